Background: an optimization exercise with open tools, aiming at small area. Do not read the settings as production practice. The RTL was checked by simulation tests, not by an equivalence proof against the original design. Runs are listed by start time; runs that overlapped did not see each other's results, and the first one shown may already differ from the original design. The series may have gaps, and a smaller design here may also do less where the tests do not look.

File: flow/run.sh
#!/bin/bash
# synth_recipe.tcl (not shown) runs the flow's synth.tcl, then flattens the netlist and writes it again
# the make line also repeats each setting of config.mk as NAME=value (left out here)
make -C /OpenROAD-flow-scripts/flow DESIGN_CONFIG=/design/flow/config.mk WORK_HOME=/design/flow/orfs CLKGATE_MAP_FILE= SYNTH_SCRIPT=/design/flow/synth_recipe.tcl finish
File: flow/config.mk
export PLATFORM = sky130hd
export DESIGN_NAME = sc_io_test_sequencer
export DESIGN_NICKNAME = sc_io_test_sequencer
export VERILOG_FILES = /design/flow/design.v
export SDC_FILE = /design/flow/constraint.sdc
export NUM_CORES = 4
export LEC_CHECK = 0
export CAP_MARGIN = 20
export CORE_MARGIN = 2
export CORE_UTILIZATION = 45
export PLACE_DENSITY = 0.6
export SLEW_MARGIN = 20
File: flow/constraint.sdc
create_clock -name core_clock -period 6.5 [get_ports {clock}]
set_input_delay 1.3000 -clock core_clock [delete_from_list [all_inputs] [get_ports {clock}]]
set_output_delay 1.3000 -clock core_clock [all_outputs]
set_load 0.01 [all_outputs]
File: flow/design.v
package sc_seq_pkg;
  typedef enum logic [2:0] {
    IDLE,
    RST_DUT,
    APPLY,
    SETTLE,
    CHECK,
    DONE
  } seq_state_e;
  localparam int CMP_W = 96;   
  function automatic integer idx_w(input integer depth);
    idx_w = $clog2(depth);
  endfunction
  function automatic integer cnt_w(input integer depth);
    cnt_w = $clog2(depth) + 1;
  endfunction
  function automatic logic masked_miss(
    input logic [CMP_W-1:0] act,
    input logic [CMP_W-1:0] want,
    input logic [CMP_W-1:0] mask
  );
    masked_miss = |((act ^ want) & mask);
  endfunction
endpackage
module sc_seq_vec_ram #(
  parameter int DEPTH = 16,
  parameter int W     = 32
) (
  input  logic                     clock,
  input  logic                     we,
  input  logic [$clog2(DEPTH)-1:0] waddr,
  input  logic [W-1:0]             wdata,
  input  logic [$clog2(DEPTH)-1:0] raddr,
  output logic [W-1:0]             rdata
);
  logic [W-1:0] mem [DEPTH];
  always_ff @(posedge clock) begin
    if (we) mem[waddr] <= wdata;
  end
  assign rdata = mem[raddr];
endmodule
module sc_io_test_sequencer #(
  parameter int DATA_W        = 32,
  parameter int NUM_IN        = 2,
  parameter int NUM_OUT       = 3,
  parameter int DEPTH         = 16,
  parameter int RESET_CYCLES  = 4,
  parameter int SETTLE_CYCLES = 64
) (
  input  logic                        clock,
  input  logic                        reset,
  input  logic                        start,
  input  logic [$clog2(DEPTH):0]      num_vec,
  input  logic                        vec_we,
  input  logic [$clog2(DEPTH)-1:0]    vec_addr,
  input  logic [NUM_IN*DATA_W-1:0]    vec_in,
  input  logic [NUM_OUT*DATA_W-1:0]   vec_exp,
  input  logic [NUM_OUT*DATA_W-1:0]   vec_mask,
  input  logic [NUM_OUT*DATA_W-1:0]   dut_out,
  output logic                        dut_resetn,
  output logic [NUM_IN*DATA_W-1:0]    dut_in,
  output logic                        busy,
  output logic                        done,
  output logic                        pass,
  output logic [$clog2(DEPTH):0]      fail_count,
  output logic [$clog2(DEPTH)-1:0]    first_fail,
  output logic [31:0]                 cycle_count
);
  localparam int IDX_W = sc_seq_pkg::idx_w(DEPTH);
  localparam int CNT_W = sc_seq_pkg::cnt_w(DEPTH);
  localparam int IN_W  = NUM_IN * DATA_W;
  localparam int OUT_W = NUM_OUT * DATA_W;
  localparam int ROW_W = IN_W + 2 * OUT_W;
  sc_seq_pkg::seq_state_e state, nxt;
  logic [IDX_W-1:0] idx;
  logic [CNT_W-1:0] nv;
  logic [CNT_W-1:0] nv_clamp;
  logic [31:0]      tmr;
  logic             tmr_zero;
  logic             last;
  logic             mism;
  logic             fail;
  logic             poll_hit;
  logic [ROW_W-1:0] ent;
  logic [IN_W-1:0]  ent_in;
  logic [OUT_W-1:0] ent_exp;
  logic [OUT_W-1:0] ent_mask;
  logic go, tmr_dec, rel, apply, chk, fin;
  sc_seq_vec_ram #(
    .DEPTH (DEPTH),
    .W     (ROW_W)
  ) u_ram (
    .clock (clock),
    .we    (vec_we && !busy),
    .waddr (vec_addr),
    .wdata ({vec_mask, vec_exp, vec_in}),
    .raddr (idx),
    .rdata (ent)
  );
  assign ent_in   = ent[IN_W-1:0];
  assign ent_exp  = ent[IN_W+OUT_W-1:IN_W];
  assign ent_mask = ent[ROW_W-1:IN_W+OUT_W];
  assign mism = sc_seq_pkg::masked_miss(sc_seq_pkg::CMP_W'(dut_out),
                            sc_seq_pkg::CMP_W'(ent_exp),
                            sc_seq_pkg::CMP_W'(ent_mask));
  assign tmr_zero = (tmr == 32'd0);
  assign last     = ({1'b0, idx} == nv - CNT_W'(1));
  assign nv_clamp = (num_vec > CNT_W'(DEPTH)) ?
                    CNT_W'(DEPTH) : num_vec;
  assign pass     = done && (fail_count == '0);
  assign poll_hit = 1'b0;
  assign fail     = mism;
  always_ff @(posedge clock or posedge reset) begin
    if (reset) state <= sc_seq_pkg::IDLE;
    else       state <= nxt;
  end
  always_comb begin
    nxt = state;
    unique case (state)
      sc_seq_pkg::IDLE:    if (start) nxt = sc_seq_pkg::RST_DUT;
      sc_seq_pkg::DONE:    if (start) nxt = sc_seq_pkg::RST_DUT;
      sc_seq_pkg::RST_DUT: if (tmr_zero)
                 nxt = (nv == '0) ? sc_seq_pkg::DONE : sc_seq_pkg::APPLY;
      sc_seq_pkg::APPLY:   nxt = sc_seq_pkg::SETTLE;
      sc_seq_pkg::SETTLE:  if (tmr_zero || poll_hit) nxt = sc_seq_pkg::CHECK;
      sc_seq_pkg::CHECK:   nxt = last ? sc_seq_pkg::DONE : sc_seq_pkg::APPLY;
      default: nxt = sc_seq_pkg::IDLE;
    endcase
  end
  always_comb begin
    go      = 1'b0;
    tmr_dec = 1'b0;
    rel     = 1'b0;
    apply   = 1'b0;
    chk     = 1'b0;
    fin     = 1'b0;
    unique case (state)
      sc_seq_pkg::IDLE, sc_seq_pkg::DONE: go = start;
      sc_seq_pkg::RST_DUT: begin
        tmr_dec = !tmr_zero;
        rel     = tmr_zero;
        fin     = tmr_zero && (nv == '0);
      end
      sc_seq_pkg::APPLY:  apply   = 1'b1;
      sc_seq_pkg::SETTLE: tmr_dec = !tmr_zero;
      sc_seq_pkg::CHECK: begin
        chk = 1'b1;
        fin = last;
      end
      default: ;
    endcase
  end
  always_ff @(posedge clock or posedge reset) begin
    if (reset) begin
      dut_resetn  <= 1'b0;
      dut_in      <= '0;
      busy        <= 1'b0;
      done        <= 1'b0;
      fail_count  <= '0;
      first_fail  <= '0;
      cycle_count <= '0;
      idx         <= '0;
      nv          <= '0;
      tmr         <= '0;
    end else begin
      if (busy && dut_resetn && cycle_count != '1)
        cycle_count <= cycle_count + 32'd1;
      if (tmr_dec) tmr <= tmr - 32'd1;
      if (rel) dut_resetn <= 1'b1;
      if (apply) begin
        dut_in <= ent_in;
        tmr    <= 32'(SETTLE_CYCLES - 1);
      end
      if (chk) begin
        if (fail) begin
          fail_count <= fail_count + CNT_W'(1);
          if (fail_count == '0) first_fail <= idx;
        end
        if (!last) idx <= idx + IDX_W'(1);
      end
      if (fin) begin
        busy <= 1'b0;
        done <= 1'b1;
      end
      if (go) begin
        busy        <= 1'b1;
        done        <= 1'b0;
        dut_resetn  <= 1'b0;
        nv          <= nv_clamp;
        idx         <= '0;
        fail_count  <= '0;
        first_fail  <= '0;
        cycle_count <= '0;
        tmr         <= 32'(RESET_CYCLES - 1);
      end
    end
  end
endmodule
==> impl_metrics.env, run 1 <==
export IMPL_mappedNetlistArea_um2=165000
export IMPL_number_of_warning_messages_in_the_yosys_log=2
export IMPL_parity_gate_share_of_the_synthesized_area_counting_xor_and_xnor_cells=0.0563
export IMPL_design_die_area_um2=372000
export IMPL_worst_setup_path_startpoint="idx[0]"
export IMPL_critPathArrivalTime_ns=6.25
export IMPL_drc=0
export IMPL_gr_usage_all_layers=0.231
export IMPL_number_of_pins_with_negative_max_slew_slack_in_the_final_report=0
export IMPL_core_rowCount=222
export IMPL_maxCapViolCount=0
export IMPL_postSynthCellCount=8700
export IMPL_detailedRoute_firstPassIterationCount=6
export IMPL_count_of_boundary_i_o_pins=474
export IMPL_max_clock_freq_mhz=185
export IMPL_muxShareOfSynthArea=0.0840
export IMPL_cts_max_path_buffers=4
export IMPL_finish_net_count=9733
export IMPL_post_dp_hpwl_mm=250
export IMPL_path_buf_inv=1
export IMPL_worstPathRequired_ns=7.34
export IMPL_pin_count_of_the_biggest_net_entering_global_routing=118
export IMPL_final_hold_fails=0
export IMPL_postCtsHoldBufs=0
export IMPL_synth_comb_area_leader="multiplexers"
export IMPL_synthesized_area_fraction_occupied_by_ao_oa_aoi_and_oai_cells=0.0453
export IMPL_ant_nets=0
export IMPL_cts_buffers_inserted=434
export IMPL_gpl_wtd_cong=0.803
export IMPL_numClockSinks=4248
export IMPL_post_cts_resize_count=0
export IMPL_post_cts_repair_setup_buffers=0
export IMPL_rsz0062_at_grt="false"
export IMPL_floorplan_initialDensity=0.452
export IMPL_ys_top_cells_by_count="4096 x sky130_fd_sc_hd__edfxtp_1, 941 x sky130_fd_sc_hd__xor2_1, 424 x sky130_fd_sc_hd__mux4_2, 356 x sky130_fd_sc_hd__mux2i_1, 354 x sky130_fd_sc_hd__nand2_1"
export IMPL_cpLargestDelayFamily="compound AO/OA/AOI/OAI gates"
export IMPL_post_synth_num_cell_types=90
export IMPL_worst_slew_pin_transition_ns=1.16
export IMPL_synth_fa_ha_area_frac=0.000531
export IMPL_drt_wl_total_mm=435
export IMPL_synth_largest_area_cell="sky130_fd_sc_hd__edfxtp_1"
export IMPL_finalClockSkew_ns=0.0749
export IMPL_die_width_um=610
export IMPL_post_synthesis_share_of_cell_area_spent_on_and_or_nand_and_nor_gates=0.0304
export IMPL_antenna_found_initial=124
export IMPL_final_setup_viol_count=0
export IMPL_timing_setup_critical_path_class="reg2reg"
export IMPL_via_count_of_the_first_global_routing_pass=85500
export IMPL_crit_path_cell_trace="buf_4 > mux4_2 > xor2_1 > a22o_1 > a2111oi_0 > a31oi_1 > or3_1 > o31ai_4 > o22ai_4 > o21ai_4 > mux2i_1"
export IMPL_h_tree_depth=5
export IMPL_grt_pass1_wl_mm=621
export IMPL_post_layout_min_period_ns=5.42
export IMPL_worst_flop_to_flop_path_startpoint="idx[0]"
export IMPL_async_reset_ff_frac=0.0358
export IMPL_post_synth_cell_area_avg_um2=19.0
export IMPL_vias_per_cell=5.83
export IMPL_final_hold_worst_slack_ns=0.485
export IMPL_max_stage_delay_ns=1.06
export IMPL_hold_path_class="reg2reg"
export IMPL_clk_pin_slew_worst_setup_hold_paths_ns=0.07
export IMPL_synth_seq_cells=4248
export IMPL_post_route_period_util=0.833
export IMPL_tritoncts="built"
export IMPL_buffer_ports_inserted=473
export IMPL_dr_total_vias=84900
export IMPL_worst_slew_margin_rel=0.225
export IMPL_yosys_most_used_dff="sky130_fd_sc_hd__edfxtp_1"
export IMPL_timing_critical_path_from_type="register"
export IMPL_area_growth_syn_to_layout_pct=15.3
export IMPL_synth_edff_count=4096
export IMPL_worstSkewPairLatency_ns=0.99
export IMPL_clockRootBuffer="sky130_fd_sc_hd__clkbuf_16"
export IMPL_crit_path_end_kind="register"
export IMPL_min_from="dut_in[18]"
export IMPL_yosysSeqAreaShare=0.768
export IMPL_layout_drive_gt1_share=0.139
export IMPL_floorplan_die_height_um=610
export IMPL_synth_top_cell_area_share=0.745
export IMPL_critical_path_max_fanout=34
export IMPL_run_status="timing/DRC/antenna clean"
export IMPL_wl_per_cell_um=29.9
export IMPL_dr_first_iter_drc_count=8758
export IMPL_globalRoute_totalOverflow=0
export IMPL_post_synth_top_count_cell="sky130_fd_sc_hd__edfxtp_1"
export IMPL_synthTopCellsByArea="sky130_fd_sc_hd__edfxtp_1 75%, sky130_fd_sc_hd__mux4_2 5.8%, sky130_fd_sc_hd__xor2_1 5.0%, sky130_fd_sc_hd__dfrtp_1 2.3%, sky130_fd_sc_hd__mux2i_1 2.2%"
export IMPL_core_um2=365000
export IMPL_crit_path_top_delay_cell="sky130_fd_sc_hd__dfrtp_4"
==> cell families after synthesis <==
kind of cell | count (synthesis)
xor+xnor | 1061
compound gates | 997
simple gates | 1049
mux | 846
fa+ha+maj | 7
buf+inv | 492
flops | 4248
==> state kept, by name, summed over array words and instances (netlist names) <==
signal / cells
busy: 1
cycle_count: 32
done: 1
dut_in: 64
dut_resetn: 1
fail_count: 5
first_fail: 4
idx: 4
nv: 5
state: 3
tmr: 32
u_ram.mem: 4096
==> worst min-delay path, cell delays in order, from the launching register on <==
cell and delay, ns:
sky130_fd_sc_hd__dfrtp_1 0.34, sky130_fd_sc_hd__nand2_1 0.05, sky130_fd_sc_hd__o21ai_0 0.06
==> metal layers <==
layer  part of all wire  up-vias  track usage
met5            0.00069        -            0
met4              0.024       48       0.0598
met3              0.065      640       0.0384
met2               0.49     2899        0.380
met1               0.42    45200        0.320
li1                   -    36200            -
==> metrics by stage <==
stage	worst slack, ns	TNS [ns]	instance area, um^2	util	cells
2_1_floorplan	-2.37	-8763.23	165000	-	8700
3_3_place_gp	0.557	0	176000	0.482	13700
3_5_place_dp	0.591	0	176000	0.482	13700
4_1_cts	0.911	0	190000	0.521	14500
5_1_grt	0.787	0	190000	0.521	14600
6_report	1.08	0	190000	0.521	14600
==> cell usage in the layout (no fill, tap or decap), types with 59 or more instances in the layout <==
| master | instances |
|---|---|
| sky130_fd_sc_hd__a21oi_1 | 116 |
| sky130_fd_sc_hd__a221oi_1 | 169 |
| sky130_fd_sc_hd__a22oi_1 | 87 |
| sky130_fd_sc_hd__buf_12 | 74 |
| sky130_fd_sc_hd__buf_4 | 118 |
| sky130_fd_sc_hd__clkbuf_1 | 93 |
| sky130_fd_sc_hd__clkbuf_16 | 439 |
| sky130_fd_sc_hd__clkdlybuf4s50_1 | 472 |
| sky130_fd_sc_hd__clkinv_1 | 92 |
| sky130_fd_sc_hd__clkinv_2 | 75 |
| sky130_fd_sc_hd__dfrtp_1 | 148 |
| sky130_fd_sc_hd__edfxtp_1 | 4096 |
| sky130_fd_sc_hd__mux2_2 | 59 |
| sky130_fd_sc_hd__mux2i_1 | 356 |
| sky130_fd_sc_hd__mux4_2 | 424 |
| sky130_fd_sc_hd__nand2_1 | 350 |
| sky130_fd_sc_hd__nand3_1 | 203 |
| sky130_fd_sc_hd__nor2_1 | 180 |
| sky130_fd_sc_hd__o21ai_0 | 137 |
| sky130_fd_sc_hd__o221ai_1 | 62 |
| sky130_fd_sc_hd__xnor2_1 | 120 |
| sky130_fd_sc_hd__xor2_1 | 941 |
==> final timing paths <==
path / endpoint / slack (ns) / depth (start not counted)
max: first_fail[0] / 1.08 / 11
min in group asynchronous: cycle_count[16] / 0.89 / 2
max in group asynchronous: dut_in[21] / 4.30 / 3
min: dut_in[18] / 0.49 / 2
min reg2reg: dut_in[18] / 0.49 / 2
max reg2reg: first_fail[0] / 1.08 / 11
==> layout make-up <==
class	instances	area [um^2]
well taps	4816	6030
fillers	28700	175000
inverters	49	209
clock inverters	246	2380
multi-input cells	3960	36000
flip-flops and latches	4248	127000
diodes	40	100
clock buffers	551	11600
repair buffers	668	7180
Power of run 1 is not shown: the default activity estimate is doubtful for this run.
==> run 2, diff against run 1 <==
==> flow/design.v (replaced) <==
package sc_seq_pkg;
  localparam int DATA_W = 32;
  localparam int NUM_IN = 2;
  localparam int NUM_OUT = 3;
  localparam int DEPTH = 16;
  localparam int IN_W = NUM_IN * DATA_W;           
  localparam int OUT_W = NUM_OUT * DATA_W;         
  localparam int NGRP = OUT_W / 3;                 
  localparam int CODE_W = 5 * NGRP;                
  localparam int ROW_W = IN_W + CODE_W;            
endpackage
module sc_seq_vec_ram #(
  parameter int DEPTH = 16,
  parameter int W     = 32
) (
  input  logic                     clock,
  input  logic                     we,
  input  logic [$clog2(DEPTH)-1:0] waddr,
  input  logic [W-1:0]             wdata,
  input  logic [$clog2(DEPTH)-1:0] raddr,
  output logic [W-1:0]             rdata
);
  logic [W-1:0] mem [DEPTH];
  always_ff @(posedge clock) begin
    if (we) mem[waddr] <= wdata;
  end
  assign rdata = mem[raddr];
endmodule
module sc_io_test_sequencer #(
  parameter int DATA_W        = 32,
  parameter int NUM_IN        = 2,
  parameter int NUM_OUT       = 3,
  parameter int DEPTH         = 16,
  parameter int RESET_CYCLES  = 4,
  parameter int SETTLE_CYCLES = 64
) (
  input  logic                        clock,
  input  logic                        reset,
  input  logic                        start,
  input  logic [$clog2(DEPTH):0]      num_vec,
  input  logic                        vec_we,
  input  logic [$clog2(DEPTH)-1:0]    vec_addr,
  input  logic [NUM_IN*DATA_W-1:0]    vec_in,
  input  logic [NUM_OUT*DATA_W-1:0]   vec_exp,
  input  logic [NUM_OUT*DATA_W-1:0]   vec_mask,
  input  logic [NUM_OUT*DATA_W-1:0]   dut_out,
  output logic                        dut_resetn,
  output logic [NUM_IN*DATA_W-1:0]    dut_in,
  output logic                        busy,
  output logic                        done,
  output logic                        pass,
  output logic [$clog2(DEPTH):0]      fail_count,
  output logic [$clog2(DEPTH)-1:0]    first_fail,
  output logic [31:0]                 cycle_count
);
  localparam int IN_W   = sc_seq_pkg::IN_W;
  localparam int NGRP   = sc_seq_pkg::NGRP;
  localparam int CODE_W = sc_seq_pkg::CODE_W;
  localparam int ROW_W  = sc_seq_pkg::ROW_W;
  logic [CODE_W-1:0] wcode;
  logic [CODE_W-1:0] rcode;
  logic [NGRP-1:0]   gmiss;
  for (genvar g = 0; g < NGRP; g++) begin : g_code
    logic       am, ae, bm, be, cm, ce;
    logic [1:0] wa, wb;
    logic       wx;
    logic [1:0] ra, rb;
    logic       rx, a_ill, b_ill;
    logic       dam, dae, dbm, dbe, dcm, dce;
    logic [2:0] d;
    assign am = vec_mask[3*g];
    assign bm = vec_mask[3*g+1];
    assign cm = vec_mask[3*g+2];
    assign ae = vec_exp[3*g]   & am;
    assign be = vec_exp[3*g+1] & bm;
    assign ce = vec_exp[3*g+2] & cm;
    always_comb begin
      if (!ce) begin
        wa = {am, ae};
        wb = {bm, be};
        wx = cm;
      end else if (!ae) begin
        wa = 2'b01;
        wb = {bm, be};
        wx = am;
      end else begin
        wa = {bm, be};
        wb = 2'b01;
        wx = 1'b0;
      end
    end
    assign wcode[5*g +: 5] = {wx, wb, wa};
    assign {rx, rb, ra} = rcode[5*g +: 5];
    assign a_ill = !ra[1] & ra[0];
    assign b_ill = !rb[1] & rb[0];
    assign dcm = rx | a_ill | b_ill;
    assign dce = a_ill | b_ill;
    assign dam = a_ill ? rx : (b_ill | ra[1]);
    assign dae = !a_ill & (b_ill | ra[0]);
    assign dbm = b_ill ? ra[1] : rb[1];
    assign dbe = b_ill ? ra[0] : rb[0];
    assign d   = dut_out[3*g +: 3];
    assign gmiss[g] = (dam & (d[0] ^ dae)) | (dbm & (d[1] ^ dbe)) |
                      (dcm & (d[2] ^ dce));
  end
  logic [3:0]  idx;
  logic [3:0]  last_idx;    
  logic        nv_zero;
  logic [6:0]  ph;          
  logic [ROW_W-1:0] ent;
  logic        go, mism, apply, chk, last, rel;
  sc_seq_vec_ram #(
    .DEPTH (DEPTH),
    .W     (ROW_W)
  ) u_ram (
    .clock (clock),
    .we    (vec_we && !busy),
    .waddr (vec_addr),
    .wdata ({wcode, vec_in}),
    .raddr (idx),
    .rdata (ent)
  );
  assign rcode = ent[ROW_W-1:IN_W];
  assign mism  = |gmiss;
  assign go    = start && !busy;
  assign rel   = busy && !dut_resetn && (ph[1:0] == 2'd3);
  assign apply = busy && dut_resetn && (ph == 7'd0);
  assign chk   = busy && dut_resetn && (ph == 7'd65);
  assign last  = (idx == last_idx);
  assign pass  = done && (fail_count == '0);
  assign cycle_count = dut_resetn ?
      32'({idx, 6'd0} + {idx, 1'b0} + {4'd0, ph}) : 32'd0;
  always_ff @(posedge clock) begin
    if (go) begin
      idx      <= '0;
      ph       <= '0;
      nv_zero  <= (num_vec == 5'd0);
      last_idx <= (num_vec > 5'd16) ? 4'd15 : 4'(num_vec - 5'd1);
    end else if (busy) begin
      if (rel)
        ph <= '0;
      else if (chk) begin
        ph <= last ? 7'd66 : 7'd0;
        if (!last) idx <= idx + 4'd1;
      end else
        ph <= ph + 7'd1;
    end
  end
  always_ff @(posedge clock or posedge reset) begin
    if (reset) begin
      dut_resetn  <= 1'b0;
      dut_in      <= '0;
      busy        <= 1'b0;
      done        <= 1'b0;
      fail_count  <= '0;
      first_fail  <= '0;
    end else begin
      if (go) begin
        busy        <= 1'b1;
        done        <= 1'b0;
        dut_resetn  <= 1'b0;
        fail_count  <= '0;
        first_fail  <= '0;
      end
      if (rel) begin
        dut_resetn <= 1'b1;
        if (nv_zero) begin
          busy <= 1'b0;
          done <= 1'b1;
        end
      end
      if (apply) dut_in <= ent[IN_W-1:0];
      if (chk) begin
        if (mism) begin
          fail_count <= fail_count + 5'd1;
          if (fail_count == '0) first_fail <= idx;
        end
        if (last) begin
          busy <= 1'b0;
          done <= 1'b1;
        end
      end
    end
  end
endmodule
==> run 2 against run 1 <==
Net effect:
- largest cell class unchanged
- highest routed layer unchanged
- setup slack worse by 0.73 ns
- critical path type unchanged
- cell count down 16%
- critical endpoint is now fail_count[1]
- critical path depth is 3 higher
- sequential cell count decreased by 568
- first-iteration DRC count up 1.5%
- via count shrank 12%
- routed wire length shrank 6.4%
- still clean on timing, DRC and antenna
==> impl_metrics.env, run 2 <==
export IMPL_globalRoute_totalOverflow=0
export IMPL_final_hold_fails=0
export IMPL_cts_max_path_buffers=4
export IMPL_global_route_peak_usage_layer="met2"
export IMPL_largest_register_ffs=3584
export IMPL_timing_critical_path_from_type="register"
export IMPL_worstPathRequired_ns=7.31
export IMPL_mostFrequentLayoutCell="sky130_fd_sc_hd__edfxtp_1"
export IMPL_number_of_warning_messages_in_the_yosys_log=2
export IMPL_critical_path_max_fanout=25
export IMPL_synthTopCellsByArea="sky130_fd_sc_hd__edfxtp_1 74%, sky130_fd_sc_hd__mux4_2 15%, sky130_fd_sc_hd__dfrtp_1 1.3%, sky130_fd_sc_hd__mux2i_1 1.1%, sky130_fd_sc_hd__nand2_1 0.90%"
export IMPL_maxCapViolCount=0
export IMPL_worst_r2r_endpoint="fail_count[1]"
export IMPL_gpl_wtd_cong=0.862
export IMPL_floorplan_initialDensity=0.452
export IMPL_clockRootBuffer="sky130_fd_sc_hd__clkbuf_16"
export IMPL_dr_first_iter_drc_count=8890
export IMPL_yosysSeqAreaShare=0.759
export IMPL_numClockSinks=3680
export IMPL_core_um2=321000
export IMPL_drc=0
export IMPL_worstSkewPairLatency_ns=0.95
export IMPL_die_width_um=571
export IMPL_post_layout_min_period_ns=6.15
export IMPL_design_die_area_um2=327000
export IMPL_postSynthCellCount=6758
export IMPL_mappedNetlistArea_um2=145000
export IMPL_pin_count_of_the_biggest_net_entering_global_routing=147
export IMPL_drt_wl_total_mm=408
export IMPL_max_clock_freq_mhz=163
export IMPL_number_of_pins_with_negative_max_slew_slack_in_the_final_report=0
export IMPL_yosys_most_used_dff="sky130_fd_sc_hd__edfxtp_1"
export IMPL_grtUsageMet1=0.341
export IMPL_dr_total_vias=74700
export IMPL_tritoncts="built"
export IMPL_post_cts_repair_setup_buffers=0
export IMPL_ys_top_cells_by_count="3589 x sky130_fd_sc_hd__edfxtp_1, 944 x sky130_fd_sc_hd__mux4_2, 347 x sky130_fd_sc_hd__nand2_1, 155 x sky130_fd_sc_hd__mux2i_1, 149 x sky130_fd_sc_hd__a21oi_1"
export IMPL_worst_r2r_setup_slack_ns=0.35
export IMPL_synth_largest_area_cell="sky130_fd_sc_hd__edfxtp_1"
export IMPL_layout_filler_cells=24800
export IMPL_final_cell_area_um2=169000
export IMPL_largest_registers="u_ram.mem: 3584 flops, dut_in: 64 flops, ph: 7 flops"
export IMPL_synth_edff_count=3589
export IMPL_placed_cell_area_um2=157000
export IMPL_final_cell_mix="3589 x sky130_fd_sc_hd__edfxtp_1, 944 x sky130_fd_sc_hd__mux4_2, 452 x sky130_fd_sc_hd__clkdlybuf4s50_1"
export IMPL_ant_nets=0
export IMPL_finish_net_count=7955
export IMPL_crit_path_end_kind="register"
export IMPL_worst_hold_path_num_cells=1
export IMPL_core_rowCount=208
export IMPL_timing_setup_critical_path_class="reg2reg"
export IMPL_top_reg_by_flops="u_ram.mem"
export IMPL_vias_per_cell=6.13
export IMPL_synth_top_cell_area_share=0.744
export IMPL_final_setup_viol_count=0
export IMPL_floorplan_die_height_um=571
export IMPL_rsz0062_at_grt="false"
export IMPL_post_route_period_util=0.946
export IMPL_detailedRoute_firstPassIterationCount=5
export IMPL_via_count_of_the_first_global_routing_pass=74800
export IMPL_count_of_boundary_i_o_pins=474
export IMPL_cts_buffers_inserted=379
export IMPL_post_synth_cell_area_avg_um2=21.4
export IMPL_h_tree_depth=5
export IMPL_grt_pass1_wl_mm=569
export IMPL_finish_utilization=0.526
export IMPL_synth_seq_cells=3680
export IMPL_gr_usage_all_layers=0.248
export IMPL_finalClockSkew_ns=0.0481
export IMPL_reg2reg_depth=14
export IMPL_buffer_ports_inserted=452
export IMPL_final_hold_worst_slack_ns=0.506
export IMPL_antenna_found_initial=23
export IMPL_critPathArrivalTime_ns=6.96
export IMPL_worst_slew_margin_rel=0.221
export IMPL_worst_slew_pin_transition_ns=1.14
export IMPL_post_synth_top_count_cell="sky130_fd_sc_hd__edfxtp_1"
export IMPL_grt_met3_usage=0.0305
export IMPL_seq_area_um2=110000
export IMPL_pre_cts_slack_ns=0.0157
export IMPL_clk_pin_slew_worst_setup_hold_paths_ns=0.06
export IMPL_multi_input_area_um2=33500
export IMPL_wl_per_cell_um=33.5
export IMPL_final_critical_path_setup_slack_ns=0.350
export IMPL_critPathCapture="fail_count[1]"
export IMPL_hold_path_class="reg2reg"
export IMPL_met2_usage=0.409
export IMPL_layout_drive_gt1_share=0.250
export IMPL_post_synth_num_cell_types=92
export IMPL_async_reset_ff_frac=0.0207
export IMPL_post_dp_hpwl_mm=236
export IMPL_area_growth_syn_to_layout_pct=16.5
export IMPL_run_status="timing/DRC/antenna clean"
## run 2: changes by cell type after synthesis, sizes merged, moves of 76 or more
cell,change
xnor2,-110
a221oi,-150
dfrtp,-76
o21ai,-98
xor2,-937
edfxtp,-507
mux4,+520
nand3,-168
mux2i,-201
clkbuf,-88
## run 2: kinds of logic after synthesis
group | Yosys count | share of synthesized area
buffers and inverters | 345 | 0.0128
AND/OR/NAND/NOR | 876 | 0.0300
XOR/XNOR | 14 | 0.000846
flip-flops | 3680 | 0.759
AO/OA/AOI/OAI | 627 | 0.0306
multiplexers | 1202 | 0.165
adder cells (fa/ha/maj) | 13 | 0.00117
other | 1 | 0.0000259
## run 2: layout make-up
| cell class | count | share of cell area |
|---|---|---|
| well taps | 4305 | 0.0319 |
| diodes | 14 | 0.000208 |
| multi-input cells | 2753 | 0.199 |
| clock buffers | 467 | 0.0592 |
| repair buffers | 734 | 0.0458 |
| clock inverters | 204 | 0.0119 |
| flip-flops and latches | 3680 | 0.652 |
| inverters | 29 | 0.000704 |
## run 2: how the worst min path moves through the flow
stage          startpoint          to  slack (ns)
2_1_floorplan       ph[1]       ph[1]        0.47
3_3_place_gp   dut_in[48]  dut_in[48]        0.49
3_5_place_dp   dut_in[31]  dut_in[31]        0.50
4_1_cts        dut_in[31]  dut_in[31]        0.51
5_1_grt        dut_in[24]  dut_in[24]        0.52
6_report       dut_in[63]  dut_in[63]        0.51
## run 2: per-stage QoR
| stage | instances | TNS [ns] |
|---|---|---|
| after floorplan | 6778 | -4912.55 |
| after global placement | 11500 | -0.142 |
| after detailed placement | 11500 | 0 |
| after CTS | 12200 | 0 |
| after global routing | 12200 | 0 |
| final | 12200 | 0 |
## run 2: routing by layer
layer / vias up / wire (um)
met4: 20 / 15500
met5: - / 125
met2: 3308 / 200000
met1: 40500 / 164000
met3: 630 / 28400
li1: 30200 / -
## run 2: timing repair
item | CTS | global route
hold buffers | 0 | 0
setup endpoints to repair | 2 | 0
resized for setup | 1 | 0
## run 2: critical path: stages, from the launching register on
cell and delay (ns):
sky130_fd_sc_hd__dfxtp_4 0.82, sky130_fd_sc_hd__buf_12 0.32, sky130_fd_sc_hd__buf_4 0.40, sky130_fd_sc_hd__mux4_2 0.55, sky130_fd_sc_hd__a22o_1 0.25, sky130_fd_sc_hd__a221oi_1 0.35
sky130_fd_sc_hd__nand2b_1 0.23, sky130_fd_sc_hd__o32a_1 0.17, sky130_fd_sc_hd__o21ai_0 0.35, sky130_fd_sc_hd__a211oi_1 0.74, sky130_fd_sc_hd__nand4_1 0.42, sky130_fd_sc_hd__nor4_2 0.68
sky130_fd_sc_hd__buf_4 0.26, sky130_fd_sc_hd__a21oi_2 0.07, sky130_fd_sc_hd__mux2_1 0.33
Power of run 2 is not shown: the default activity estimate is doubtful for this run.
==> run 3, diff against run 2 <==
--- a/flow/design.v
+++ b/flow/design.v
@@ -13,18 +13,38 @@
   parameter int DEPTH = 16,
   parameter int W     = 32
 ) (
-  input  logic                     clock,
-  input  logic                     we,
-  input  logic [$clog2(DEPTH)-1:0] waddr,
-  input  logic [W-1:0]             wdata,
-  input  logic [$clog2(DEPTH)-1:0] raddr,
-  output logic [W-1:0]             rdata
+  input  logic         clock,
+  input  logic         we,
+  input  logic [3:0]   waddr,
+  input  logic [W-1:0] wdata,
+  output logic [3:0]   ph,
+  output logic [W-1:0] tap0,
+  output logic [W-1:0] tap1,
+  output logic [W-1:0] tap2,
+  output logic [W-1:0] tap3
 );
-  logic [W-1:0] mem [DEPTH];
-  always_ff @(posedge clock) begin
-    if (we) mem[waddr] <= wdata;
-  end
-  assign rdata = mem[raddr];
+  logic [W-1:0] ring [DEPTH];
+  logic [3:0]   wrow;
+  always_ff @(posedge clock) ph <= ph + 4'd1;
+  assign wrow = waddr + ph + 4'd1;
+  for (genvar r = 0; r < DEPTH; r++) begin : g_row
+    logic sel;
+    assign sel = we && (wrow == 4'(r));
+    if (r == 0) begin : g_first
+      always_ff @(posedge clock)
+        ring[r] <= sel ? wdata : ~ring[DEPTH-1];
+    end else if (r % 2 == 1) begin : g_odd
+      always_ff @(posedge clock)
+        ring[r] <= sel ? ~wdata : ~ring[r-1];
+    end else begin : g_even
+      always_ff @(posedge clock)
+        ring[r] <= sel ? wdata : ~ring[r-1];
+    end
+  end
+  assign tap0 = ring[0];
+  assign tap1 = ring[4];
+  assign tap2 = ring[8];
+  assign tap3 = ring[12];
 endmodule
 module sc_io_test_sequencer #(
   parameter int DATA_W        = 32,
@@ -58,7 +78,7 @@
   localparam int CODE_W = sc_seq_pkg::CODE_W;
   localparam int ROW_W  = sc_seq_pkg::ROW_W;
   logic [CODE_W-1:0] wcode;
-  logic [CODE_W-1:0] rcode;
+  logic [CODE_W-1:0] hcode;    
   logic [NGRP-1:0]   gmiss;
   for (genvar g = 0; g < NGRP; g++) begin : g_code
     logic       am, ae, bm, be, cm, ce;
@@ -90,7 +110,7 @@
       end
     end
     assign wcode[5*g +: 5] = {wx, wb, wa};
-    assign {rx, rb, ra} = rcode[5*g +: 5];
+    assign {rx, rb, ra} = hcode[5*g +: 5];
     assign a_ill = !ra[1] & ra[0];
     assign b_ill = !rb[1] & rb[0];
     assign dcm = rx | a_ill | b_ill;
@@ -106,9 +126,12 @@
   logic [3:0]  idx;
   logic [3:0]  last_idx;    
   logic        nv_zero;
-  logic [6:0]  ph;          
-  logic [ROW_W-1:0] ent;
-  logic        go, mism, apply, chk, last, rel;
+  logic [6:0]  vph;         
+  logic [3:0]  ph;
+  logic [ROW_W-1:0] tap0, tap1, tap2, tap3, ntap;
+  logic [IN_W-1:0]  nxt_in;   
+  logic [3:0]  nrow, hrow;
+  logic        run, go, mism, apply, chk, last, rel;
   sc_seq_vec_ram #(
     .DEPTH (DEPTH),
     .W     (ROW_W)
@@ -117,33 +140,50 @@
     .we    (vec_we && !busy),
     .waddr (vec_addr),
     .wdata ({wcode, vec_in}),
-    .raddr (idx),
-    .rdata (ent)
+    .ph    (ph),
+    .tap0  (tap0),
+    .tap1  (tap1),
+    .tap2  (tap2),
+    .tap3  (tap3)
   );
-  assign rcode = ent[ROW_W-1:IN_W];
-  assign mism  = |gmiss;
+  assign run   = busy && dut_resetn;
   assign go    = start && !busy;
-  assign rel   = busy && !dut_resetn && (ph[1:0] == 2'd3);
-  assign apply = busy && dut_resetn && (ph == 7'd0);
-  assign chk   = busy && dut_resetn && (ph == 7'd65);
+  assign rel   = busy && !dut_resetn && (vph[1:0] == 2'd3);
+  assign apply = run && (vph == 7'd0);
+  assign chk   = run && (vph == 7'd65);
   assign last  = (idx == last_idx);
-  assign pass  = done && (fail_count == '0);
+  assign nrow = (run ? idx + 4'd1 : 4'd0) + ph;
+  always_comb begin
+    unique case (nrow[3:2])
+      2'd0: ntap = tap0;
+      2'd1: ntap = tap1;
+      2'd2: ntap = tap2;
+      default: ntap = tap3;
+    endcase
+  end
+  always_ff @(posedge clock)
+    if (nrow[1:0] == 2'd0) nxt_in <= ntap[IN_W-1:0];
+  assign hrow = idx + ph;
+  always_ff @(posedge clock)
+    if (hrow == 4'd0) hcode <= tap0[ROW_W-1:IN_W];
+  assign mism = |gmiss;
+  assign pass = done && (fail_count == '0);
   assign cycle_count = dut_resetn ?
-      32'({idx, 6'd0} + {idx, 1'b0} + {4'd0, ph}) : 32'd0;
+      32'({idx, 6'd0} + {idx, 1'b0} + {4'd0, vph}) : 32'd0;
   always_ff @(posedge clock) begin
     if (go) begin
       idx      <= '0;
-      ph       <= '0;
+      vph      <= '0;
       nv_zero  <= (num_vec == 5'd0);
       last_idx <= (num_vec > 5'd16) ? 4'd15 : 4'(num_vec - 5'd1);
     end else if (busy) begin
       if (rel)
-        ph <= '0;
+        vph <= '0;
       else if (chk) begin
-        ph <= last ? 7'd66 : 7'd0;
+        vph <= last ? 7'd66 : 7'd0;
         if (!last) idx <= idx + 4'd1;
       end else
-        ph <= ph + 7'd1;
+        vph <= vph + 7'd1;
     end
   end
   always_ff @(posedge clock or posedge reset) begin
@@ -169,7 +209,7 @@
           done <= 1'b1;
         end
       end
-      if (apply) dut_in <= ent[IN_W-1:0];
+      if (apply) dut_in <= nxt_in;
       if (chk) begin
         if (mism) begin
           fail_count <= fail_count + 5'd1;
==> run 3 against run 2 <==
Net effect:
- sequential share of layout area fell by 11 points
- cell count rose by 41%
- critical path depth fell by 5
- die area fell by 12%
- register-to-register slack improved by 2.2 ns
- cell area fell by 12%
- setup slack improved by 1.2 ns
- sequential cell count rose by 224
- first-iteration DRC count fell by 22%
- critical endpoint is now cycle_count[9]
- highest routed layer unchanged
==> impl_metrics.env, run 3 <==
export IMPL_run_status="timing/DRC/antenna clean"
export IMPL_area_growth_syn_to_layout_pct=16.4
export IMPL_mostFrequentLayoutCell="sky130_fd_sc_hd__dfxtp_1"
export IMPL_synth_top_cell_area_share=0.566
export IMPL_ys_top_cells_by_count="3599 x sky130_fd_sc_hd__dfxtp_1, 2327 x sky130_fd_sc_hd__a21oi_1, 2305 x sky130_fd_sc_hd__nor2_1, 1149 x sky130_fd_sc_hd__nand2_1, 900 x sky130_fd_sc_hd__o21ai_0"
export IMPL_core_um2=282000
export IMPL_post_cts_repair_setup_buffers=0
export IMPL_number_of_pins_with_negative_max_slew_slack_in_the_final_report=0
export IMPL_min_from="u_ram.ring[9][164]"
export IMPL_postCtsHoldBufs=0
export IMPL_fin_tns_setup_ns=0
export IMPL_post_synth_top_count_cell="sky130_fd_sc_hd__dfxtp_1"
export IMPL_count_of_boundary_i_o_pins=474
export IMPL_critPathArrivalTime_ns=3.65
export IMPL_dr_total_vias=90400
export IMPL_cts_buffers_inserted=392
export IMPL_worstPathRequired_ns=5.20
export IMPL_detailedRoute_firstPassIterationCount=6
export IMPL_pin_count_of_the_biggest_net_entering_global_routing=171
export IMPL_core_rowCount=195
export IMPL_post_route_period_util=0.762
export IMPL_final_setup_viol_count=0
export IMPL_grt_pass1_wl_mm=555
export IMPL_die_width_um=536
export IMPL_mappedNetlistArea_um2=127000
export IMPL_floorplan_die_height_um=536
export IMPL_worst_slew_pin_transition_ns=1.14
export IMPL_drc=0
export IMPL_critical_path_max_fanout=9
export IMPL_h_tree_depth=5
export IMPL_post_synth_num_cell_types=77
export IMPL_synthTopCellsByArea="sky130_fd_sc_hd__dfxtp_1 57%, sky130_fd_sc_hd__a21oi_1 9.1%, sky130_fd_sc_hd__nor2_1 6.8%, sky130_fd_sc_hd__edfxtp_1 5.4%, sky130_fd_sc_hd__mux2i_1 4.3%"
export IMPL_drt_wl_total_mm=373
export IMPL_post_synth_cell_area_avg_um2=9.75
export IMPL_gpl_wtd_cong=0.875
export IMPL_floorplan_initialDensity=0.452
export IMPL_wl_per_cell_um=21.8
export IMPL_post_layout_min_period_ns=4.95
export IMPL_async_reset_ff_frac=0.0195
export IMPL_largest_registers="u_ram.ring: 3584 flops, hcode: 160 flops"
export IMPL_worstSkewPairLatency_ns=0.96
export IMPL_dr_first_iter_drc_count=6896
export IMPL_ant_nets=0
export IMPL_layout_filler_cells=24600
export IMPL_numClockSinks=3904
export IMPL_postSynthCellCount=13100
export IMPL_final_hold_worst_slack_ns=0.361
export IMPL_post_dp_hpwl_mm=225
export IMPL_finalClockSkew_ns=0.0522
export IMPL_timing_critical_path_from_type="register"
export IMPL_hold_path_class="reg2reg"
export IMPL_globalRoute_totalOverflow=0
export IMPL_antenna_found_initial=79
export IMPL_maxCapViolCount=0
export IMPL_synth_edff_count=229
export IMPL_top_reg_by_flops="u_ram.ring"
export IMPL_clockRootBuffer="sky130_fd_sc_hd__clkbuf_16"
export IMPL_max_clock_freq_mhz=202
export IMPL_worst_slew_margin_rel=0.239
export IMPL_via_count_of_the_first_global_routing_pass=87500
export IMPL_design_die_area_um2=287000
export IMPL_tritoncts="built"
export IMPL_rsz0062_at_grt="false"
export IMPL_yosys_most_used_dff="sky130_fd_sc_hd__dfxtp_1"
export IMPL_layout_drive_gt1_share=0.0732
export IMPL_buffer_ports_inserted=452
export IMPL_final_hold_fails=0
export IMPL_worst_flop_to_flop_path_startpoint="u_ram.ph[1]"
export IMPL_timing_setup_critical_path_class="reg2out"
export IMPL_synth_seq_cells=3904
export IMPL_cts_max_path_buffers=4
export IMPL_yosysSeqAreaShare=0.635
export IMPL_vias_per_cell=5.28
export IMPL_number_of_warning_messages_in_the_yosys_log=3
export IMPL_synth_largest_area_cell="sky130_fd_sc_hd__dfxtp_1"
export IMPL_finish_net_count=13400
export IMPL_crit_path_end_kind="output port"
export IMPL_largest_register_ffs=3584
export IMPL_gr_usage_all_layers=0.253
export IMPL_worst_setup_path_startpoint="idx[1]"
export IMPL_clk_pin_slew_worst_setup_hold_paths_ns=0.06
export IMPL_post_cts_resize_count=0
export IMPL_final_cell_mix="3596 x sky130_fd_sc_hd__dfxtp_1, 2327 x sky130_fd_sc_hd__a21oi_1, 2305 x sky130_fd_sc_hd__nor2_1"
run 3: cell types whose count changed after synthesis, moves of 393 or more:
cell,before,now
sky130_fd_sc_hd__edfxtp_1,3589,229
sky130_fd_sc_hd__clkbuf_1,91,675
sky130_fd_sc_hd__a21oi_1,149,2327
sky130_fd_sc_hd__mux2i_1,155,548
sky130_fd_sc_hd__nor2_1,123,2305
sky130_fd_sc_hd__nand2_1,347,1149
sky130_fd_sc_hd__dfxtp_1,15,3599
sky130_fd_sc_hd__o21ai_0,53,900
sky130_fd_sc_hd__mux4_2,944,64
run 3: worst max-delay path, cell delays in order, from the launching register on:
cell and delay, ns:
sky130_fd_sc_hd__dfxtp_2 0.47, sky130_fd_sc_hd__inv_2 0.15, sky130_fd_sc_hd__fa_1 0.46, sky130_fd_sc_hd__nor2b_1 0.17
sky130_fd_sc_hd__o21ai_0 0.11, sky130_fd_sc_hd__nand2b_1 0.12, sky130_fd_sc_hd__a31oi_1 0.14, sky130_fd_sc_hd__or3_1 0.34
sky130_fd_sc_hd__a21oi_1 0.19, sky130_fd_sc_hd__clkdlybuf4s50_1 0.56
run 3: cell type report:
type | count | area, um^2 | share of cell area
clock inverters | 148 | 1800 | 0.0121
inverters | 78 | 295 | 0.00199
diodes | 31 | 77.6 | 0.000523
well taps | 3743 | 4680 | 0.0316
flip-flops and latches | 3904 | 80800 | 0.545
repair buffers | 590 | 6660 | 0.0449
clock buffers | 577 | 11700 | 0.0790
multi-input cells | 8069 | 42200 | 0.285
run 3: cells by family after synthesis:
family / count (synthesis) / synth area share
flip-flops: 3904 / 0.635
AND/OR/NAND/NOR: 3862 / 0.123
AO/OA/AOI/OAI: 3408 / 0.138
buffers and inverters: 1110 / 0.0362
multiplexers: 692 / 0.0615
XOR/XNOR: 60 / 0.00418
adder cells (fa/ha/maj): 26 / 0.00279
other: 1 / 0.0000294
run 3: path summary, 6_finish.rpt:
path | cells after the start | slack (ns) | to
hold reg to reg | 1 | 0.36 | u_ram.ring[10][164]
setup reg to reg | 10 | 2.50 | u_ram.ring[5][30]
hold / removal | 1 | 0.36 | u_ram.ring[10][164]
max in group asynchronous | 3 | 4.49 | dut_in[62]
min in group asynchronous | 2 | 0.85 | dut_in[20]
setup / recovery | 9 | 1.55 | cycle_count[9]
run 3: layer usage:
layer	track usage	part of all wire	vias to the layer above
li1	-	-	43500
met1	0.333	0.43	43600
met2	0.409	0.46	2560
met3	0.0416	0.061	689
met4	0.112	0.044	80
met5	0	0.0014	-
run 3: metrics by stage:
step	utilization	cells	worst slack [ns]	cell area (um^2)
2_1_floorplan	-	13100	-0.145	128000
3_3_place_gp	0.478	16400	1.16	135000
3_5_place_dp	0.478	16400	1.20	135000
4_1_cts	0.526	17100	1.52	148000
5_1_grt	0.526	17100	1.32	148000
6_report	0.526	17100	1.55	148000
Power of run 3 is not shown: the default activity estimate is doubtful for this run.
==> run 4, diff against run 3 <==
--- a/flow/config.mk
+++ b/flow/config.mk
@@ -7,6 +7,8 @@
 export LEC_CHECK = 0
 export CAP_MARGIN = 20
 export CORE_MARGIN = 2
-export CORE_UTILIZATION = 45
-export PLACE_DENSITY = 0.6
+export CORE_UTILIZATION = 65
+export CTS_CLUSTER_DIAMETER = 100
+export CTS_CLUSTER_SIZE = 30
+export PLACE_DENSITY = 0.75
 export SLEW_MARGIN = 20
==> run 4 against run 3 <==
Net effect:
- maximum frequency up 3.1%
- register-to-register slack better by 0.10 ns
- area after synthesis unchanged
- setup slack better by 0.15 ns
- cell count down 9.2%
- utilization up 18 points
- worst hold slack better by 0.028 ns
- first-iteration DRC count up 27%
- routed wire length down 8.0%
- clock skew down 0.014 ns
- non-clock buffer count down 9
==> impl_metrics.env, run 4 <==
export IMPL_crit_path_end_kind="output port"
export IMPL_clk_pin_slew_worst_setup_hold_paths_ns=0.12
export IMPL_finalClockSkew_ns=0.0386
export IMPL_max_stage_delay_ns=0.56
export IMPL_worst_slew_pin_transition_ns=1.17
export IMPL_via_count_of_the_first_global_routing_pass=86100
export IMPL_dr_total_vias=90600
export IMPL_cts_buffers_inserted=148
export IMPL_maxCapViolCount=0
export IMPL_detailedRoute_firstPassIterationCount=12
export IMPL_design_die_area_um2=200000
export IMPL_ant_nets=0
export IMPL_h_tree_depth=4
export IMPL_crit_path_top_delay_cell="sky130_fd_sc_hd__clkdlybuf4s50_1"
export IMPL_critical_path_max_fanout=9
export IMPL_area_growth_syn_to_layout_pct=8.06
export IMPL_worst_slew_margin_rel=0.213
export IMPL_post_synth_cell_area_avg_um2=9.75
export IMPL_antenna_found_initial=77
export IMPL_postCtsHoldBufs=0
export IMPL_worst_hold_path_num_cells=1
export IMPL_drt_wl_total_mm=343
export IMPL_drc=0
export IMPL_gr_usage_all_layers=0.336
export IMPL_post_synth_top_count_cell="sky130_fd_sc_hd__dfxtp_1"
export IMPL_worstPathRequired_ns=5.20
export IMPL_final_cell_mix="3596 x sky130_fd_sc_hd__dfxtp_1, 2327 x sky130_fd_sc_hd__a21oi_1, 2305 x sky130_fd_sc_hd__nor2_1"
export IMPL_worst_r2r_endpoint="u_ram.ring[5][30]"
export IMPL_dr_first_iter_drc_count=8747
export IMPL_numClockSinks=3904
export IMPL_vias_per_cell=5.82
export IMPL_pin_count_of_the_biggest_net_entering_global_routing=159
export IMPL_rsz0062_at_grt="false"
export IMPL_postSynthCellCount=13100
export IMPL_post_cts_resize_count=0
export IMPL_timing_setup_critical_path_class="reg2out"
export IMPL_yosysSeqAreaShare=0.635
export IMPL_wl_per_cell_um=22.1
export IMPL_max_clock_freq_mhz=208
export IMPL_final_setup_viol_count=0
export IMPL_ys_top_cells_by_count="3599 x sky130_fd_sc_hd__dfxtp_1, 2327 x sky130_fd_sc_hd__a21oi_1, 2305 x sky130_fd_sc_hd__nor2_1, 1149 x sky130_fd_sc_hd__nand2_1, 900 x sky130_fd_sc_hd__o21ai_0"
export IMPL_synth_seq_cells=3904
export IMPL_worst_r2r_setup_slack_ns=2.60
export IMPL_cts_max_path_buffers=3
export IMPL_worstSkewPairLatency_ns=0.87
export IMPL_floorplan_initialDensity=0.654
export IMPL_path_buf_inv=2
export IMPL_worst_path_stages=9
export IMPL_globalRoute_totalOverflow=0
export IMPL_run_status="timing/DRC/antenna clean"
export IMPL_reg2reg_depth=9
export IMPL_top_reg_by_flops="u_ram.ring"
export IMPL_cpLargestDelayFamily="buffers and inverters"
export IMPL_synth_edff_count=229
export IMPL_grt_pass1_wl_mm=515
export IMPL_number_of_warning_messages_in_the_yosys_log=3
export IMPL_post_synth_num_cell_types=77
export IMPL_finish_net_count=13200
export IMPL_critPathArrivalTime_ns=3.50
export IMPL_worst_setup_path_startpoint="idx[1]"
export IMPL_crit_path_cell_trace="inv_2 > fa_1 > nor2b_1 > o21ai_0 > nand2b_1 > a31oi_1 > or3_1 > a21oi_1 > clkdlybuf4s50_1"
export IMPL_clockRootBuffer="sky130_fd_sc_hd__clkbuf_16"
export IMPL_die_width_um=447
export IMPL_gpl_wtd_cong=0.948
export IMPL_async_reset_ff_frac=0.0195
export IMPL_hold_path_class="reg2reg"
export IMPL_layout_drive_gt1_share=0.0387
export IMPL_post_layout_min_period_ns=4.80
export IMPL_mostFrequentLayoutCell="sky130_fd_sc_hd__dfxtp_1"
export IMPL_timing_critical_path_from_type="register"
export IMPL_critPathCapture="cycle_count[9]"
export IMPL_worst_flop_to_flop_path_startpoint="u_ram.ph[1]"
export IMPL_count_of_boundary_i_o_pins=474
export IMPL_floorplan_die_height_um=447
export IMPL_number_of_pins_with_negative_max_slew_slack_in_the_final_report=0
export IMPL_synthTopCellsByArea="sky130_fd_sc_hd__dfxtp_1 57%, sky130_fd_sc_hd__a21oi_1 9.1%, sky130_fd_sc_hd__nor2_1 6.8%, sky130_fd_sc_hd__edfxtp_1 5.4%, sky130_fd_sc_hd__mux2i_1 4.3%"
export IMPL_yosys_most_used_dff="sky130_fd_sc_hd__dfxtp_1"
export IMPL_largest_registers="u_ram.ring: 3584 flops, hcode: 160 flops"
export IMPL_mappedNetlistArea_um2=127000
export IMPL_core_rowCount=162
export IMPL_tritoncts="built"
export IMPL_post_cts_repair_setup_buffers=0
export IMPL_synth_largest_area_cell="sky130_fd_sc_hd__dfxtp_1"
export IMPL_core_um2=195000
export IMPL_placed_cells_incl_taps=15300
export IMPL_post_dp_hpwl_mm=210
export IMPL_finalNonFillerCells=15600
export IMPL_synth_top_cell_area_share=0.566
export IMPL_final_hold_fails=0
export IMPL_post_route_period_util=0.739
export IMPL_buffer_ports_inserted=452
export IMPL_largest_register_ffs=3584
run 4: worst min path at each step:
stage                       startpoint                   to  slack [ns]
floorplan           u_ram.ring[9][100]  u_ram.ring[10][100]        0.38
global placement    u_ram.ring[1][217]   u_ram.ring[2][217]        0.38
detailed placement   u_ram.ring[4][86]    u_ram.ring[5][86]        0.39
CTS                 u_ram.ring[10][94]   u_ram.ring[11][94]        0.39
global route        u_ram.ring[14][98]   u_ram.ring[15][98]        0.39
finish              u_ram.ring[10][94]   u_ram.ring[11][94]        0.39
run 4: metrics by stage:
stage / util / instance area (um^2) / setup WS (ns) / hold WS (ns) / TNS [ns]
after detailed placement: 0.684 / 133000 / 1.23 / 0.389 / 0
after floorplan: - / 128000 / -0.145 / 0.383 / -23.24
after CTS: 0.706 / 138000 / 1.66 / 0.391 / 0
after global routing: 0.707 / 138000 / 1.47 / 0.395 / 0
after global placement: 0.684 / 133000 / 1.32 / 0.384 / 0
final: 0.707 / 138000 / 1.70 / 0.389 / 0
run 4: kinds of logic after synthesis:
logic type,Yosys count,synth area share
other,1,0.0000294
and+or+nand+nor,3862,0.123
adders and majority gates,26,0.00279
muxes,692,0.0615
buffers and inverters,1110,0.0362
xor gates and xnor gates,60,0.00418
AOI/OAI and AO/OA,3408,0.138
DFF,3904,0.635
run 4: cell type report:
type / count / area (um^2)
antenna: 53 / 133
multi-input combinational: 8069 / 42200
clock inverter: 12 / 149
tap: 2624 / 3280
sequential: 3904 / 80800
clock buffer: 239 / 4150
inverter: 78 / 295
fill: 14500 / 57100
timing repair buffer: 581 / 6560
run 4: routing by layer:
metal,part of all wire,global-route usage,wire [um]
met4,0.053,0.177,18300
met3,0.070,0.0473,23900
met2,0.46,0.540,159000
met1,0.41,0.444,142000
met5,0.00072,0,248
Power of run 4 is not shown: the default activity estimate is doubtful for this run.
==> run 5, diff against run 4 <==
--- a/flow/design.v
+++ b/flow/design.v
@@ -25,21 +25,18 @@
 );
   logic [W-1:0] ring [DEPTH];
   logic [3:0]   wrow;
+  logic [W-1:0] wtrue, winv;    
   always_ff @(posedge clock) ph <= ph + 4'd1;
   assign wrow = waddr + ph + 4'd1;
+  assign wtrue = wdata & {W{we}};
+  assign winv  = ~wdata & {W{we}};
   for (genvar r = 0; r < DEPTH; r++) begin : g_row
-    logic sel;
-    assign sel = we && (wrow == 4'(r));
-    if (r == 0) begin : g_first
-      always_ff @(posedge clock)
-        ring[r] <= sel ? wdata : ~ring[DEPTH-1];
-    end else if (r % 2 == 1) begin : g_odd
-      always_ff @(posedge clock)
-        ring[r] <= sel ? ~wdata : ~ring[r-1];
-    end else begin : g_even
-      always_ff @(posedge clock)
-        ring[r] <= sel ? wdata : ~ring[r-1];
-    end
+    logic hit, keep;
+    assign hit  = (wrow == 4'(r));
+    assign keep = ~(hit & we);
+    always_ff @(posedge clock)
+      ring[r] <= ~(({W{keep}} & ring[(r + DEPTH - 1) % DEPTH]) |
+                   ({W{hit}} & ((r % 2 == 1) ? wtrue : winv)));
   end
   assign tap0 = ring[0];
   assign tap1 = ring[4];
--- a/flow/config.mk
+++ b/flow/config.mk
@@ -5,6 +5,7 @@
 export SDC_FILE = /design/flow/constraint.sdc
 export NUM_CORES = 4
 export LEC_CHECK = 0
+export ABC_AREA = 1
 export CAP_MARGIN = 20
 export CORE_MARGIN = 2
 export CORE_UTILIZATION = 65
==> run 5 against run 4 <==
Net effect:
- routed wire length increased by 19%
- via count increased by 5.9%
- cell count shrank 13%
- die area fell by 3.1%
- area after synthesis is 3.1% lower
- critical endpoint unchanged
- cell area fell by 2.5%
- still clean
==> impl_metrics.env, run 5 <==
export IMPL_ant_nets=0
export IMPL_h_tree_depth=4
export IMPL_mostFrequentLayoutCell="sky130_fd_sc_hd__dfxtp_1"
export IMPL_final_hold_fails=0
export IMPL_mappedNetlistArea_um2=123000
export IMPL_synth_seq_cells=3904
export IMPL_max_clock_freq_mhz=206
export IMPL_worst_path_stages=11
export IMPL_final_cell_mix="3596 x sky130_fd_sc_hd__dfxtp_1, 3584 x sky130_fd_sc_hd__a22oi_1, 1000 x sky130_fd_sc_hd__nand2_1"
export IMPL_detailedRoute_firstPassIterationCount=10
export IMPL_layout_drive_gt1_share=0.0425
export IMPL_critPathCapture="cycle_count[9]"
export IMPL_dr_first_iter_drc_count=15000
export IMPL_crit_path_top_delay_cell="sky130_fd_sc_hd__clkdlybuf4s50_1"
export IMPL_async_reset_ff_frac=0.0195
export IMPL_design_die_area_um2=193000
export IMPL_drt_wl_total_mm=409
export IMPL_post_synth_cell_area_avg_um2=11.2
export IMPL_timing_setup_critical_path_class="reg2out"
export IMPL_maxCapViolCount=0
export IMPL_seq_area_um2=80800
export IMPL_finish_utilization=0.713
export IMPL_reg2reg_depth=14
export IMPL_cpLargestDelayFamily="buffers and inverters"
export IMPL_gr_usage_all_layers=0.407
export IMPL_finalClockSkew_ns=0.0380
export IMPL_top_reg_by_flops="u_ram.ring"
export IMPL_critical_path_max_fanout=10
export IMPL_finish_net_count=11300
export IMPL_largest_register_ffs=3584
export IMPL_crit_path_cell_trace="ha_1 > inv_1 > fa_1 > o31ai_1 > nand2_1 > o21bai_1 > nand2_1 > inv_1 > a21oi_1 > nor3_1 > clkdlybuf4s50_1"
export IMPL_worst_r2r_setup_slack_ns=2.44
export IMPL_count_of_boundary_i_o_pins=474
export IMPL_largest_registers="u_ram.ring: 3584 flops, hcode: 160 flops"
export IMPL_clockRootBuffer="sky130_fd_sc_hd__clkbuf_16"
export IMPL_worst_setup_path_startpoint="idx[0]"
export IMPL_post_route_period_util=0.748
export IMPL_worstPathRequired_ns=5.20
export IMPL_tritoncts="built"
export IMPL_max_stage_delay_ns=0.57
export IMPL_via_count_of_the_first_global_routing_pass=91500
export IMPL_yosys_most_used_dff="sky130_fd_sc_hd__dfxtp_1"
export IMPL_core_um2=188000
export IMPL_postCtsHoldBufs=0
export IMPL_hold_path_class="reg2reg"
export IMPL_antenna_found_initial=18
export IMPL_run_status="timing/DRC/antenna clean"
export IMPL_worstSkewPairLatency_ns=0.88
export IMPL_critPathArrivalTime_ns=3.56
export IMPL_gpl_wtd_cong=0.899
export IMPL_cts_buffers_inserted=148
export IMPL_pin_count_of_the_biggest_net_entering_global_routing=128
export IMPL_yosysSeqAreaShare=0.655
export IMPL_area_growth_syn_to_layout_pct=8.80
export IMPL_post_dp_hpwl_mm=217
export IMPL_synth_edff_count=229
export IMPL_post_cts_resize_count=0
export IMPL_wl_per_cell_um=30.1
export IMPL_floorplan_initialDensity=0.656
export IMPL_number_of_pins_with_negative_max_slew_slack_in_the_final_report=0
export IMPL_numClockSinks=3904
export IMPL_cts_max_path_buffers=3
export IMPL_multi_input_area_um2=37300
export IMPL_vias_per_cell=7.08
export IMPL_worst_slew_margin_rel=0.248
export IMPL_globalRoute_totalOverflow=0
export IMPL_die_width_um=440
export IMPL_clk_pin_slew_worst_setup_hold_paths_ns=0.12
export IMPL_dr_total_vias=95900
export IMPL_rsz0062_at_grt="false"
export IMPL_drc=0
export IMPL_post_synth_top_count_cell="sky130_fd_sc_hd__dfxtp_1"
export IMPL_floorplan_die_height_um=440
export IMPL_path_buf_inv=3
export IMPL_final_setup_viol_count=0
export IMPL_synth_top_cell_area_share=0.584
export IMPL_timing_critical_path_from_type="register"
export IMPL_crit_path_end_kind="output port"
export IMPL_postSynthCellCount=11000
export IMPL_ys_top_cells_by_count="3599 x sky130_fd_sc_hd__dfxtp_1, 3584 x sky130_fd_sc_hd__a22oi_1, 1010 x sky130_fd_sc_hd__nand2_1, 473 x sky130_fd_sc_hd__inv_1, 469 x sky130_fd_sc_hd__clkbuf_1"
export IMPL_layout_filler_cells=13500
export IMPL_post_cts_repair_setup_buffers=0
export IMPL_core_rowCount=159
export IMPL_number_of_warning_messages_in_the_yosys_log=3
export IMPL_synth_largest_area_cell="sky130_fd_sc_hd__dfxtp_1"
export IMPL_post_layout_min_period_ns=4.86
export IMPL_buffer_ports_inserted=452
export IMPL_worst_slew_pin_transition_ns=1.13
export IMPL_post_synth_num_cell_types=43
export IMPL_worst_r2r_endpoint="nxt_in[40]"
export IMPL_grt_pass1_wl_mm=595
export IMPL_worst_flop_to_flop_path_startpoint="idx[2]"
export IMPL_synthTopCellsByArea="sky130_fd_sc_hd__dfxtp_1 58%, sky130_fd_sc_hd__a22oi_1 22%, sky130_fd_sc_hd__edfxtp_1 5.6%, sky130_fd_sc_hd__nand2_1 3.1%, sky130_fd_sc_hd__dfrtp_1 1.5%"
-- run 5: cell count changes after synthesis, moves of 133 or more --
cell and delta:
sky130_fd_sc_hd__mux2i_1 -548, sky130_fd_sc_hd__nand2_1 -139, sky130_fd_sc_hd__nor2_1 -1875, sky130_fd_sc_hd__a22oi_1 +3567
sky130_fd_sc_hd__clkbuf_1 -206, sky130_fd_sc_hd__inv_1 +395, sky130_fd_sc_hd__and2_1 -133, sky130_fd_sc_hd__nand3_1 +181
sky130_fd_sc_hd__a21oi_1 -2186, sky130_fd_sc_hd__o21ai_0 -802
-- run 5: final cells by class --
class                           instances  area share
Sequential cell                      3904       0.602
Multi-Input combinational cell       5786       0.278
Timing Repair Buffer                  629      0.0511
Clock buffer                          234      0.0305
Tap cell                             2495      0.0233
Inverter                              485      0.0141
Clock inverter                         14     0.00113
Antenna cell                           10    0.000186
-- run 5: per-layer routing --
layer	global-route usage	share of wire
met5	0	0.00026
met4	0.194	0.054
met3	0.0874	0.13
met2	0.629	0.45
met1	0.546	0.37
-- run 5: cell families (layout without fill, tap and decap cells) --
logic type / Yosys count / in the layout / synth area share
flops: 3904 / 3904 / 0.655
xor+xnor: 21 / 21 / 0.00164
other cells: 1 / 31 / 0.0000304
buf+inv: 1362 / 1362 / 0.0453
compound gates: 3841 / 3841 / 0.229
fa+ha+maj: 26 / 26 / 0.00288
simple gates: 1813 / 1813 / 0.0605
mux: 64 / 64 / 0.00584
-- run 5: how the worst min path moves through the flow --
stage / startpoint / end / slack [ns] / cells past startpoint
2_1_floorplan: u_ram.ring[15][0] / u_ram.ring[0][0] / 0.39 / 1
3_3_place_gp: u_ram.ring[11][47] / u_ram.ring[12][47] / 0.40 / 1
3_5_place_dp: u_ram.ring[15][70] / u_ram.ring[0][70] / 0.40 / 1
4_1_cts: u_ram.ring[9][91] / u_ram.ring[10][91] / 0.40 / 1
5_1_grt: u_ram.ring[2][124] / u_ram.ring[3][124] / 0.41 / 1
6_report: u_ram.ring[2][124] / u_ram.ring[3][124] / 0.39 / 1
-- run 5: stage by stage --
step | worst slack (ns) | hold slack [ns] | instance area [um^2] | setup TNS (ns) | std cells
finish | 1.64 | 0.388 | 134000 | 0 | 13600
global route | 1.39 | 0.413 | 134000 | 0 | 13600
CTS | 1.58 | 0.402 | 134000 | 0 | 13500
detailed placement | 1.40 | 0.399 | 130000 | 0 | 13300
global placement | 1.34 | 0.395 | 130000 | 0 | 13300
floorplan | -0.221 | 0.394 | 124000 | -35.29 | 11100
Power of run 5 is not shown: the default activity estimate is doubtful for this run.
==> run 6, diff against run 5 <==
--- a/flow/config.mk
+++ b/flow/config.mk
@@ -8,8 +8,8 @@
 export ABC_AREA = 1
 export CAP_MARGIN = 20
 export CORE_MARGIN = 2
-export CORE_UTILIZATION = 65
-export CTS_CLUSTER_DIAMETER = 100
-export CTS_CLUSTER_SIZE = 30
-export PLACE_DENSITY = 0.75
+export CORE_UTILIZATION = 50
+export CTS_CLUSTER_DIAMETER = 80
+export CTS_CLUSTER_SIZE = 25
+export PLACE_DENSITY = 0.65
 export SLEW_MARGIN = 20
==> run 6 against run 5 <==
Net effect:
- sequential cell count is the same
- cell area grew 1.6%
- critical path depth shrank 1
- utilization shrank 16 points
- global-route usage shrank 8.5 points
- count of clock-buffer cells in the layout grew 31
- worst hold slack lost 0.0049 ns
==> impl_metrics.env, run 6 <==
export IMPL_hold_path_class="reg2reg"
export IMPL_global_route_peak_usage_layer="met2"
export IMPL_post_dp_hpwl_mm=227
export IMPL_number_of_warning_messages_in_the_yosys_log=3
export IMPL_post_synth_num_cell_types=43
export IMPL_crit_path_top_delay_cell="sky130_fd_sc_hd__clkdlybuf4s50_1"
export IMPL_buffer_ports_inserted=452
export IMPL_worst_r2r_setup_slack_ns=2.37
export IMPL_maxCapViolCount=0
export IMPL_largest_registers="u_ram.ring: 3584 flops, hcode: 160 flops"
export IMPL_worst_r2r_endpoint="nxt_in[4]"
export IMPL_finalClockSkew_ns=0.0669
export IMPL_worst_hold_path_num_cells=1
export IMPL_wl_per_cell_um=29.4
export IMPL_met2_usage=0.500
export IMPL_crit_path_cell_trace="inv_2 > fa_1 > o31ai_1 > nand2_1 > o21bai_1 > nand2_1 > inv_1 > a21oi_1 > nor3_1 > clkdlybuf4s50_1"
export IMPL_pin_count_of_the_biggest_net_entering_global_routing=127
export IMPL_via_count_of_the_first_global_routing_pass=91200
export IMPL_postSynthCellCount=11000
export IMPL_core_um2=246000
export IMPL_post_route_period_util=0.772
export IMPL_final_cell_mix="3596 x sky130_fd_sc_hd__dfxtp_1, 3584 x sky130_fd_sc_hd__a22oi_1, 1000 x sky130_fd_sc_hd__nand2_1"
export IMPL_clockRootBuffer="sky130_fd_sc_hd__clkbuf_16"
export IMPL_gr_usage_all_layers=0.322
export IMPL_worst_flop_to_flop_path_startpoint="idx[1]"
export IMPL_layout_drive_gt1_share=0.0468
export IMPL_post_cts_repair_setup_buffers=0
export IMPL_postCtsHoldBufs=0
export IMPL_ys_top_cells_by_count="3599 x sky130_fd_sc_hd__dfxtp_1, 3584 x sky130_fd_sc_hd__a22oi_1, 1010 x sky130_fd_sc_hd__nand2_1, 473 x sky130_fd_sc_hd__inv_1, 469 x sky130_fd_sc_hd__clkbuf_1"
export IMPL_worst_slew_pin_transition_ns=1.13
export IMPL_post_layout_min_period_ns=5.02
export IMPL_cts_max_path_buffers=3
export IMPL_mappedNetlistArea_um2=123000
export IMPL_design_die_area_um2=251000
export IMPL_number_of_pins_with_negative_max_slew_slack_in_the_final_report=0
export IMPL_ant_nets=0
export IMPL_largest_register_ffs=3584
export IMPL_dr_total_vias=94300
export IMPL_synthTopCellsByArea="sky130_fd_sc_hd__dfxtp_1 58%, sky130_fd_sc_hd__a22oi_1 22%, sky130_fd_sc_hd__edfxtp_1 5.6%, sky130_fd_sc_hd__nand2_1 3.1%, sky130_fd_sc_hd__dfrtp_1 1.5%"
export IMPL_rsz0062_at_grt="false"
export IMPL_worst_slew_margin_rel=0.248
export IMPL_post_synth_top_count_cell="sky130_fd_sc_hd__dfxtp_1"
export IMPL_finish_net_count=11400
export IMPL_die_width_um=501
export IMPL_mostFrequentLayoutCell="sky130_fd_sc_hd__dfxtp_1"
export IMPL_timing_critical_path_from_type="register"
export IMPL_yosys_most_used_dff="sky130_fd_sc_hd__dfxtp_1"
export IMPL_hold_end="u_ram.ring[7][69]"
export IMPL_floorplan_initialDensity=0.502
export IMPL_yosysSeqAreaShare=0.655
export IMPL_detailedRoute_firstPassIterationCount=7
export IMPL_max_stage_delay_ns=0.58
export IMPL_globalRoute_totalOverflow=0
export IMPL_area_growth_syn_to_layout_pct=10.5
export IMPL_tritoncts="built"
export IMPL_numClockSinks=3904
export IMPL_final_cell_area_um2=136000
export IMPL_synth_seq_cells=3904
export IMPL_dr_first_iter_drc_count=12700
export IMPL_critical_path_max_fanout=9
export IMPL_grtUsageMet1=0.436
export IMPL_fin_tns_setup_ns=0
export IMPL_max_clock_freq_mhz=199
export IMPL_count_of_boundary_i_o_pins=474
export IMPL_grt_pass1_wl_mm=612
export IMPL_placed_cell_area_um2=131000
export IMPL_synth_largest_area_cell="sky130_fd_sc_hd__dfxtp_1"
export IMPL_synth_edff_count=229
export IMPL_antenna_found_initial=10
export IMPL_reg2reg_depth=15
export IMPL_worstSkewPairLatency_ns=0.90
export IMPL_cts_buffers_inserted=181
export IMPL_floorplan_die_height_um=501
export IMPL_timing_critical_path_mode_cell="sky130_fd_sc_hd__nand2_1"
export IMPL_synth_top_cell_area_share=0.584
export IMPL_worstPathRequired_ns=5.20
export IMPL_core_rowCount=182
export IMPL_async_reset_ff_frac=0.0195
export IMPL_critPathArrivalTime_ns=3.72
export IMPL_final_hold_fails=0
export IMPL_drc=0
export IMPL_clk_pin_slew_worst_setup_hold_paths_ns=0.10
export IMPL_vias_per_cell=6.58
export IMPL_gpl_wtd_cong=0.865
export IMPL_min_from="u_ram.ring[6][69]"
export IMPL_h_tree_depth=4
export IMPL_post_cts_resize_count=0
export IMPL_top_reg_by_flops="u_ram.ring"
export IMPL_drt_wl_total_mm=421
export IMPL_run_status="timing/DRC/antenna clean"
export IMPL_post_synth_cell_area_avg_um2=11.2
export IMPL_timing_setup_critical_path_class="reg2out"
export IMPL_final_setup_viol_count=0
export IMPL_crit_path_end_kind="output port"
export IMPL_grt_met3_usage=0.0583
-- run 6: cell type report --
type | count | area, um^2
antenna | 7 | 17.5
clock buffer | 265 | 4950
clock inverter | 28 | 397
fill | 20500 | 109000
inverter | 485 | 1900
multi-input combinational | 5786 | 37300
sequential | 3904 | 80800
tap | 3220 | 4030
timing repair buffer | 626 | 6940
-- run 6: logic make-up after synthesis --
family | synth area share
DFF | 0.655
AOI/OAI and AO/OA | 0.229
and+or+nand+nor | 0.0605
adders and majority gates | 0.00288
xor gates and xnor gates | 0.00164
muxes | 0.00584
other | 0.0000304
buffers and inverters | 0.0453
-- run 6: critical path, delay by kind of cell, from the launching register on --
family / cells / cell delay (ns)
flops: 1 / 0.52
simple gates: 3 / 0.46
buf+inv: 3 / 0.82
fa+ha+maj: 1 / 0.47
compound gates: 3 / 0.60
-- run 6: worst max-delay path by stage --
stage               depth (start not counted)  slack [ns]         from                  to
floorplan                                   5       -0.22       idx[0]            hcode[0]
global placement                           10        1.26  vec_addr[0]  u_ram.ring[0][138]
detailed placement                         10        1.28  vec_addr[0]  u_ram.ring[0][137]
CTS                                        10        1.47       idx[1]      cycle_count[9]
global route                               10        1.34       idx[1]      cycle_count[9]
finish                                     10        1.48       idx[1]      cycle_count[9]
-- run 6: layer usage --
metal / vias up / routed length (um)
met5: - / 33
met4: 6 / 20500
met3: 952 / 42200
met2: 5823 / 189000
met1: 47400 / 169000
li1: 40100 / -
-- run 6: per-stage QoR --
stage,utilization,std cells,setup slack [ns],hold slack [ns]
after floorplan,-,11100,-0.221,0.394
after global placement,0.533,14000,1.26,0.395
after detailed placement,0.533,14000,1.28,0.399
after CTS,0.555,14300,1.47,0.384
after global routing,0.555,14300,1.34,0.399
final,0.555,14300,1.48,0.383
Power of run 6 is not shown: the default activity estimate is doubtful for this run.

-- separate check: timing with driven ports --
In the flow no input, the clock included, has a driving cell. The finished layouts below were timed again as built, in two steps.
Step 1 assumes that a clkbuf_16 drives the clock port and a buf_2 every other input.
Step 2 times the ports against the registers' clock, not the clock port: input delays grow and output delays shrink by t, the midpoint of the rising clock arrivals with the driver on.
a / b / c = ideal ports / drivers / drivers and shift; a / b = the first two.
run | shift t [ns] | slack for setup (ns) | slew at the worst register clock pin (ns) | worst data-port slew with drivers (ns)
run 1 | 1.059 | 1.085 / 1.085 / 0.539 | 0.07 / 0.07 | 0.26
run 2 | 1.033 | 0.350 / 0.350 / 0.350 | 0.07 / 0.07 | 0.25
run 3 | 1.043 | 1.548 / 1.436 / 1.154 | 0.07 / 0.07 | 0.24
run 4 | 0.949 | 1.697 / 1.604 / 1.189 | 0.12 / 0.12 | 0.24
run 5 | 0.955 | 1.637 / 1.540 / 1.214 | 0.12 / 0.12 | 0.16
run 6 | 0.962 | 1.481 / 1.384 / 1.146 | 0.10 / 0.10 | 0.19
After both steps every run listed still meets setup and hold. For run 1, which loses most, drivers alone change the setup slack by 0.000 ns; drivers and shift together by -0.546 ns.
